This is an optimization exercise on Yosys and OpenROAD, whose aim is small area, not a production implementation. In this exercise RTL edits were held to simulation tests only and were not proved equivalent to the original. Runs are listed by start time; runs that overlapped did not see each other's results, and the first one shown may already differ from the original design. Not every run is shown, and edits may drop behaviour that the tests do not exercise. Power is estimated from default activity; no workload was simulated.

==> design/flow/design.v <==
package id_pkg;
    localparam int XLEN       = 32;
    localparam int REG_ADDR_W = 5;
    typedef logic [XLEN-1:0]       word_t;
    typedef logic [REG_ADDR_W-1:0] regaddr_t;
    typedef logic [6:0]            opcode_t;
    typedef logic [2:0]            funct3_t;
    typedef logic [6:0]            funct7_t;
    localparam opcode_t OP          = 7'b0110011;
    localparam opcode_t OP_IMM      = 7'b0010011;
    localparam opcode_t OP_LUI      = 7'b0110111;
    localparam opcode_t OP_AUIPC    = 7'b0010111;
    localparam opcode_t OP_JAL      = 7'b1101111;
    localparam opcode_t OP_JALR     = 7'b1100111;
    localparam opcode_t OP_BRANCH   = 7'b1100011;
    localparam opcode_t OP_LOAD     = 7'b0000011;
    localparam opcode_t OP_STORE    = 7'b0100011;
    localparam opcode_t OP_MISC_MEM = 7'b0001111;
    localparam funct3_t F3_SRL_SRA = 3'b101;
    localparam funct3_t F3_BEQ     = 3'b000;
    localparam funct3_t F3_BNE     = 3'b001;
    localparam funct3_t F3_BLT     = 3'b100;
    localparam funct3_t F3_BGE     = 3'b101;
    localparam funct3_t F3_BLTU    = 3'b110;
    localparam funct3_t F3_BGEU    = 3'b111;
    typedef logic [4:0] alu_mode_t;
    localparam alu_mode_t ALU_ADD   = 5'b00000;
    localparam alu_mode_t ALU_COPY1 = 5'b11111;
    localparam alu_mode_t ALU_X     = 5'b00000;
    typedef enum logic [1:0] {
        ALU_OP1_X, ALU_OP1_RS1, ALU_OP1_IMMU
    } alu_op1_sel_t;
    typedef enum logic [2:0] {
        ALU_OP2_X, ALU_OP2_RS2, ALU_OP2_IMMI, ALU_OP2_IMMS, ALU_OP2_PC
    } alu_op2_sel_t;
    typedef enum logic [1:0] {
        PC_NEXT, PC_JUMP_REL, PC_JUMP_ABS, PC_BRANCH
    } pc_mode_t;
    typedef enum logic [1:0] { MA_X, MA_LOAD, MA_STORE } ma_mode_t;
    typedef logic [2:0] ma_size_t;  
    localparam ma_size_t MA_SIZE_W = 3'b010;
    typedef enum logic [1:0] { WB_SRC_X, WB_SRC_ALU, WB_SRC_MEM, WB_SRC_PC4 } wb_src_t;
    typedef struct packed {
        logic         halt;
        pc_mode_t     pc_mode;
        alu_op1_sel_t alu_op1;
        alu_op2_sel_t alu_op2;
        alu_mode_t    alu_mode;
        ma_mode_t     ma_mode;
        ma_size_t     ma_size;
        wb_src_t      wb_src;
        logic         ra_used;
        logic         rb_used;
    } ctrl_word_t;
    typedef struct packed {
        word_t imm_i;
        word_t imm_s;
        word_t imm_b;
        word_t imm_u;
        word_t imm_j;
    } imm_set_t;
    localparam word_t     NOP_PC       = 32'h0000_0000;
    localparam word_t     NOP_IR       = 32'h0000_0013;
    localparam alu_mode_t NOP_ALU_MODE = ALU_ADD;
    localparam ma_mode_t  NOP_MA_MODE  = MA_X;
    localparam ma_size_t  NOP_MA_SIZE  = MA_SIZE_W;
    localparam wb_src_t   NOP_WB_SRC   = WB_SRC_X;
    localparam word_t PC_STEP = 32'd4;
endpackage
`timescale 1ns/1ps
module id_decoder (
    input  id_pkg::word_t      ir_i,
    output id_pkg::regaddr_t   rs1_o,
    output id_pkg::regaddr_t   rs2_o,
    output id_pkg::regaddr_t   rd_o,
    output id_pkg::funct3_t    funct3_o,
    output id_pkg::ctrl_word_t ctrl_o,
    output id_pkg::imm_set_t   imm_o
);
    id_pkg::opcode_t   opcode;
    id_pkg::funct7_t   funct7;
    id_pkg::alu_mode_t mode3;  
    id_pkg::alu_mode_t mode7;  
    always_comb begin
        opcode   = ir_i[6:0];
        rd_o     = ir_i[11:7];
        funct3_o = ir_i[14:12];
        rs1_o    = ir_i[19:15];
        rs2_o    = ir_i[24:20];
        funct7   = ir_i[31:25];
        imm_o.imm_i = {{20{ir_i[31]}}, ir_i[31:20]};
        imm_o.imm_s = {{20{ir_i[31]}}, ir_i[31:25], ir_i[11:7]};
        imm_o.imm_b = {{19{ir_i[31]}}, ir_i[31], ir_i[7], ir_i[30:25], ir_i[11:8], 1'b0};
        imm_o.imm_u = {ir_i[31:12], 12'b0};
        imm_o.imm_j = {{11{ir_i[31]}}, ir_i[31], ir_i[19:12], ir_i[20], ir_i[30:21], 1'b0};
        mode3 = {2'b00, funct3_o};
        mode7 = {funct7[0], funct7[5], funct3_o};
    end
    always_comb begin
        ctrl_o.halt     = 1'b0;
        ctrl_o.pc_mode  = id_pkg::PC_NEXT;
        ctrl_o.alu_op1  = id_pkg::ALU_OP1_X;
        ctrl_o.alu_op2  = id_pkg::ALU_OP2_X;
        ctrl_o.alu_mode = id_pkg::ALU_X;
        ctrl_o.ma_mode  = id_pkg::MA_X;
        ctrl_o.ma_size  = id_pkg::MA_SIZE_W;
        ctrl_o.wb_src   = id_pkg::WB_SRC_X;
        ctrl_o.ra_used  = 1'b0;
        ctrl_o.rb_used  = 1'b0;
        case (opcode)
            id_pkg::OP: begin
                ctrl_o.alu_op1  = id_pkg::ALU_OP1_RS1;
                ctrl_o.alu_op2  = id_pkg::ALU_OP2_RS2;
                ctrl_o.alu_mode = mode7;
                ctrl_o.wb_src   = id_pkg::WB_SRC_ALU;
                ctrl_o.ra_used  = 1'b1;
                ctrl_o.rb_used  = 1'b1;
            end
            id_pkg::OP_IMM: begin
                ctrl_o.alu_op1 = id_pkg::ALU_OP1_RS1;
                ctrl_o.alu_op2 = id_pkg::ALU_OP2_IMMI;
                if (funct3_o == id_pkg::F3_SRL_SRA && funct7[5])
                    ctrl_o.alu_mode = mode7;
                else
                    ctrl_o.alu_mode = mode3;
                ctrl_o.wb_src  = id_pkg::WB_SRC_ALU;
                ctrl_o.ra_used = 1'b1;
            end
            id_pkg::OP_LUI: begin
                ctrl_o.alu_op1  = id_pkg::ALU_OP1_IMMU;
                ctrl_o.alu_op2  = id_pkg::ALU_OP2_RS2;
                ctrl_o.alu_mode = id_pkg::ALU_COPY1;
                ctrl_o.wb_src   = id_pkg::WB_SRC_ALU;
                ctrl_o.rb_used  = 1'b1;
            end
            id_pkg::OP_AUIPC: begin
                ctrl_o.alu_op1  = id_pkg::ALU_OP1_IMMU;
                ctrl_o.alu_op2  = id_pkg::ALU_OP2_PC;
                ctrl_o.alu_mode = id_pkg::ALU_ADD;
                ctrl_o.wb_src   = id_pkg::WB_SRC_ALU;
            end
            id_pkg::OP_JAL: begin
                ctrl_o.pc_mode = id_pkg::PC_JUMP_REL;
                ctrl_o.wb_src  = id_pkg::WB_SRC_PC4;  
            end
            id_pkg::OP_JALR: begin
                ctrl_o.pc_mode = id_pkg::PC_JUMP_ABS;
                ctrl_o.wb_src  = id_pkg::WB_SRC_PC4;
                ctrl_o.ra_used = 1'b1;
            end
            id_pkg::OP_BRANCH: begin
                if (funct3_o == id_pkg::F3_BEQ || funct3_o == id_pkg::F3_BNE ||
                    funct3_o == id_pkg::F3_BLT || funct3_o == id_pkg::F3_BGE ||
                    funct3_o == id_pkg::F3_BLTU || funct3_o == id_pkg::F3_BGEU) begin
                    ctrl_o.pc_mode = id_pkg::PC_BRANCH;
                    ctrl_o.ra_used = 1'b1;
                    ctrl_o.rb_used = 1'b1;
                end else begin
                    ctrl_o.halt = 1'b1;
                end
            end
            id_pkg::OP_LOAD, id_pkg::OP_STORE: begin
                ctrl_o.alu_op1  = id_pkg::ALU_OP1_RS1;
                ctrl_o.alu_mode = id_pkg::ALU_ADD;  
                ctrl_o.ra_used  = 1'b1;
                ctrl_o.rb_used  = 1'b1;
                if (opcode == id_pkg::OP_LOAD) begin
                    ctrl_o.alu_op2 = id_pkg::ALU_OP2_IMMI;
                    ctrl_o.ma_mode = id_pkg::MA_LOAD;
                    ctrl_o.wb_src  = id_pkg::WB_SRC_MEM;
                end else begin
                    ctrl_o.alu_op2 = id_pkg::ALU_OP2_IMMS;
                    ctrl_o.ma_mode = id_pkg::MA_STORE;
                    ctrl_o.ma_size = funct3_o;
                end
            end
            id_pkg::OP_MISC_MEM: ;  
            default: ctrl_o.halt = 1'b1;  
        endcase
    end
endmodule
`timescale 1ns/1ps
module id_regfile #(
    parameter int REG_COUNT = 32
) (
    input  logic             clk_i,
    input  logic             reset_i,
    input  id_pkg::regaddr_t rd_addr1_i,
    output id_pkg::word_t    rd_data1_o,
    input  id_pkg::regaddr_t rd_addr2_i,
    output id_pkg::word_t    rd_data2_o,
    input  id_pkg::regaddr_t wr_addr_i,
    input  id_pkg::word_t    wr_data_i,
    input  logic             wr_en_i
);
    localparam int IDX_W = $clog2(REG_COUNT);
    id_pkg::word_t regs [REG_COUNT];
    always_comb begin
        rd_data1_o = (32'(rd_addr1_i) < REG_COUNT) ? regs[rd_addr1_i[IDX_W-1:0]] : '0;
        rd_data2_o = (32'(rd_addr2_i) < REG_COUNT) ? regs[rd_addr2_i[IDX_W-1:0]] : '0;
    end
    always_ff @(posedge clk_i) begin
        if (reset_i) begin
            for (int i = 0; i < REG_COUNT; i++)
                regs[i] <= '0;
        end else if (wr_en_i && wr_addr_i != '0 && 32'(wr_addr_i) < REG_COUNT) begin
            regs[wr_addr_i[IDX_W-1:0]] <= wr_data_i;  
        end
    end
endmodule
`timescale 1ns/1ps
module id_operand_fwd (
    input  id_pkg::regaddr_t rs1_i,
    input  id_pkg::regaddr_t rs2_i,
    input  logic             ra_used_i,
    input  logic             rb_used_i,
    input  id_pkg::word_t    ra_i,        
    input  id_pkg::word_t    rb_i,
    input  id_pkg::regaddr_t ex_addr_i,
    input  id_pkg::word_t    ex_data_i,
    input  logic             ex_valid_i,
    input  logic             ex_ready_i,
    input  id_pkg::regaddr_t ma_addr_i,
    input  id_pkg::word_t    ma_data_i,
    input  logic             ma_valid_i,
    input  logic             ma_ready_i,
    input  id_pkg::regaddr_t wb_addr_i,
    input  id_pkg::word_t    wb_data_i,
    input  logic             wb_valid_i,
    output id_pkg::word_t    ra_fwd_o,
    output id_pkg::word_t    rb_fwd_o,
    output logic             hazard_o
);
    function automatic id_pkg::word_t pick(
        input id_pkg::regaddr_t rs, input id_pkg::word_t rf_val,
        input id_pkg::regaddr_t ex_a, input id_pkg::word_t ex_d, input logic ex_v,
        input id_pkg::regaddr_t ma_a, input id_pkg::word_t ma_d, input logic ma_v,
        input id_pkg::regaddr_t wb_a, input id_pkg::word_t wb_d, input logic wb_v);
        if (rs == '0)
            pick = rf_val;
        else if (ex_v && ex_a == rs)
            pick = ex_d;
        else if (ma_v && ma_a == rs)
            pick = ma_d;
        else if (wb_v && wb_a == rs)
            pick = wb_d;
        else
            pick = rf_val;
    endfunction
    function automatic logic pending(
        input id_pkg::regaddr_t rs,
        input id_pkg::regaddr_t ex_a, input logic ex_v, input logic ex_r,
        input id_pkg::regaddr_t ma_a, input logic ma_v, input logic ma_r);
        pending = (ex_v && !ex_r && ex_a == rs)
               || (ma_v && !ma_r && ma_a == rs);
    endfunction
    always_comb begin
        ra_fwd_o = pick(rs1_i, ra_i, ex_addr_i, ex_data_i, ex_valid_i,
                        ma_addr_i, ma_data_i, ma_valid_i, wb_addr_i, wb_data_i, wb_valid_i);
        rb_fwd_o = pick(rs2_i, rb_i, ex_addr_i, ex_data_i, ex_valid_i,
                        ma_addr_i, ma_data_i, ma_valid_i, wb_addr_i, wb_data_i, wb_valid_i);
        hazard_o = (ra_used_i && rs1_i != '0 &&
                    pending(rs1_i, ex_addr_i, ex_valid_i, ex_ready_i, ma_addr_i, ma_valid_i, ma_ready_i))
                || (rb_used_i && rs2_i != '0 &&
                    pending(rs2_i, ex_addr_i, ex_valid_i, ex_ready_i, ma_addr_i, ma_valid_i, ma_ready_i));
    end
endmodule
`timescale 1ns/1ps
module id_branch_unit (
    input  id_pkg::word_t    pc_i,
    input  id_pkg::funct3_t  funct3_i,
    input  id_pkg::pc_mode_t pc_mode_i,
    input  id_pkg::imm_set_t imm_i,
    input  id_pkg::word_t    ra_i,
    input  id_pkg::word_t    rb_i,
    output id_pkg::word_t    jmp_addr_o,
    output logic             jmp_valid_o
);
    logic cond;  
    always_comb begin
        case (funct3_i[2:1])
            2'b00:   cond = (ra_i == rb_i);
            2'b10:   cond = ($signed(ra_i) < $signed(rb_i));
            2'b11:   cond = (ra_i < rb_i);
            default: cond = 1'b0;  
        endcase
    end
    always_comb begin
        case (pc_mode_i)
            id_pkg::PC_JUMP_REL: begin
                jmp_valid_o = 1'b1;
                jmp_addr_o  = pc_i + imm_i.imm_j;
            end
            id_pkg::PC_JUMP_ABS: begin
                jmp_valid_o = 1'b1;
                jmp_addr_o  = ra_i + imm_i.imm_i;
            end
            id_pkg::PC_BRANCH: begin
                jmp_valid_o = cond ^ funct3_i[0];  
                jmp_addr_o  = pc_i + imm_i.imm_b;
            end
            default: begin
                jmp_valid_o = 1'b0;
                jmp_addr_o  = '0;
            end
        endcase
    end
endmodule
`timescale 1ns/1ps
module id_output_reg (
    input  logic               clk_i,
    input  logic               reset_i,
    input  logic               hazard_i,
    input  id_pkg::word_t      pc_i,
    input  id_pkg::word_t      ir_i,
    input  id_pkg::regaddr_t   rd_i,
    input  id_pkg::ctrl_word_t ctrl_i,
    input  id_pkg::imm_set_t   imm_i,
    input  id_pkg::word_t      ra_i,      
    input  id_pkg::word_t      rb_i,
    output id_pkg::word_t      pc_o,
    output id_pkg::word_t      ir_o,
    output id_pkg::word_t      alu_op1_o,
    output id_pkg::word_t      alu_op2_o,
    output id_pkg::alu_mode_t  alu_mode_o,
    output id_pkg::ma_mode_t   ma_mode_o,
    output id_pkg::ma_size_t   ma_size_o,
    output id_pkg::word_t      ma_data_o,
    output id_pkg::wb_src_t    wb_src_o,
    output id_pkg::word_t      wb_data_o,
    output logic               wb_valid_o,
    output logic               halt_o
);
    id_pkg::word_t op1;
    id_pkg::word_t op2;
    always_comb begin
        case (ctrl_i.alu_op1)
            id_pkg::ALU_OP1_RS1:  op1 = ra_i;
            id_pkg::ALU_OP1_IMMU: op1 = imm_i.imm_u;
            default:              op1 = '0;
        endcase
        case (ctrl_i.alu_op2)
            id_pkg::ALU_OP2_RS2:  op2 = rb_i;
            id_pkg::ALU_OP2_IMMI: op2 = imm_i.imm_i;
            id_pkg::ALU_OP2_IMMS: op2 = imm_i.imm_s;
            id_pkg::ALU_OP2_PC:   op2 = pc_i;
            default:              op2 = '0;
        endcase
    end
    always_ff @(posedge clk_i) begin
        if (reset_i || hazard_i) begin
            pc_o       <= id_pkg::NOP_PC;
            ir_o       <= id_pkg::NOP_IR;
            alu_op1_o  <= '0;
            alu_op2_o  <= '0;
            alu_mode_o <= id_pkg::NOP_ALU_MODE;
            ma_mode_o  <= id_pkg::NOP_MA_MODE;
            ma_size_o  <= id_pkg::NOP_MA_SIZE;
            ma_data_o  <= '0;
            wb_src_o   <= id_pkg::NOP_WB_SRC;
            wb_data_o  <= '0;
            wb_valid_o <= 1'b0;
            halt_o     <= 1'b0;
        end else begin
            pc_o       <= pc_i;
            ir_o       <= ir_i;
            alu_op1_o  <= op1;
            alu_op2_o  <= op2;
            alu_mode_o <= ctrl_i.alu_mode;
            ma_mode_o  <= ctrl_i.ma_mode;
            ma_size_o  <= ctrl_i.ma_size;
            ma_data_o  <= rb_i;                    
            wb_src_o   <= ctrl_i.wb_src;
            wb_data_o  <= pc_i + id_pkg::PC_STEP;  
            wb_valid_o <= (ctrl_i.wb_src != id_pkg::WB_SRC_X) && (rd_i != '0);
            halt_o     <= ctrl_i.halt;
        end
    end
endmodule
`timescale 1ns/1ps
module id_stage #(
    parameter int REG_COUNT = 32
) (
    input  logic              clk_i,
    input  logic              reset_i,
    input  id_pkg::word_t     pc_i,
    input  id_pkg::word_t     ir_i,
    input  id_pkg::regaddr_t  ex_wb_addr_i,
    input  id_pkg::word_t     ex_wb_data_i,
    input  logic              ex_wb_valid_i,
    input  logic              ex_wb_ready_i,
    input  id_pkg::regaddr_t  ma_wb_addr_i,
    input  id_pkg::word_t     ma_wb_data_i,
    input  logic              ma_wb_valid_i,
    input  logic              ma_wb_ready_i,
    input  id_pkg::regaddr_t  wb_addr_i,
    input  id_pkg::word_t     wb_data_i,
    input  logic              wb_valid_i,
    output logic              ready_async_o,
    output id_pkg::word_t     jmp_addr_async_o,
    output logic              jmp_valid_async_o,
    output id_pkg::word_t     pc_o,
    output id_pkg::word_t     ir_o,
    output id_pkg::word_t     alu_op1_o,
    output id_pkg::word_t     alu_op2_o,
    output id_pkg::alu_mode_t alu_mode_o,
    output id_pkg::ma_mode_t  ma_mode_o,
    output id_pkg::ma_size_t  ma_size_o,
    output id_pkg::word_t     ma_data_o,
    output id_pkg::wb_src_t   wb_src_o,
    output id_pkg::word_t     wb_data_o,
    output logic              wb_valid_o,
    output logic              halt_o
);
    id_pkg::regaddr_t   rs1, rs2, rd;
    id_pkg::funct3_t    funct3;
    id_pkg::ctrl_word_t ctrl;
    id_pkg::imm_set_t   imm;
    id_pkg::word_t      ra, rb, ra_fwd, rb_fwd;
    id_pkg::word_t      jmp_addr;
    logic               jmp_valid;
    logic               hazard;
    id_decoder u_decoder (
        .ir_i (ir_i), .rs1_o (rs1), .rs2_o (rs2), .rd_o (rd),
        .funct3_o (funct3), .ctrl_o (ctrl), .imm_o (imm)
    );
    id_regfile #(.REG_COUNT(REG_COUNT)) u_regfile (
        .clk_i (clk_i), .reset_i (reset_i),
        .rd_addr1_i (rs1), .rd_data1_o (ra),
        .rd_addr2_i (rs2), .rd_data2_o (rb),
        .wr_addr_i (wb_addr_i), .wr_data_i (wb_data_i), .wr_en_i (wb_valid_i)
    );
    id_operand_fwd u_fwd (
        .rs1_i (rs1), .rs2_i (rs2), .ra_used_i (ctrl.ra_used), .rb_used_i (ctrl.rb_used),
        .ra_i (ra), .rb_i (rb),
        .ex_addr_i (ex_wb_addr_i), .ex_data_i (ex_wb_data_i),
        .ex_valid_i (ex_wb_valid_i), .ex_ready_i (ex_wb_ready_i),
        .ma_addr_i (ma_wb_addr_i), .ma_data_i (ma_wb_data_i),
        .ma_valid_i (ma_wb_valid_i), .ma_ready_i (ma_wb_ready_i),
        .wb_addr_i (wb_addr_i), .wb_data_i (wb_data_i), .wb_valid_i (wb_valid_i),
        .ra_fwd_o (ra_fwd), .rb_fwd_o (rb_fwd), .hazard_o (hazard)
    );
    id_branch_unit u_branch (
        .pc_i (pc_i), .funct3_i (funct3), .pc_mode_i (ctrl.pc_mode), .imm_i (imm),
        .ra_i (ra_fwd), .rb_i (rb_fwd), .jmp_addr_o (jmp_addr), .jmp_valid_o (jmp_valid)
    );
    id_output_reg u_out (
        .clk_i (clk_i), .reset_i (reset_i), .hazard_i (hazard),
        .pc_i (pc_i), .ir_i (ir_i), .rd_i (rd), .ctrl_i (ctrl), .imm_i (imm),
        .ra_i (ra_fwd), .rb_i (rb_fwd),
        .pc_o (pc_o), .ir_o (ir_o), .alu_op1_o (alu_op1_o), .alu_op2_o (alu_op2_o),
        .alu_mode_o (alu_mode_o), .ma_mode_o (ma_mode_o), .ma_size_o (ma_size_o),
        .ma_data_o (ma_data_o), .wb_src_o (wb_src_o), .wb_data_o (wb_data_o),
        .wb_valid_o (wb_valid_o), .halt_o (halt_o)
    );
    assign ready_async_o     = reset_i || !hazard;
    assign jmp_valid_async_o = !reset_i && jmp_valid;
    assign jmp_addr_async_o  = reset_i ? '0 : jmp_addr;
endmodule
==> design/flow/run.sh <==
#!/bin/bash
# synth_recipe.tcl (not shown) runs the flow's synth.tcl, then flattens the netlist and writes it again
# the make line also repeats each setting of config.mk as NAME=value (left out here)
make -C /OpenROAD-flow-scripts/flow DESIGN_CONFIG=/design/flow/config.mk WORK_HOME=/design/flow/orfs CLKGATE_MAP_FILE= SYNTH_SCRIPT=/design/flow/synth_recipe.tcl finish
==> design/flow/config.mk <==
export PLATFORM = sky130hd
export DESIGN_NAME = id_stage
export DESIGN_NICKNAME = id_stage
export VERILOG_FILES = /design/flow/design.v
export SDC_FILE = /design/flow/constraint.sdc
export NUM_CORES = 4
export LEC_CHECK = 0
export CAP_MARGIN = 20
export CORE_MARGIN = 2
export CORE_UTILIZATION = 40
export SLEW_MARGIN = 20
==> design/flow/constraint.sdc <==
create_clock -name core_clock -period 12.0 [get_ports {clk_i}]
set_input_delay 2.4000 -clock core_clock [delete_from_list [all_inputs] [get_ports {clk_i}]]
set_output_delay 2.4000 -clock core_clock [all_outputs]
set_load 0.01 [all_outputs]
==> results of run 1 <==
[worst min path at each step]
stage | from | end | cells past startpoint
2_1_floorplan | u_regfile.regs[2][0]$_SDFFCE_PN0P_ | u_out.ma_data_o[0]$_SDFF_PP0_ | 6
3_3_place_gp | u_regfile.regs[6][13]$_SDFFCE_PN0P_ | u_out.ma_data_o[13]$_SDFF_PP0_ | 6
3_5_place_dp | u_regfile.regs[31][16]$_SDFFCE_PN0P_ | u_out.ma_data_o[16]$_SDFF_PP0_ | 6
4_1_cts | u_regfile.regs[6][13]$_SDFFCE_PN0P_ | u_out.ma_data_o[13]$_SDFF_PP0_ | 6
5_1_grt | u_regfile.regs[6][13]$_SDFFCE_PN0P_ | u_out.ma_data_o[13]$_SDFF_PP0_ | 6
6_report | u_regfile.regs[31][16]$_SDFFCE_PN0P_ | u_out.ma_data_o[16]$_SDFF_PP0_ | 6
[registers in the layout (all words and copies together) (netlist names)]
signal and flops:
u_out.wb_valid_o 1, u_out.ma_size_o 3, u_out.alu_op2_o 32, u_out.pc_o 32
u_out.wb_src_o 2, u_out.ir_o 32, u_regfile.regs 1024, u_out.halt_o 1
u_out.ma_mode_o 2, u_out.wb_data_o 30, u_out.alu_mode_o 5, u_out.alu_op1_o 32
u_out.ma_data_o 32
[cell type report]
type / instances / area share
Sequential cell: 1228 / 0.4387
Timing Repair Buffer: 590 / 0.07188
Tap cell: 2204 / 0.03473
Multi-Input combinational cell: 3223 / 0.3930
Inverter: 30 / 0.001481
Antenna cell: 26 / 0.0008195
Clock inverter: 82 / 0.01157
Clock buffer: 170 / 0.04780
[power by group through the flow]
stage	clock network, mW	registers [mW]	logic [mW]
floorplan	0	5.01	1.07
global placement	0	5.02	1.88
detailed placement	0	5.03	1.89
CTS	4.45	4.94	1.89
global route	4.60	4.97	2.00
finish	4.44	4.95	1.94
[cell usage in the layout, fill, tap and decap left out, types with 52 or more instances in the layout]
cell type / n
mux2i_1: 52
mux4_2: 640
clkdlybuf4s50_1: 404
and2_1: 1096
ha_1: 99
nand2_1: 115
a21oi_1: 134
clkbuf_16: 146
xor2_1: 70
nand3_1: 66
dfxtp_1: 204
buf_4: 154
nor2_1: 209
edfxtp_1: 1024
o21ai_0: 133
[metal layers]
layer	wire, um	global-route usage	vias up
met3	32560	0.07856	760
met4	19790	0.2018	12
met2	127900	0.5007	3530
li1	-	-	19254
met1	100700	0.4047	24861
met5	74	0	-
[cells by family after synthesis]
group / count (synthesis) / synth area share
compound gates: 579 / 0.05541
xor+xnor: 105 / 0.01361
fa+ha+maj: 101 / 0.01893
buf+inv: 496 / 0.03026
flops: 1228 / 0.5156
mux: 701 / 0.2225
other cells: 1 / 0.00005550
simple gates: 1705 / 0.1436
[tightest hold or removal path: stages (launching register included)]
cell	delay, ns
edfxtp_1	0.34
mux4_2	0.23
mux4_2	0.22
mux2i_1	0.10
a21oi_1	0.17
a21oi_2	0.12
nor2_1	0.13
==> results.toml, run 1 <==
[run_status]
outcome = "finished clean"

[final_layout]
layoutNonFillerInstCount = 7553
area_delta_synth_final_pct = 17.51
final_area_sq_um = 79390
nets = 5496
multi_input_area_sq_um = 31200
regArea_sq_um = 34830
final_core_util = 0.4742
drive_above_1_share = 0.2175
n_fill_cell = 14466

[worst_setup_path]
cp-endpoint = "jmp_addr_async_o[30]"
reg2regPathDepth = 7
r2r-start = "u_regfile.regs[31][9]$_SDFFCE_PN0P_"
cp_num_cells = 18
arrival_ns = 9.11
startpoint_type = "input pin"
startpoint = "ir_i[17]"
critPathMaxFanout = 20
cp.buffers_inverters = 4
cp_slowest_cell = "clkdlybuf4s50_1"
cp-end-kind = "primary output"
r2r-end = "u_out.alu_op2_o[9]$_SDFF_PP0_"
reg2reg_slack_ns = 8.76
worstSetupPathType = "input pin to primary output"
critPathRequiredTime_ns = 9.60
cpLargestDelayFamily = "compound AO/OA/AOI/OAI gates"
path_cells = "clkdlybuf4s50_1, inv_6, buf_4, mux4_2, nor2_1, a211o_1, o21ai_0, ha_1, a21o_1, a221oi_2, o21ai_1, and4_1, o41ai_2, o21ai_1, a31oi_1, xor2_1, o211ai_1, clkdlybuf4s50_1"
cpPeakStageDelay_ns = 0.69

[timing]
rsz0062_at_grt = "no"
finalSetupViolCount = 0
whs_ns = 1.332
slew_headroom = 0.2088
period_needed_ns = 11.51
slew_viol_final = 0
tightest_slew_ns = 1.183
skew_ns = 0.04187
tns_ns = 0
fin_crit_sh = 0.9595
hold_viol = 0
worst_slack_ns = 0.4858
max_freq_mhz = 86.85

[grt]
antenna_found_initial = 36
track_usage = 0.3218
overflow = 0
grt_first_pass_wirelength_mm = 383.8
grt_pass1_vias = 47302
grt_max_degree = 72

[synth]
synth_area_leaders = "edfxtp_1 46%, mux4_2 21%, and2_1 10%, dfxtp_1 6.0%, ha_1 1.8%"
postSynthCellCount = 4916
yosys_register_bits = 1228
synth_top_area_frac = 0.4551
yosysMostFrequentCell = "and2_1"
ys.flop_type = "edfxtp_1"
synth-edff-count = 1024
ys_seq_area_frac = 0.5156
yosys_warnings = 5
async_flop_share = 0
netlist_top_cells_count = "1096 x and2_1, 1024 x edfxtp_1, 640 x mux4_2"
syn_area_sq_um = 67560
synth_top_area_cell = "edfxtp_1"
post_synth.cell_area_avg_sq_um = 13.74
synth_cell_types = 79

[clocking]
hold_buffers = 0
clk_latency_ns = 0.81
cts_buffers = 140
clk_path_buf_depth = 3
cts_setup_buffers = 0
clk_pin_slew_worst_paths_ns = 0.06
cts_sinks = 1228
h-tree-depth = 4
cts_tree = "built"
ctsResizeCount = 0
clockRootBuffer = "clkbuf_16"

[routing]
wire_per_inst_um = 37.22
routed_wl_mm = 281.1
ant_nets = 0
post-route-drc-count = 0
routed_via_density = 6.410
num_vias = 48417
drtPass1Iterations = 6
drt_iter0_drc = 7935

[placement]
dpl-instance-area_sq_um = 74590
dp_slack_ns = 0.5412
post-place-cells = 7273
place.gp.congestion = 1.035
portBuffers = 421
post-dp-hpwl_mm = 176.1

[pwr]
powerDensity_nw_per_um2 = 142.6
swShare = 0.2784
p_leak_nw = 27.66
ir_drop_v = 0.0001032
p_int_mw = 8.170
switching_power_mw = 3.153
power_frac_comb = 0.171
seq_power_share = 0.437
clockPowerShare = 0.392
finalPower_mw = 11.32

[floorplanning]
initial_utilization = 0.4036
fp.dieW_um = 415.0
row_count = 150
core_sq_um = 167400
io_pins = 422
die_h_um = 415.0
fp.dieArea_sq_um = 172200

[run]
max_cap_viol_count = 0

[hold_path]
hp-class = "flip-flop to flip-flop"
==> inputs of run 2 (changes only) <==
==> design/flow/design.v (replaced) <==
package id_pkg;
    localparam int XLEN       = 32;
    localparam int REG_ADDR_W = 5;
    typedef logic [XLEN-1:0]       word_t;
    typedef logic [REG_ADDR_W-1:0] regaddr_t;
    typedef logic [6:0]            opcode_t;
    typedef logic [2:0]            funct3_t;
    typedef logic [6:0]            funct7_t;
    localparam opcode_t OP          = 7'b0110011;
    localparam opcode_t OP_IMM      = 7'b0010011;
    localparam opcode_t OP_LUI      = 7'b0110111;
    localparam opcode_t OP_AUIPC    = 7'b0010111;
    localparam opcode_t OP_JAL      = 7'b1101111;
    localparam opcode_t OP_JALR     = 7'b1100111;
    localparam opcode_t OP_BRANCH   = 7'b1100011;
    localparam opcode_t OP_LOAD     = 7'b0000011;
    localparam opcode_t OP_STORE    = 7'b0100011;
    localparam opcode_t OP_MISC_MEM = 7'b0001111;
    localparam funct3_t F3_SRL_SRA = 3'b101;
    localparam funct3_t F3_BEQ     = 3'b000;
    localparam funct3_t F3_BNE     = 3'b001;
    localparam funct3_t F3_BLT     = 3'b100;
    localparam funct3_t F3_BGE     = 3'b101;
    localparam funct3_t F3_BLTU    = 3'b110;
    localparam funct3_t F3_BGEU    = 3'b111;
    typedef logic [4:0] alu_mode_t;
    localparam alu_mode_t ALU_ADD   = 5'b00000;
    localparam alu_mode_t ALU_COPY1 = 5'b11111;
    localparam alu_mode_t ALU_X     = 5'b00000;
    typedef enum logic [1:0] {
        ALU_OP1_X, ALU_OP1_RS1, ALU_OP1_IMMU
    } alu_op1_sel_t;
    typedef enum logic [2:0] {
        ALU_OP2_X, ALU_OP2_RS2, ALU_OP2_IMMI, ALU_OP2_IMMS, ALU_OP2_PC
    } alu_op2_sel_t;
    typedef enum logic [1:0] {
        PC_NEXT, PC_JUMP_REL, PC_JUMP_ABS, PC_BRANCH
    } pc_mode_t;
    typedef enum logic [1:0] { MA_X, MA_LOAD, MA_STORE } ma_mode_t;
    typedef logic [2:0] ma_size_t;  
    localparam ma_size_t MA_SIZE_W = 3'b010;
    typedef enum logic [1:0] { WB_SRC_X, WB_SRC_ALU, WB_SRC_MEM, WB_SRC_PC4 } wb_src_t;
    typedef struct packed {
        logic         halt;
        pc_mode_t     pc_mode;
        alu_op1_sel_t alu_op1;
        alu_op2_sel_t alu_op2;
        alu_mode_t    alu_mode;
        ma_mode_t     ma_mode;
        ma_size_t     ma_size;
        wb_src_t      wb_src;
        logic         ra_used;
        logic         rb_used;
    } ctrl_word_t;
    typedef struct packed {
        word_t imm_i;
        word_t imm_s;
        word_t imm_b;
        word_t imm_u;
        word_t imm_j;
    } imm_set_t;
    localparam word_t     NOP_PC       = 32'h0000_0000;
    localparam word_t     NOP_IR       = 32'h0000_0013;
    localparam alu_mode_t NOP_ALU_MODE = ALU_ADD;
    localparam ma_mode_t  NOP_MA_MODE  = MA_X;
    localparam ma_size_t  NOP_MA_SIZE  = MA_SIZE_W;
    localparam wb_src_t   NOP_WB_SRC   = WB_SRC_X;
    localparam word_t PC_STEP = 32'd4;
endpackage
`timescale 1ns/1ps
module id_decoder (
    input  id_pkg::word_t    ir_i,
    output id_pkg::regaddr_t rs1_o,
    output id_pkg::regaddr_t rs2_o,
    output logic             ra_used_o,
    output logic             rb_used_o,
    output logic             is_jal_o,
    output logic             is_jalr_o,
    output logic             is_branch_o    
);
    logic [6:0] opcode;
    logic [2:0] f3;
    always_comb begin
        opcode = ir_i[6:0];
        f3     = ir_i[14:12];
        rs1_o  = ir_i[19:15];
        rs2_o  = ir_i[24:20];
        is_jal_o    = (opcode == id_pkg::OP_JAL);
        is_jalr_o   = (opcode == id_pkg::OP_JALR);
        is_branch_o = (opcode == id_pkg::OP_BRANCH) && (f3[2:1] != 2'b01);
        ra_used_o = (opcode == id_pkg::OP) || (opcode == id_pkg::OP_IMM) ||
                    is_jalr_o || is_branch_o ||
                    (opcode == id_pkg::OP_LOAD) || (opcode == id_pkg::OP_STORE);
        rb_used_o = (opcode == id_pkg::OP) || (opcode == id_pkg::OP_LUI) ||
                    is_branch_o ||
                    (opcode == id_pkg::OP_LOAD) || (opcode == id_pkg::OP_STORE);
    end
endmodule
`timescale 1ns/1ps
module id_regfile (
    input  logic                 clk_i,
    input  logic                 reset_i,
    input  logic [31:1]          sel1_i,
    output id_pkg::word_t        rd_data1_o,
    input  logic [31:1]          sel2_i,
    output id_pkg::word_t        rd_data2_o,
    output logic [31:1]          valid_o,
    input  id_pkg::regaddr_t     wr_addr_i,
    input  id_pkg::word_t        wr_data_i,
    input  logic                 wr_en_i
);
    logic [31:1][31:0] regs;
    logic [31:1]       we, keep;
    always_comb begin
        for (int k = 1; k < 32; k++) begin
            we[k]   = wr_en_i && (wr_addr_i == 5'(k));
            keep[k] = !we[k];
        end
    end
    id_rf_store u_store (
        .clk_i (clk_i), .reset_i (reset_i),
        .we_i (we), .keep_i (keep), .wd_i (wr_data_i),
        .regs_o (regs), .valid_o (valid_o)
    );
    logic [10:0][31:0] grp1_n, grp2_n;
    id_rf_read_groups u_groups (
        .sel1_i (sel1_i), .sel2_i (sel2_i), .regs_i (regs),
        .grp1_n_o (grp1_n), .grp2_n_o (grp2_n)
    );
    always_comb begin
        rd_data1_o = '0;
        rd_data2_o = '0;
        for (int g = 0; g < 11; g++) begin
            rd_data1_o = rd_data1_o | ~grp1_n[g];
            rd_data2_o = rd_data2_o | ~grp2_n[g];
        end
    end
endmodule
module id_rf_store (
    input  logic              clk_i,
    input  logic              reset_i,
    input  logic [31:1]       we_i,
    input  logic [31:1]       keep_i,
    input  id_pkg::word_t     wd_i,
    output logic [31:1][31:0] regs_o,
    output logic [31:1]       valid_o
);
    always_ff @(posedge clk_i) begin
        for (int k = 1; k < 32; k++)
            regs_o[k] <= ({32{we_i[k]}} & wd_i) | ({32{keep_i[k]}} & regs_o[k]);
    end
    always_ff @(posedge clk_i) begin
        for (int k = 1; k < 32; k++)
            valid_o[k] <= !reset_i && (we_i[k] || valid_o[k]);
    end
endmodule
module id_rf_read_groups (
    input  logic [31:1]       sel1_i,
    input  logic [31:1]       sel2_i,
    input  logic [31:1][31:0] regs_i,
    output logic [10:0][31:0] grp1_n_o,
    output logic [10:0][31:0] grp2_n_o
);
    always_comb begin
        for (int g = 0; g < 11; g++) begin
            grp1_n_o[g] = '1;
            grp2_n_o[g] = '1;
            for (int j = 0; j < 3; j++) begin
                if (3*g + j + 1 < 32) begin
                    grp1_n_o[g] = grp1_n_o[g] & ~({32{sel1_i[3*g+j+1]}} & regs_i[3*g+j+1]);
                    grp2_n_o[g] = grp2_n_o[g] & ~({32{sel2_i[3*g+j+1]}} & regs_i[3*g+j+1]);
                end
            end
        end
    end
endmodule
`timescale 1ns/1ps
module id_operand_fwd (
    input  id_pkg::regaddr_t rs1_i,
    input  id_pkg::regaddr_t rs2_i,
    input  logic             ra_used_i,
    input  logic             rb_used_i,
    input  logic [31:1]      valid_i,
    output logic [31:1]      sel1_o,
    output logic [31:1]      sel2_o,
    input  id_pkg::word_t    rf1_i,      
    input  id_pkg::word_t    rf2_i,
    input  id_pkg::regaddr_t ex_addr_i,
    input  id_pkg::word_t    ex_data_i,
    input  logic             ex_valid_i,
    input  logic             ex_ready_i,
    input  id_pkg::regaddr_t ma_addr_i,
    input  id_pkg::word_t    ma_data_i,
    input  logic             ma_valid_i,
    input  logic             ma_ready_i,
    input  id_pkg::regaddr_t wb_addr_i,
    input  id_pkg::word_t    wb_data_i,
    input  logic             wb_valid_i,
    output id_pkg::word_t    ra_o,
    output id_pkg::word_t    rb_o,
    output logic             hazard_o
);
    logic nz1, ex1, ma1, wb1, nz2, ex2, ma2, wb2;
    logic s_ex1, s_ma1, s_wb1, s_ex2, s_ma2, s_wb2, s_rf1, s_rf2;
    always_comb begin
        nz1 = (rs1_i != '0);
        ex1 = ex_valid_i && (ex_addr_i == rs1_i);
        ma1 = ma_valid_i && (ma_addr_i == rs1_i);
        wb1 = wb_valid_i && (wb_addr_i == rs1_i);
        nz2 = (rs2_i != '0);
        ex2 = ex_valid_i && (ex_addr_i == rs2_i);
        ma2 = ma_valid_i && (ma_addr_i == rs2_i);
        wb2 = wb_valid_i && (wb_addr_i == rs2_i);
        s_ex1 = nz1 && ex1;
        s_ma1 = nz1 && !ex1 && ma1;
        s_wb1 = nz1 && !ex1 && !ma1 && wb1;
        s_rf1 = !ex1 && !ma1 && !wb1;
        s_ex2 = nz2 && ex2;
        s_ma2 = nz2 && !ex2 && ma2;
        s_wb2 = nz2 && !ex2 && !ma2 && wb2;
        s_rf2 = !ex2 && !ma2 && !wb2;
        for (int k = 1; k < 32; k++) begin
            sel1_o[k] = valid_i[k] && (rs1_i == 5'(k));
            sel2_o[k] = valid_i[k] && (rs2_i == 5'(k));
        end
        ra_o = ({32{s_ex1}} & ex_data_i) | ({32{s_ma1}} & ma_data_i) |
               ({32{s_wb1}} & wb_data_i) | ({32{s_rf1}} & rf1_i);
        rb_o = ({32{s_ex2}} & ex_data_i) | ({32{s_ma2}} & ma_data_i) |
               ({32{s_wb2}} & wb_data_i) | ({32{s_rf2}} & rf2_i);
        hazard_o = (ra_used_i && nz1 &&
                    ((ex1 && !ex_ready_i) || (ma1 && !ma_ready_i))) ||
                   (rb_used_i && nz2 &&
                    ((ex2 && !ex_ready_i) || (ma2 && !ma_ready_i)));
    end
endmodule
`timescale 1ns/1ps
module id_branch_unit (
    input  id_pkg::word_t pc_i,
    input  id_pkg::word_t ir_i,
    input  logic          is_jal_i,
    input  logic          is_jalr_i,
    input  logic          is_branch_i,
    input  id_pkg::word_t ra_i,
    input  id_pkg::word_t rb_i,
    output id_pkg::word_t jmp_addr_o,
    output logic          jmp_valid_o
);
    id_pkg::word_t base, offs;
    logic          eq, lt, cond;
    logic          f3_0, f3_1, f3_2;
    function automatic logic [1:0] cmp_tree(input logic [31:0] a, input logic [31:0] b);
        logic [31:0] e, l;
        logic [15:0] e1, l1;
        logic [7:0]  e2, l2;
        logic [3:0]  e3, l3;
        logic [1:0]  e4, l4;
        e = ~(a ^ b);
        l = ~a & b;
        for (int i = 0; i < 16; i++) begin
            e1[i] = e[2*i+1] & e[2*i];
            l1[i] = l[2*i+1] | (e[2*i+1] & l[2*i]);
        end
        for (int i = 0; i < 8; i++) begin
            e2[i] = e1[2*i+1] & e1[2*i];
            l2[i] = l1[2*i+1] | (e1[2*i+1] & l1[2*i]);
        end
        for (int i = 0; i < 4; i++) begin
            e3[i] = e2[2*i+1] & e2[2*i];
            l3[i] = l2[2*i+1] | (e2[2*i+1] & l2[2*i]);
        end
        for (int i = 0; i < 2; i++) begin
            e4[i] = e3[2*i+1] & e3[2*i];
            l4[i] = l3[2*i+1] | (e3[2*i+1] & l3[2*i]);
        end
        cmp_tree = {e4[1] & e4[0], l4[1] | (e4[1] & l4[0])};
    endfunction
    always_comb begin
        f3_0 = ir_i[12];
        f3_1 = ir_i[13];
        f3_2 = ir_i[14];
        base = is_jalr_i ? ra_i : pc_i;
        if (is_jalr_i)
            offs = {{20{ir_i[31]}}, ir_i[31:20]};
        else if (is_jal_i)
            offs = {{11{ir_i[31]}}, ir_i[31], ir_i[19:12], ir_i[20], ir_i[30:21], 1'b0};
        else
            offs = {{19{ir_i[31]}}, ir_i[31], ir_i[7], ir_i[30:25], ir_i[11:8], 1'b0};
        jmp_addr_o = base + offs;
        {eq, lt} = cmp_tree({ra_i[31] ^ !f3_1, ra_i[30:0]}, {rb_i[31] ^ !f3_1, rb_i[30:0]});
        cond = (f3_2 ? lt : eq) ^ f3_0;
        jmp_valid_o = is_jal_i || is_jalr_i || (is_branch_i && cond);
    end
endmodule
`timescale 1ns/1ps
module id_output_reg (
    input  logic              clk_i,
    input  logic              reset_i,
    input  logic              hazard_i,
    input  id_pkg::word_t     pc_i,
    input  id_pkg::word_t     ir_i,
    input  id_pkg::word_t     ra_i,
    input  id_pkg::word_t     rb_i,
    output id_pkg::word_t     pc_o,
    output id_pkg::word_t     ir_o,
    output id_pkg::word_t     alu_op1_o,
    output id_pkg::word_t     alu_op2_o,
    output id_pkg::alu_mode_t alu_mode_o,
    output id_pkg::ma_mode_t  ma_mode_o,
    output id_pkg::ma_size_t  ma_size_o,
    output id_pkg::word_t     ma_data_o,
    output id_pkg::wb_src_t   wb_src_o,
    output id_pkg::word_t     wb_data_o,
    output logic              wb_valid_o,
    output logic              halt_o
);
    logic          vq;
    id_pkg::word_t pc_q, ir_q, a_q, b_q;
    always_ff @(posedge clk_i) begin
        if (reset_i || hazard_i) begin
            vq   <= 1'b0;
            pc_q <= id_pkg::NOP_PC;
            ir_q <= id_pkg::NOP_IR;
        end else begin
            vq   <= 1'b1;
            pc_q <= pc_i;
            ir_q <= ir_i;
        end
    end
    always_ff @(posedge clk_i) begin
        a_q <= ra_i;
        b_q <= rb_i;
    end
    logic [6:0] opc;
    logic [2:0] f3;
    logic [6:0] f7;
    logic is_op, is_opimm, is_lui, is_auipc, is_jal, is_jalr, is_br, is_load, is_store, is_misc;
    logic sra_imm;
    always_comb begin
        opc = ir_q[6:0];
        f3  = ir_q[14:12];
        f7  = ir_q[31:25];
        is_op    = (opc == id_pkg::OP);
        is_opimm = (opc == id_pkg::OP_IMM);
        is_lui   = (opc == id_pkg::OP_LUI);
        is_auipc = (opc == id_pkg::OP_AUIPC);
        is_jal   = (opc == id_pkg::OP_JAL);
        is_jalr  = (opc == id_pkg::OP_JALR);
        is_br    = (opc == id_pkg::OP_BRANCH);
        is_load  = (opc == id_pkg::OP_LOAD);
        is_store = (opc == id_pkg::OP_STORE);
        is_misc  = (opc == id_pkg::OP_MISC_MEM);
        sra_imm  = (f3 == id_pkg::F3_SRL_SRA) && f7[5];
        pc_o = pc_q;
        ir_o = ir_q;
        alu_op1_o = ({32{vq && (is_op || is_opimm || is_load || is_store)}} & a_q) |
                    ({32{is_lui || is_auipc}} & {ir_q[31:12], 12'b0});
        alu_op2_o = ({32{vq && (is_op || is_lui)}} & b_q) |
                    ({32{is_opimm || is_load}} & {{20{ir_q[31]}}, ir_q[31:20]}) |
                    ({32{is_store}} & {{20{ir_q[31]}}, ir_q[31:25], ir_q[11:7]}) |
                    ({32{is_auipc}} & pc_q);
        if (is_op || (is_opimm && sra_imm))
            alu_mode_o = {f7[0], f7[5], f3};
        else if (is_opimm)
            alu_mode_o = {2'b00, f3};
        else if (is_lui)
            alu_mode_o = id_pkg::ALU_COPY1;
        else
            alu_mode_o = id_pkg::ALU_ADD;
        ma_mode_o = is_load ? id_pkg::MA_LOAD : is_store ? id_pkg::MA_STORE : id_pkg::MA_X;
        ma_size_o = is_store ? f3 : id_pkg::MA_SIZE_W;
        ma_data_o = {32{vq}} & b_q;
        if (!vq)
            wb_src_o = id_pkg::WB_SRC_X;
        else if (is_op || is_opimm || is_lui || is_auipc)
            wb_src_o = id_pkg::WB_SRC_ALU;
        else if (is_load)
            wb_src_o = id_pkg::WB_SRC_MEM;
        else if (is_jal || is_jalr)
            wb_src_o = id_pkg::WB_SRC_PC4;
        else
            wb_src_o = id_pkg::WB_SRC_X;
        wb_data_o  = {pc_q[31:2] + 30'(vq), pc_q[1:0]};
        wb_valid_o = (wb_src_o != id_pkg::WB_SRC_X) && (ir_q[11:7] != '0);
        halt_o     = !(is_op || is_opimm || is_lui || is_auipc || is_jal || is_jalr ||
                       (is_br && f3[2:1] != 2'b01) || is_load || is_store || is_misc);
    end
endmodule
`timescale 1ns/1ps
module id_stage #(
    parameter int REG_COUNT = 32
) (
    input  logic              clk_i,
    input  logic              reset_i,
    input  id_pkg::word_t     pc_i,
    input  id_pkg::word_t     ir_i,
    input  id_pkg::regaddr_t  ex_wb_addr_i,
    input  id_pkg::word_t     ex_wb_data_i,
    input  logic              ex_wb_valid_i,
    input  logic              ex_wb_ready_i,
    input  id_pkg::regaddr_t  ma_wb_addr_i,
    input  id_pkg::word_t     ma_wb_data_i,
    input  logic              ma_wb_valid_i,
    input  logic              ma_wb_ready_i,
    input  id_pkg::regaddr_t  wb_addr_i,
    input  id_pkg::word_t     wb_data_i,
    input  logic              wb_valid_i,
    output logic              ready_async_o,
    output id_pkg::word_t     jmp_addr_async_o,
    output logic              jmp_valid_async_o,
    output id_pkg::word_t     pc_o,
    output id_pkg::word_t     ir_o,
    output id_pkg::word_t     alu_op1_o,
    output id_pkg::word_t     alu_op2_o,
    output id_pkg::alu_mode_t alu_mode_o,
    output id_pkg::ma_mode_t  ma_mode_o,
    output id_pkg::ma_size_t  ma_size_o,
    output id_pkg::word_t     ma_data_o,
    output id_pkg::wb_src_t   wb_src_o,
    output id_pkg::word_t     wb_data_o,
    output logic              wb_valid_o,
    output logic              halt_o
);
    id_pkg::regaddr_t rs1, rs2;
    logic             ra_used, rb_used, is_jal, is_jalr, is_branch;
    logic [31:1]      sel1, sel2, valid;
    id_pkg::word_t    rf1, rf2, ra, rb;
    id_pkg::word_t    jmp_addr;
    logic             jmp_valid;
    logic             hazard;
    id_decoder u_decoder (
        .ir_i (ir_i), .rs1_o (rs1), .rs2_o (rs2),
        .ra_used_o (ra_used), .rb_used_o (rb_used),
        .is_jal_o (is_jal), .is_jalr_o (is_jalr), .is_branch_o (is_branch)
    );
    id_regfile u_regfile (
        .clk_i (clk_i), .reset_i (reset_i),
        .sel1_i (sel1), .rd_data1_o (rf1),
        .sel2_i (sel2), .rd_data2_o (rf2),
        .valid_o (valid),
        .wr_addr_i (wb_addr_i), .wr_data_i (wb_data_i), .wr_en_i (wb_valid_i)
    );
    id_operand_fwd u_fwd (
        .rs1_i (rs1), .rs2_i (rs2), .ra_used_i (ra_used), .rb_used_i (rb_used),
        .valid_i (valid), .sel1_o (sel1), .sel2_o (sel2),
        .rf1_i (rf1), .rf2_i (rf2),
        .ex_addr_i (ex_wb_addr_i), .ex_data_i (ex_wb_data_i),
        .ex_valid_i (ex_wb_valid_i), .ex_ready_i (ex_wb_ready_i),
        .ma_addr_i (ma_wb_addr_i), .ma_data_i (ma_wb_data_i),
        .ma_valid_i (ma_wb_valid_i), .ma_ready_i (ma_wb_ready_i),
        .wb_addr_i (wb_addr_i), .wb_data_i (wb_data_i), .wb_valid_i (wb_valid_i),
        .ra_o (ra), .rb_o (rb), .hazard_o (hazard)
    );
    id_branch_unit u_branch (
        .pc_i (pc_i), .ir_i (ir_i),
        .is_jal_i (is_jal), .is_jalr_i (is_jalr), .is_branch_i (is_branch),
        .ra_i (ra), .rb_i (rb), .jmp_addr_o (jmp_addr), .jmp_valid_o (jmp_valid)
    );
    id_output_reg u_out (
        .clk_i (clk_i), .reset_i (reset_i), .hazard_i (hazard),
        .pc_i (pc_i), .ir_i (ir_i), .ra_i (ra), .rb_i (rb),
        .pc_o (pc_o), .ir_o (ir_o), .alu_op1_o (alu_op1_o), .alu_op2_o (alu_op2_o),
        .alu_mode_o (alu_mode_o), .ma_mode_o (ma_mode_o), .ma_size_o (ma_size_o),
        .ma_data_o (ma_data_o), .wb_src_o (wb_src_o), .wb_data_o (wb_data_o),
        .wb_valid_o (wb_valid_o), .halt_o (halt_o)
    );
    assign ready_async_o     = reset_i || !hazard;
    assign jmp_valid_async_o = !reset_i && jmp_valid;
    assign jmp_addr_async_o  = jmp_addr;
endmodule
==> design/flow/config.mk (replaced) <==
export PLATFORM = sky130hd
export DESIGN_NAME = id_stage
export DESIGN_NICKNAME = id_stage
export VERILOG_FILES = /design/flow/design.v
export SDC_FILE = /design/flow/constraint.sdc
export NUM_CORES = 4
export LEC_CHECK = 0
export CAP_MARGIN = 10
export CORE_MARGIN = 2
export CORE_UTILIZATION = 50
export CTS_BUF_LIST = sky130_fd_sc_hd__clkbuf_8
export PLACE_DENSITY = 0.65
export SETUP_SLACK_MARGIN = 0.15
export SLEW_MARGIN = 10
export SYNTH_HIERARCHICAL = 1
export SYNTH_MINIMUM_KEEP_SIZE = 3000
==> run 2 against run 1 <==
Against the previous run:
- non-clock buffer count is 83 higher
- critical path depth is 4 higher
- first-iteration DRC count is 79% higher
- sequential power is 4% higher
- utilization is 10 points higher
- die area is 38% lower
- synthesized cell count is 0.87% lower
- critical path type unchanged
==> results.toml, run 2 <==
[run_status]
outcome = "finished clean"

[synth]
ys.flop_type = "dfxtp_1"
async_flop_share = 0
netlist_top_cells_count = "1152 x dfxtp_1, 939 x a22o_1, 646 x a222oi_1"
yosys_register_bits = 1152
synth_top_area_frac = 0.4413
synth_cell_types = 69
postSynthCellCount = 4873
syn_area_sq_um = 52260
synth-edff-count = 0
post_synth.cell_area_avg_sq_um = 10.72
synth_area_leaders = "dfxtp_1 44%, a22o_1 16%, a222oi_1 12%, buf_2 2.4%, buf_8 2.2%"
ys_seq_area_frac = 0.4413
yosysMostFrequentCell = "dfxtp_1"
yosys_warnings = 13
synth_top_area_cell = "dfxtp_1"

[clocking]
clk_path_buf_depth = 3
h-tree-depth = 4
clk_latency_ns = 0.92
clk_pin_slew_worst_paths_ns = 0.06
cts_sinks = 1152
cts_buffers = 187
cts_tree = "built"
clockRootBuffer = "clkbuf_8"
cts_setup_buffers = 0

[final_layout]
final_common_cell = "dfxtp_1"
drive_above_1_share = 0.1346
final_cell_mix = "1152 x dfxtp_1, 939 x a22o_1, 646 x a222oi_1"
layoutNonFillerInstCount = 6699
largest_register_ffs = 992
nets = 5400
top_register = "u_regfile.u_store.regs_o"
area_delta_synth_final_pct = 14.49

[worst_setup_path]
critPathRequiredTime_ns = 9.60
arrival_ns = 9.41
cp.buffers_inverters = 5
cpLargestDelayFamily = "compound AO/OA/AOI/OAI gates"
path_cells = "clkdlybuf4s50_1, buf_4, nor2_4, and3_1, buf_4, a222oi_1, nand4_1, nor3_1, buf_4, o21ai_0, a221oi_2, a21oi_1, ha_1, o21ai_0, a21boi_0, a31oi_2, o21ai_1, a21oi_1, o21ai_0, mux2i_1, nand2_1, clkdlybuf4s50_1"
cpPeakStageDelay_ns = 0.71
cp_slowest_cell = "clkdlybuf4s50_1"
critPathMaxFanout = 16
cp-end-kind = "primary output"
startpoint_type = "input pin"
worstSetupPathType = "input pin to primary output"

[floorplanning]
fp.dieArea_sq_um = 107100
row_count = 118
die_h_um = 327.3
initial_utilization = 0.5042
fp.dieW_um = 327.3
io_pins = 422
core_sq_um = 103600

[timing]
period_needed_ns = 11.81
slew_headroom = 0.04907
tns_ns = 0
max_freq_mhz = 84.65
slew_viol_final = 0
fin_crit_sh = 0.9844
hold_viol = 0
skew_ns = 0.05372
finalSetupViolCount = 0
rsz0062_at_grt = "no"
tightest_slew_ns = 1.426

[pwr]
swShare = 0.2854
ir_drop_v = 0.0001293
power_frac_comb = 0.123
seq_power_share = 0.512
p_leak_nw = 24.99
powerDensity_nw_per_um2 = 167.2
p_int_mw = 7.150
switching_power_mw = 2.855
clockPowerShare = 0.365

[grt]
grt_pass1_vias = 46016
track_usage = 0.4444
antenna_found_initial = 28
overflow = 0
grt_max_degree = 48
grt_first_pass_wirelength_mm = 349.7

[routing]
ant_nets = 0
drtPass1Iterations = 15
num_vias = 51253
routed_wl_mm = 251.5
post-route-drc-count = 0
routed_via_density = 7.651
wire_per_inst_um = 37.54
drt_iter0_drc = 14241

[placement]
place.gp.congestion = 1.020
post-place-cells = 6343
portBuffers = 421
post-dp-hpwl_mm = 169.9

[run]
max_cap_viol_count = 0

[hold_path]
hp-class = "flip-flop to flip-flop"
==> run 2: logic make-up after synthesis <==
kind of cell,share of synthesized area
buffers and inverters,0.08986
AOI/OAI and AO/OA,0.3493
adders and majority gates,0.01595
and+or+nand+nor,0.08682
xor gates and xnor gates,0.01506
DFF,0.4413
muxes,0.001676
==> run 2: stage by stage <==
step                  util  worst slack, ns  cell area [sq um]  total power, mW  hold slack (ns)
floorplan                -            3.126              52260            5.767           0.4489
global placement    0.5383           0.1177              55790            6.318           0.4554
detailed placement  0.5383          0.08750              55790            6.333           0.4640
CTS                 0.5764           0.1657              59740            9.918           0.4790
global route        0.5771           0.1509              59810            10.29           0.4964
finish              0.5772           0.1873              59830            10.01           0.4803
==> run 2: worst reg2reg max path: stages (launching register included) <==
cell,delay [ns]
dfxtp_1,0.34
and3_1,0.62
buf_4,0.43
a222oi_1,0.42
nand4_1,0.46
nor3_1,0.33
o21ai_0,0.13
a221oi_2,0.58
inv_1,0.32
==> run 2: cell type report <==
cell class,count,area [sq um]
fill,9004,43820
multi-input combinational,3053,24590
sequential,1152,23060
timing repair buffer,673,6126
clock buffer,229,3152
tap,1380,1727
clock inverter,106,798.3
inverter,85,319.1
antenna,21,52.55
==> run 2: what timing repair did <==
action,in CTS,in global routing
gates resized for setup,5,10
pin swaps,0,1
hold endpoints to repair,0,0
hold buffers,0,0
setup endpoints to repair,4,11
==> run 2: worst paths after layout <==
check                                                          start                                    to  slack, ns  cells after the start
worst min register to register  u_regfile.u_store.valid_o[2]$_DFF_P_  u_regfile.u_store.valid_o[2]$_DFF_P_       0.48                      1
worst max-delay path                                        ir_i[17]                  jmp_addr_async_o[28]       0.19                     22
worst max register to register  u_regfile.u_store.valid_o[7]$_DFF_P_                 u_out.a_q[28]$_DFF_P_       8.14                      8
worst min-delay path            u_regfile.u_store.valid_o[2]$_DFF_P_  u_regfile.u_store.valid_o[2]$_DFF_P_       0.48                      1
==> run 2: modules after synthesis, one instance, submodules excluded <==
module | flops+latches | cells inside
id_rf_read_groups | 0 | 890
id_rf_store | 1023 | 2362
id_stage | 129 | 1621
==> run 2: power by group through the flow <==
stage / Combinational (mW) / Sequential [mW] / Clock (mW)
after global routing: 1.30 / 5.17 / 3.82
after global placement: 1.17 / 5.15 / 0
after CTS: 1.20 / 5.07 / 3.65
after detailed placement: 1.20 / 5.13 / 0
final: 1.23 / 5.13 / 3.65
after floorplan: 0.808 / 4.96 / 0
==> run 2: routing by layer <==
metal | vias up | part of all wire | GRT usage
met5 | - | 0.00027 | 0
met4 | 10 | 0.060 | 0.2259
met3 | 777 | 0.16 | 0.1631
met2 | 4820 | 0.41 | 0.6361
met1 | 24961 | 0.37 | 0.5854
li1 | 20685 | - | -
==> inputs of run 3 (changes only) <==
--- a/design/flow/design.v
+++ b/design/flow/design.v
@@ -180,6 +180,7 @@
     input  id_pkg::regaddr_t rs2_i,
     input  logic             ra_used_i,
     input  logic             rb_used_i,
+    input  logic             reset_i,
     input  logic [31:1]      valid_i,
     output logic [31:1]      sel1_o,
     output logic [31:1]      sel2_o,
@@ -202,6 +203,7 @@
 );
     logic nz1, ex1, ma1, wb1, nz2, ex2, ma2, wb2;
     logic s_ex1, s_ma1, s_wb1, s_ex2, s_ma2, s_wb2, s_rf1, s_rf2;
+    logic go;
     always_comb begin
         nz1 = (rs1_i != '0);
         ex1 = ex_valid_i && (ex_addr_i == rs1_i);
@@ -211,14 +213,19 @@
         ex2 = ex_valid_i && (ex_addr_i == rs2_i);
         ma2 = ma_valid_i && (ma_addr_i == rs2_i);
         wb2 = wb_valid_i && (wb_addr_i == rs2_i);
+        hazard_o = (ra_used_i && nz1 &&
+                    ((ex1 && !ex_ready_i) || (ma1 && !ma_ready_i))) ||
+                   (rb_used_i && nz2 &&
+                    ((ex2 && !ex_ready_i) || (ma2 && !ma_ready_i)));
+        go = !reset_i && !hazard_o;
         s_ex1 = nz1 && ex1;
         s_ma1 = nz1 && !ex1 && ma1;
         s_wb1 = nz1 && !ex1 && !ma1 && wb1;
         s_rf1 = !ex1 && !ma1 && !wb1;
-        s_ex2 = nz2 && ex2;
-        s_ma2 = nz2 && !ex2 && ma2;
-        s_wb2 = nz2 && !ex2 && !ma2 && wb2;
-        s_rf2 = !ex2 && !ma2 && !wb2;
+        s_ex2 = go && nz2 && ex2;
+        s_ma2 = go && nz2 && !ex2 && ma2;
+        s_wb2 = go && nz2 && !ex2 && !ma2 && wb2;
+        s_rf2 = go && !ex2 && !ma2 && !wb2;
         for (int k = 1; k < 32; k++) begin
             sel1_o[k] = valid_i[k] && (rs1_i == 5'(k));
             sel2_o[k] = valid_i[k] && (rs2_i == 5'(k));
@@ -227,10 +234,6 @@
                ({32{s_wb1}} & wb_data_i) | ({32{s_rf1}} & rf1_i);
         rb_o = ({32{s_ex2}} & ex_data_i) | ({32{s_ma2}} & ma_data_i) |
                ({32{s_wb2}} & wb_data_i) | ({32{s_rf2}} & rf2_i);
-        hazard_o = (ra_used_i && nz1 &&
-                    ((ex1 && !ex_ready_i) || (ma1 && !ma_ready_i))) ||
-                   (rb_used_i && nz2 &&
-                    ((ex2 && !ex_ready_i) || (ma2 && !ma_ready_i)));
     end
 endmodule
 `timescale 1ns/1ps
@@ -354,7 +357,7 @@
         ir_o = ir_q;
         alu_op1_o = ({32{vq && (is_op || is_opimm || is_load || is_store)}} & a_q) |
                     ({32{is_lui || is_auipc}} & {ir_q[31:12], 12'b0});
-        alu_op2_o = ({32{vq && (is_op || is_lui)}} & b_q) |
+        alu_op2_o = ({32{is_op || is_lui}} & b_q) |
                     ({32{is_opimm || is_load}} & {{20{ir_q[31]}}, ir_q[31:20]}) |
                     ({32{is_store}} & {{20{ir_q[31]}}, ir_q[31:25], ir_q[11:7]}) |
                     ({32{is_auipc}} & pc_q);
@@ -368,7 +371,7 @@
             alu_mode_o = id_pkg::ALU_ADD;
         ma_mode_o = is_load ? id_pkg::MA_LOAD : is_store ? id_pkg::MA_STORE : id_pkg::MA_X;
         ma_size_o = is_store ? f3 : id_pkg::MA_SIZE_W;
-        ma_data_o = {32{vq}} & b_q;
+        ma_data_o = b_q;  
         if (!vq)
             wb_src_o = id_pkg::WB_SRC_X;
         else if (is_op || is_opimm || is_lui || is_auipc)
@@ -441,6 +444,7 @@
     );
     id_operand_fwd u_fwd (
         .rs1_i (rs1), .rs2_i (rs2), .ra_used_i (ra_used), .rb_used_i (rb_used),
+        .reset_i (reset_i),
         .valid_i (valid), .sel1_o (sel1), .sel2_o (sel2),
         .rf1_i (rf1), .rf2_i (rf2),
         .ex_addr_i (ex_wb_addr_i), .ex_data_i (ex_wb_data_i),
==> design/flow/flow/run.sh (new file) <==
#!/bin/bash
# The standard synthesis unchanged, then the standard flow's own ORFS layout steps with
# two changes: plain buf_1 cells as the port buffers, and a clock tree of
# clkbuf_8 cells without dummy loads. Each step's full log is kept by ORFS
# under orfs/logs/; this script's own output goes to synth.log and layout.log.
set -euo pipefail

bash standard.sh synth > synth.log 2>&1

bash standard.sh \
    "BUFFER_PORTS_ARGS=-buffer_cell sky130_fd_sc_hd__buf_1" \
    "CTS_ARGS=-sink_clustering_enable -repair_clock_nets -dont_use_dummy_load -buf_list sky130_fd_sc_hd__clkbuf_8 -sink_clustering_size 12 -sink_clustering_max_diameter 50" \
    finish > layout.log 2>&1
==> design/flow/standard.sh (new file) <==
#!/bin/bash
# synth_recipe.tcl (not shown) runs the flow's synth.tcl, then flattens the netlist and writes it again
# the make line also repeats each setting of config.mk as NAME=value (left out here)
make -C /OpenROAD-flow-scripts/flow DESIGN_CONFIG=/design/flow/config.mk WORK_HOME=/design/flow/orfs CLKGATE_MAP_FILE= SYNTH_SCRIPT=/design/flow/synth_recipe.tcl "${@:-finish}"
--- a/design/flow/config.mk
+++ b/design/flow/config.mk
@@ -8,7 +8,6 @@
 export CAP_MARGIN = 10
 export CORE_MARGIN = 2
 export CORE_UTILIZATION = 50
-export CTS_BUF_LIST = sky130_fd_sc_hd__clkbuf_8
 export PLACE_DENSITY = 0.65
 export SETUP_SLACK_MARGIN = 0.15
 export SLEW_MARGIN = 10
removed: design/flow/run.sh
==> run 3 against run 2 <==
Against the previous run:
- still clean on timing, DRC and antenna
- final area decreased by 9.4%
- final cell count is 5.4% lower
- non-clock buffer count down 41
- clock power fell by 36%
- maximum frequency increased by 1.7%
- largest power group unchanged
==> results.toml, run 3 <==
[synth]
yosys_register_bits = 1152
syn_area_sq_um = 51800
synth_area_leaders = "dfxtp_1 45%, a22o_1 16%, a222oi_1 13%, buf_2 2.4%, buf_8 2.3%"
async_flop_share = 0
synth-edff-count = 0
netlist_top_cells_count = "1152 x dfxtp_1, 967 x a22o_1, 651 x a222oi_1"
yosysMostFrequentCell = "dfxtp_1"
ys.flop_type = "dfxtp_1"
postSynthCellCount = 4768
ys_seq_area_frac = 0.4452
synth_cell_types = 64
synth_top_area_frac = 0.4452
yosys_warnings = 13
post_synth.cell_area_avg_sq_um = 10.86
synth_top_area_cell = "dfxtp_1"

[routing]
wl_met2_mm = 95.46
routed_via_density = 7.808
wl_met1_mm = 84.77
ant_nets = 0
wl_met3_mm = 37.23
wire_per_inst_um = 37.20
num_vias = 49455
routed.top_layer = "met5"
routed_wl_mm = 235.7
drt_iter0_drc = 13633
post-route-drc-count = 0
drtPass1Iterations = 15

[timing]
max_freq_mhz = 86.12
hold_viol = 0
tightest_slew_ns = 1.363
period_needed_ns = 11.61
slew_viol_final = 0
worst_slack_ns = 0.3888
tns_ns = 0
finalSetupViolCount = 0
skew_ns = 0.06620
slew_headroom = 0.08902
fin_crit_sh = 0.9676
rsz0062_at_grt = "no"

[floorplanning]
io_pins = 422
fp.dieArea_sq_um = 106200
initial_utilization = 0.5019
core_sq_um = 103200
die_h_um = 325.9
row_count = 118
fp.dieW_um = 325.9

[worst_setup_path]
worstSetupPathType = "input pin to primary output"
critPathMaxFanout = 21
startpoint_type = "input pin"
cp_slowest_cell = "a221oi_1"
critPathRequiredTime_ns = 9.60
path_cells = "clkdlybuf4s15_1, nor3b_1, and3_1, buf_4, a222oi_1, nand4_1, nor2_1, nand4_1, a22o_1, a221oi_1, ha_1, a21o_1, a21o_1, a2111oi_0, a31o_2, o21ai_0, a211o_1, nand3_1, buf_1"
arrival_ns = 9.21
cp-end-kind = "primary output"
cpPeakStageDelay_ns = 0.71

[final_layout]
final_common_cell = "dfxtp_1"
nets = 5197
area_delta_synth_final_pct = 4.662
largest_register_ffs = 992
final_cell_mix = "1152 x dfxtp_1, 967 x a22o_1, 651 x a222oi_1"
top_register = "u_regfile.u_store.regs_o"
drive_above_1_share = 0.1043

[pwr]
ir_drop_v = 0.0001251
swShare = 0.2876
p_leak_nw = 22.24
clockPowerShare = 0.275
p_int_mw = 6.052
seq_power_share = 0.598
switching_power_mw = 2.443
powerDensity_nw_per_um2 = 156.7
power_frac_comb = 0.128

[clocking]
cts_buffers = 131
h-tree-depth = 4
cts_tree = "built"
clk_latency_ns = 0.84
clk_path_buf_depth = 3
clk_pin_slew_worst_paths_ns = 0.07
cts_sinks = 1152
clockRootBuffer = "clkbuf_8"

[grt]
grt_max_degree = 59
overflow = 0
track_usage = 0.4192
antenna_found_initial = 12
grt_pass1_vias = 44996
grt_first_pass_wirelength_mm = 329.1

[placement]
post-dp-hpwl_mm = 155.0
dp_slack_ns = 0.5112
place.gp.congestion = 1.036
portBuffers = 421

[hold_path]
hp-class = "flip-flop to flip-flop"

[run_status]
outcome = "finished clean"

[run]
max_cap_viol_count = 0
## run 3: cell count changes after synthesis, sizes merged, moves of 28 or more
cell,previous run,this run
nand3,124,59
a21oi,77,30
and2,103,68
a22oi,32,1
nand2,215,184
nand4,146,177
o2bb2ai,0,31
o31ai,33,3
a22o,1017,1045
## run 3: cells by family (layout without fill, tap and decap cells)
group,Yosys count,in the layout,share of synthesized area
DFF,1152,1152,0.4452
AOI/OAI and AO/OA,2010,2010,0.3522
buffers and inverters,673,852,0.09162
adders and majority gates,66,66,0.01609
other,0,7,0
and+or+nand+nor,775,775,0.07908
muxes,5,5,0.001063
xor gates and xnor gates,87,87,0.01471
## run 3: per-stage QoR
step / power [mW] / hold slack, ns / std cells / cell area (sq um) / utilization
floorplan: 5.747 / 0.4489 / 4768 / 51800 / -
global placement: 6.127 / 0.4600 / 6196 / 52360 / 0.5074
detailed placement: 6.159 / 0.4628 / 6196 / 52360 / 0.5074
CTS: 8.416 / 0.4794 / 6327 / 54160 / 0.5248
global route: 8.769 / 0.5030 / 6329 / 54200 / 0.5252
finish: 8.495 / 0.4809 / 6334 / 54210 / 0.5253
## run 3: critical path: cells and delay by family
family / cells / cell delay [ns]
buffers and inverters: 3 / 1.17
adder cells (fa/ha/maj): 1 / 0.40
AO/OA/AOI/OAI: 9 / 3.06
AND/OR/NAND/NOR: 6 / 2.17
## run 3: Yosys stat by module, one instance, submodules excluded
module,cells,copies in the design,cell area (sq um)
id_stage,1516,1,11550
id_rf_store,2362,1,32360
id_rf_read_groups,890,1,7888
## run 3: final timing paths
path,from,to,slack (ns),cells past startpoint
worst min-delay path,u_regfile.u_store.valid_o[4]$_DFF_P_,u_regfile.u_store.valid_o[4]$_DFF_P_,0.48,1
worst min register to register,u_regfile.u_store.valid_o[4]$_DFF_P_,u_regfile.u_store.valid_o[4]$_DFF_P_,0.48,1
worst max register to register,u_regfile.u_store.valid_o[13]$_DFF_P_,u_out.a_q[27]$_DFF_P_,7.89,9
worst max-delay path,ir_i[16],jmp_valid_async_o,0.39,19
## run 3: area by class of cell
| type | instances | area (sq um) |
|---|---|---|
| fill | 9350 | 48990 |
| multi-input combinational | 2943 | 24060 |
| sequential | 1152 | 23060 |
| timing repair buffer | 632 | 3211 |
| clock buffer | 131 | 1803 |
| tap | 1380 | 1727 |
| inverter | 89 | 334.1 |
| antenna | 7 | 17.52 |
## run 3: what timing repair did
item / 4_1_cts / 5_1_grt
resized for setup: 0 / 4
endpoints found under the hold margin: 0 / 0
setup buffers: 0 / 0
endpoints found under the setup margin: 0 / 2
hold buffers: 0 / 0
## run 3: power groups by stage
stage	registers [mW]	logic (mW)	clock network [mW]
2_1_floorplan	4.96	0.789	0
3_3_place_gp	5.10	1.02	0
3_5_place_dp	5.10	1.06	0
4_1_cts	5.03	1.06	2.32
5_1_grt	5.14	1.16	2.48
6_report	5.08	1.08	2.33
## run 3: layer usage
layer,GRT usage,up-vias
met4,0.2748,16
li1,-,20070
met3,0.1592,894
met2,0.5950,4617
met5,0.002218,-
met1,0.5289,23858
==> inputs of run 4 (changes only) <==
--- a/design/flow/flow/run.sh
+++ b/design/flow/flow/run.sh
@@ -9,5 +9,5 @@
 
 bash standard.sh \
     "BUFFER_PORTS_ARGS=-buffer_cell sky130_fd_sc_hd__buf_1" \
-    "CTS_ARGS=-sink_clustering_enable -repair_clock_nets -dont_use_dummy_load -buf_list sky130_fd_sc_hd__clkbuf_8 -sink_clustering_size 12 -sink_clustering_max_diameter 50" \
+    "CTS_ARGS=-sink_clustering_enable -repair_clock_nets -dont_use_dummy_load -buf_list sky130_fd_sc_hd__clkbuf_8 -sink_clustering_size 14 -sink_clustering_max_diameter 55" \
     finish > layout.log 2>&1
--- a/design/flow/config.mk
+++ b/design/flow/config.mk
@@ -5,11 +5,11 @@
 export SDC_FILE = /design/flow/constraint.sdc
 export NUM_CORES = 4
 export LEC_CHECK = 0
-export CAP_MARGIN = 10
+export CAP_MARGIN = 5
 export CORE_MARGIN = 2
 export CORE_UTILIZATION = 50
 export PLACE_DENSITY = 0.65
 export SETUP_SLACK_MARGIN = 0.15
-export SLEW_MARGIN = 10
+export SLEW_MARGIN = 5
 export SYNTH_HIERARCHICAL = 1
 export SYNTH_MINIMUM_KEEP_SIZE = 3000
==> run 4 against run 3 <==
Against the previous run:
- the layout now fails its checks (max-capacitance violations)
- global-route usage shrank 0.11 points
- clock power shrank 9.0%
- area after synthesis is the same
- critical path depth grew 2
- total power shrank 2.5%
- via count shrank 0.50%
- final cell count shrank 0.33%
- sequential share of layout area grew 0.26 points
- maximum frequency shrank 0.29%
- register-to-register slack gained 0.05 ns
- synthesized cell count is the same
- combinational power is essentially flat
==> results.toml, run 4 <==
[pwr]
ir_drop_v = 0.00008808
finalPower_mw = 8.281
powerDensity_nw_per_um2 = 153.7
seq_power_share = 0.613
p_int_mw = 5.883
p_leak_nw = 22.07
swShare = 0.2895
power_frac_comb = 0.131
clockPowerShare = 0.256
switching_power_mw = 2.397

[final_layout]
top_register = "u_regfile.u_store.regs_o"
final_common_cell = "dfxtp_1"
n_fill_cell = 9396
layoutNonFillerInstCount = 6313
drive_above_1_share = 0.09949
area_delta_synth_final_pct = 4.031
final_cell_mix = "1152 x dfxtp_1, 967 x a22o_1, 651 x a222oi_1"
largest_register_ffs = 992
nets = 5175

[synth]
ys_seq_area_frac = 0.4452
synth_top_area_frac = 0.4452
async_flop_share = 0
synth_cell_types = 64
postSynthCellCount = 4768
yosysMostFrequentCell = "dfxtp_1"
ys.flop_type = "dfxtp_1"
yosys_warnings = 13
synth-edff-count = 0
syn_area_sq_um = 51800
netlist_top_cells_count = "1152 x dfxtp_1, 967 x a22o_1, 651 x a222oi_1"
synth_top_area_cell = "dfxtp_1"
post_synth.cell_area_avg_sq_um = 10.86
yosys_register_bits = 1152
synth_area_leaders = "dfxtp_1 45%, a22o_1 16%, a222oi_1 13%, buf_2 2.4%, buf_8 2.3%"

[timing]
max_freq_mhz = 85.88
slew_headroom = 0.01470
period_needed_ns = 11.64
tns_ns = 0
hold_viol = 0
fin_crit_sh = 0.9704
whs_ns = 0.4810
worst_slack_ns = 0.3553
rsz0062_at_grt = "no"
finalSetupViolCount = 0
tightest_slew_ns = 1.467
slew_viol_final = 0
skew_ns = 0.08462

[floorplanning]
fp.dieArea_sq_um = 106200
die_h_um = 325.9
initial_utilization = 0.5019
io_pins = 422
core_sq_um = 103200
fp.dieW_um = 325.9
row_count = 118

[placement]
post-dp-hpwl_mm = 155.0
portBuffers = 421
post-place-cells = 6196
place.gp.congestion = 1.036
dp_slack_ns = 0.5112

[routing]
drtPass1Iterations = 14
routed_via_density = 7.795
routed_wl_mm = 235.3
ant_nets = 0
post-route-drc-count = 0
num_vias = 49209
drt_iter0_drc = 13588
wire_per_inst_um = 37.27

[run]
max_cap_viol_count = 1

[worst_setup_path]
cpPeakStageDelay_ns = 0.71
path_cells = "buf_1, nor2b_1, and3_1, buf_4, a222oi_1, nand4_1, nor2_1, nand4_1, a22o_1, a221oi_1, o21ai_0, ha_1, a21o_1, a21oi_1, o21ai_0, a311o_1, o22ai_1, o21ai_0, a221oi_1, xnor2_1, buf_1"
critPathRequiredTime_ns = 9.60
startpoint_type = "input pin"
critPathMostFrequentCell = "o21ai_0"
worstSetupPathType = "input pin to primary output"
cp_slowest_cell = "a221oi_1"
critPathMaxFanout = 19
cp-end-kind = "primary output"
arrival_ns = 9.24

[grt]
grt_max_degree = 59
antenna_found_initial = 14
grt_first_pass_wirelength_mm = 328.9
overflow = 0
grt_pass1_vias = 44794
track_usage = 0.4180

[clocking]
hold_buffers = 0
clk_path_buf_depth = 3
clockRootBuffer = "clkbuf_8"
clk_pin_slew_worst_paths_ns = 0.07
cts_buffers = 109
cts_tree = "built"
h-tree-depth = 3
cts_sinks = 1152
clk_latency_ns = 0.82

[run_status]
outcome = "finished with violations"
check.faults = "max-capacitance violations"

[hold_path]
hp-class = "flip-flop to flip-flop"
run 4: changes by cell type in the layout (fill, tap and decap cells not counted):
cell | previous run | this run
diode_2 | 7 | 8
nand2_1 | 182 | 183
clkbuf_8 | 131 | 109
nor3_1 | 48 | 49
a221oi_2 | 3 | 1
clkdlybuf4s15_1 | 1 | 0
a221oi_1 | 34 | 36
buf_1 | 388 | 389
nand2_2 | 2 | 1
nor3_2 | 4 | 3
run 4: final timing paths:
path                                                end                                   from  cells past startpoint  slack (ns)
setup / recovery                   jmp_addr_async_o[25]                               ir_i[18]                     21        0.36
hold / removal    u_regfile.u_store.valid_o[11]$_DFF_P_  u_regfile.u_store.valid_o[11]$_DFF_P_                      1        0.48
setup reg to reg                  u_out.a_q[27]$_DFF_P_  u_regfile.u_store.valid_o[13]$_DFF_P_                      9        7.94
hold reg to reg   u_regfile.u_store.valid_o[11]$_DFF_P_  u_regfile.u_store.valid_o[11]$_DFF_P_                      1        0.48
run 4: kinds of logic after synthesis:
family / after synthesis / synth area share
AOI/OAI and AO/OA: 2010 / 0.3522
xor gates and xnor gates: 87 / 0.01471
adders and majority gates: 66 / 0.01609
buffers and inverters: 673 / 0.09162
DFF: 1152 / 0.4452
muxes: 5 / 0.001063
and+or+nand+nor: 775 / 0.07908
run 4: layout make-up:
cell class | count | area [sq um] | area share
diodes | 8 | 20.02 | 0.0003715
inverters | 89 | 334.1 | 0.006199
multi-input cells | 2943 | 24040 | 0.4461
clock buffers | 109 | 1500 | 0.02784
flip-flops and latches | 1152 | 23060 | 0.4280
well taps | 1380 | 1727 | 0.03204
repair buffers | 632 | 3204 | 0.05946
run 4: power groups by stage:
stage                     clock (mW)  sequential (mW)  combinational (mW)
after global routing            2.26             5.14                1.16
after detailed placement           0             5.10                1.06
final                           2.12             5.08                1.08
after global placement             0             5.10                1.02
after floorplan                    0             4.96               0.789
after CTS                       2.12             5.03                1.06
run 4: repair_timing:
action | CTS | global route
resized for setup | 0 | 1
setup endpoints to repair | 0 | 1
setup buffers | 0 | 0
run 4: metal layers:
layer | track usage | routed length, um | vias up | share of wire
met2 | 0.5972 | 95560 | 4599 | 0.41
li1 | - | - | 20016 | -
met5 | 0.02263 | 469 | - | 0.0020
met1 | 0.5328 | 85480 | 23695 | 0.36
met4 | 0.2602 | 17340 | 20 | 0.074
met3 | 0.1510 | 36470 | 879 | 0.15
run 4: metrics by stage:
| step | utilization | instance area, sq um |
|---|---|---|
| final | 0.5222 | 53890 |
| after detailed placement | 0.5074 | 52360 |
| after global routing | 0.5220 | 53870 |
| after global placement | 0.5074 | 52360 |
| after floorplan | - | 51800 |
| after CTS | 0.5219 | 53860 |
run 4: worst max-delay path: cells and delay by family:
family,cells,cell delay (ns)
AOI/OAI and AO/OA,11,3.27
and+or+nand+nor,5,1.90
buffers and inverters,3,1.05
adders and majority gates,1,0.39
xor gates and xnor gates,1,0.18
run 4: per-module statistics from Yosys, one instance, submodules excluded:
| module | times used | flip-flops and latches | cells inside | cell area, sq um |
|---|---|---|---|---|
| id_rf_store | 1 | 1023 | 2362 | 32360 |
| id_stage | 1 | 129 | 1516 | 11550 |
| id_rf_read_groups | 1 | 0 | 890 | 7888 |

[re-timing with driven ports]
How much do the figures lean on ideal ports? The routed layouts below were timed once more, with nothing changed but the port constraints.
Step 1, drivers: a clkbuf_16 drives clk_i and a buf_2 each remaining input, both assumed.
Step 2 moves the port delays by t, midway between the first and last clock arrival at a register: inputs arrive t later, outputs are due t later. That takes back most of the time a late clock gives input paths.
Three values: ideal ports, drivers, drivers and shift; two values: the first two.
| run | t, ns | setup WS [ns] | hold slack, ns |
|---|---|---|---|
| run 1 | 0.880 | 0.486 / 0.456 / 0.456 | 1.332 / 1.332 / 1.332 |
| run 2 | 0.970 | 0.187 / 0.146 / 0.146 | 0.480 / 0.480 / 0.480 |
| run 3 | 0.887 | 0.389 / 0.365 / 0.365 | 0.481 / 0.481 / 0.481 |
| run 4 | 0.857 | 0.355 / 0.202 / 0.202 | 0.481 / 0.481 / 0.481 |
The setup slack of run 4, which loses most, moves by -0.153 ns with the drivers and by -0.153 ns with both steps.
